Context: an optimization exercise on an open-source flow, tuned for a short achievable clock period and few clock cycles per item. The choices shown serve that exercise and are no tape-out recipe. Only simulation tests tie the RTL to the original design; equivalence was not proved. The runs stand in the order in which they began. Some may have run side by side, so a run need not build on the results above it, and the first need not be the original design. Some runs may be left out. An edit can pass the tests and still lose a function that they never use. Power figures rest on the tool's default switching activity, not on a simulated workload.

File: design/flow/config.mk
export PLATFORM = sky130hd
export DESIGN_NAME = datapath
export DESIGN_NICKNAME = datapath
export VERILOG_FILES = /design/flow/design.v
export SDC_FILE = /design/flow/constraint.sdc
export NUM_CORES = 4
export LEC_CHECK = 0
export CAP_MARGIN = 20
export CORE_MARGIN = 2
export CORE_UTILIZATION = 30
export PLACE_DENSITY = 0.45
export SLEW_MARGIN = 20
File: design/flow/constraint.sdc
create_clock -name core_clock -period 9.0 [get_ports {CLK}]
set_input_delay 1.8000 -clock core_clock [delete_from_list [all_inputs] [get_ports {CLK}]]
set_output_delay 1.8000 -clock core_clock [all_outputs]
set_load 0.01 [all_outputs]
File: design/flow/design.v
`default_nettype none
package isa_pkg;
  typedef logic [31:0] word_t;
  typedef logic [4:0]  regbits_t;
  typedef enum logic [5:0] {
    RTYPE = 6'h00,
    J     = 6'h02,
    BEQ   = 6'h04,
    BNE   = 6'h05,
    ADDIU = 6'h09,
    ORI   = 6'h0d,
    LUI   = 6'h0f,
    LW    = 6'h23,
    SW    = 6'h2b,
    HALT  = 6'h3f
  } opcode_t;
  typedef enum logic [5:0] {
    ADDU = 6'h21,
    SUBU = 6'h23,
    AND  = 6'h24,
    OR   = 6'h25,
    SLT  = 6'h2a
  } funct_t;
endpackage
`default_nettype wire
`timescale 1ns/1ps
`default_nettype none
module register_file (
  input  wire logic              CLK,
  input  wire logic              nRST,
  input  wire logic              wen_i,
  input  isa_pkg::regbits_t      wsel_i,
  input  isa_pkg::word_t         wdat_i,
  input  isa_pkg::regbits_t      rsel1_i,
  input  isa_pkg::regbits_t      rsel2_i,
  output isa_pkg::word_t         rdat1_o,
  output isa_pkg::word_t         rdat2_o
);
  isa_pkg::word_t regs [31:1];
  always_ff @(posedge CLK, negedge nRST) begin
    if (!nRST) begin
      for (int i = 1; i < 32; i++) begin
        regs[i] <= '0;
      end
    end else if (wen_i && wsel_i != '0) begin
      regs[wsel_i] <= wdat_i;
    end
  end
  always_comb begin
    if (rsel1_i == '0) rdat1_o = '0;
    else if (wen_i && wsel_i == rsel1_i) rdat1_o = wdat_i;
    else rdat1_o = regs[rsel1_i];
    if (rsel2_i == '0) rdat2_o = '0;
    else if (wen_i && wsel_i == rsel2_i) rdat2_o = wdat_i;
    else rdat2_o = regs[rsel2_i];
  end
endmodule
`default_nettype wire
`timescale 1ns/1ps
`default_nettype none
module decode_unit (
  input  wire logic              valid_i,
  input  isa_pkg::word_t         instr_i,
  output isa_pkg::regbits_t      rs_o,       
  output isa_pkg::regbits_t      rt_o,       
  output isa_pkg::regbits_t      st_o,       
  output isa_pkg::regbits_t      wsel_o,     
  output logic                   use_imm_o,
  output isa_pkg::word_t         imm32_o,
  output logic                   sub_o,
  output logic                   sel_add_o,
  output logic                   sel_and_o,
  output logic                   sel_or_o,
  output logic                   sel_slt_o,
  output logic                   dren_o,
  output logic                   dwen_o,
  output logic                   halt_o,
  output logic                   br_o,       
  output logic                   bne_o
);
  logic [5:0] op;
  logic [5:0] fn;
  assign op = instr_i[31:26];
  assign fn = instr_i[5:0];
  always_comb begin
    rs_o      = '0;
    rt_o      = '0;
    st_o      = '0;
    wsel_o    = '0;
    use_imm_o = 1'b0;
    imm32_o   = {{16{instr_i[15]}}, instr_i[15:0]};
    sub_o     = 1'b0;
    sel_add_o = 1'b0;
    sel_and_o = 1'b0;
    sel_or_o  = 1'b0;
    sel_slt_o = 1'b0;
    dren_o    = 1'b0;
    dwen_o    = 1'b0;
    halt_o    = 1'b0;
    br_o      = 1'b0;
    bne_o     = 1'b0;
    case (op)
      isa_pkg::RTYPE: begin
        if (fn == isa_pkg::ADDU || fn == isa_pkg::SUBU || fn == isa_pkg::AND ||
            fn == isa_pkg::OR || fn == isa_pkg::SLT) begin
          rs_o   = instr_i[25:21];
          rt_o   = instr_i[20:16];
          wsel_o = instr_i[15:11];
        end
        sel_add_o = (fn == isa_pkg::ADDU) || (fn == isa_pkg::SUBU);
        sub_o     = (fn == isa_pkg::SUBU) || (fn == isa_pkg::SLT);
        sel_and_o = (fn == isa_pkg::AND);
        sel_or_o  = (fn == isa_pkg::OR);
        sel_slt_o = (fn == isa_pkg::SLT);
      end
      isa_pkg::ADDIU, isa_pkg::LW: begin
        rs_o      = instr_i[25:21];
        wsel_o    = instr_i[20:16];
        use_imm_o = 1'b1;
        sel_add_o = 1'b1;
        dren_o    = (op == isa_pkg::LW);
      end
      isa_pkg::ORI: begin
        rs_o      = instr_i[25:21];
        wsel_o    = instr_i[20:16];
        use_imm_o = 1'b1;
        imm32_o   = {16'h0000, instr_i[15:0]};
        sel_or_o  = 1'b1;
      end
      isa_pkg::LUI: begin
        wsel_o    = instr_i[20:16];
        use_imm_o = 1'b1;
        imm32_o   = {instr_i[15:0], 16'h0000};
        sel_or_o  = 1'b1;
      end
      isa_pkg::SW: begin
        rs_o      = instr_i[25:21];
        st_o      = instr_i[20:16];
        use_imm_o = 1'b1;
        sel_add_o = 1'b1;
        dwen_o    = 1'b1;
      end
      isa_pkg::BEQ, isa_pkg::BNE: begin
        rs_o  = instr_i[25:21];
        rt_o  = instr_i[20:16];
        br_o  = (instr_i[9:0] != '0);
        bne_o = (op == isa_pkg::BNE);
      end
      isa_pkg::HALT: halt_o = 1'b1;
      default: ;
    endcase
    if (!valid_i) begin
      rs_o   = '0;
      rt_o   = '0;
      st_o   = '0;
      wsel_o = '0;
      dren_o = 1'b0;
      dwen_o = 1'b0;
      halt_o = 1'b0;
      br_o   = 1'b0;
    end
  end
endmodule
`default_nettype wire
`timescale 1ns/1ps
`default_nettype none
module execute_stage (
  input  isa_pkg::word_t  a_i,
  input  isa_pkg::word_t  b_i,
  input  wire logic       sub_i,
  input  wire logic       sel_add_i,
  input  wire logic       sel_and_i,
  input  wire logic       sel_or_i,
  input  wire logic       sel_slt_i,
  output isa_pkg::word_t  result_o,
  output logic            equal_o
);
  logic [32:0] sum;
  logic        slt;
  assign sum = {a_i, 1'b1} + {b_i ^ {32{sub_i}}, sub_i};
  assign slt = (a_i[31] ^ b_i[31]) ? a_i[31] : sum[32];
  assign result_o = ({32{sel_add_i}} & sum[32:1]) |
                    ({32{sel_and_i}} & (a_i & b_i)) |
                    ({32{sel_or_i}}  & (a_i | b_i)) |
                    {31'd0, sel_slt_i & slt};
  assign equal_o = (a_i == b_i);
endmodule
`default_nettype wire
`timescale 1ns/1ps
`default_nettype none
module hazard_forward_unit (
  input  isa_pkg::regbits_t  rs_i,
  input  isa_pkg::regbits_t  rt_i,
  input  isa_pkg::regbits_t  st_i,
  input  isa_pkg::regbits_t  dx_wsel_i,    
  input  wire logic          dx_dren_i,
  input  isa_pkg::regbits_t  xm_wsel_i,    
  output logic [1:0]         fwd_a_o,      
  output logic [1:0]         fwd_b_o,
  output logic [2:0]         fwd_s_o,      
  output logic               stall_o
);
  logic a_x, b_x, s_x, a_m, b_m, s_m;
  assign a_x = (rs_i != '0) && (rs_i == dx_wsel_i);
  assign b_x = (rt_i != '0) && (rt_i == dx_wsel_i);
  assign s_x = (st_i != '0) && (st_i == dx_wsel_i);
  assign a_m = (rs_i != '0) && (rs_i == xm_wsel_i);
  assign b_m = (rt_i != '0) && (rt_i == xm_wsel_i);
  assign s_m = (st_i != '0) && (st_i == xm_wsel_i);
  assign fwd_a_o = {a_x, !a_x && a_m};
  assign fwd_b_o = {b_x, !b_x && b_m};
  assign fwd_s_o = {s_x && dx_dren_i, s_x && !dx_dren_i, !s_x && s_m};
  assign stall_o = dx_dren_i && (a_x || b_x);
endmodule
`default_nettype wire
`timescale 1ns/1ps
`default_nettype none
module datapath #(
  parameter isa_pkg::word_t PC_INIT = '0
) (
  input  wire logic           CLK,
  input  wire logic           nRST,
  output isa_pkg::word_t      imem_addr_o,
  input  isa_pkg::word_t      imem_load_i,
  input  wire logic           ihit_i,
  output logic                dmem_ren_o,
  output logic                dmem_wen_o,
  output isa_pkg::word_t      dmem_addr_o,
  output isa_pkg::word_t      dmem_store_o,
  input  isa_pkg::word_t      dmem_load_i,
  input  wire logic           dhit_i,
  output logic                halt_o
);
  logic [9:0]        pc;
  logic              fd_valid;
  isa_pkg::word_t    fd_instr;
  logic              fd_pred;
  logic [9:0]        fd_alt;
  isa_pkg::regbits_t dx_wsel;
  logic              dx_dren, dx_dwen, dx_halt, dx_br, dx_bne, dx_pred;
  logic [9:0]        dx_alt;
  logic              dx_sub, dx_sel_add, dx_sel_and, dx_sel_or, dx_sel_slt;
  logic [1:0]        dx_fa, dx_fb;
  logic [2:0]        dx_fs;
  isa_pkg::word_t    dx_a, dx_b, dx_s;
  isa_pkg::regbits_t xm_wsel;
  logic              xm_dren, xm_dwen;
  isa_pkg::word_t    xm_alu, xm_store;
  isa_pkg::regbits_t mw_wsel;
  isa_pkg::word_t    mw_wdat;
  logic              advance;
  assign advance = ihit_i && (!(xm_dren || xm_dwen) || dhit_i) && !halt_o;
  logic [5:0] f_op;
  logic       f_j, f_br, f_halt, f_pred;
  logic [9:0] f_pc4, f_btgt, f_next;
  assign f_op   = imem_load_i[31:26];
  assign f_j    = (f_op == isa_pkg::J);
  assign f_br   = (f_op == isa_pkg::BEQ) || (f_op == isa_pkg::BNE);
  assign f_halt = (f_op == isa_pkg::HALT);
  assign f_pc4  = pc + 10'd1;
  assign f_btgt = f_pc4 + imem_load_i[9:0];
  assign f_pred = f_br && ((f_op == isa_pkg::BNE) || imem_load_i[15] ||
                           (imem_load_i[25:21] == imem_load_i[20:16]));
  assign f_next = f_halt ? pc :
                  f_j    ? imem_load_i[9:0] :
                  f_pred ? f_btgt : f_pc4;
  assign imem_addr_o = {20'd0, pc, 2'b00};
  isa_pkg::regbits_t d_rs, d_rt, d_st, d_wsel;
  logic              d_use_imm, d_sub, d_sel_add, d_sel_and, d_sel_or, d_sel_slt;
  logic              d_dren, d_dwen, d_halt, d_br, d_bne;
  isa_pkg::word_t    d_imm, rdat1, rdat2;
  logic [1:0]        d_fa, d_fb;
  logic [2:0]        d_fs;
  logic              stall;
  decode_unit du (
    .valid_i   (fd_valid),
    .instr_i   (fd_instr),
    .rs_o      (d_rs),
    .rt_o      (d_rt),
    .st_o      (d_st),
    .wsel_o    (d_wsel),
    .use_imm_o (d_use_imm),
    .imm32_o   (d_imm),
    .sub_o     (d_sub),
    .sel_add_o (d_sel_add),
    .sel_and_o (d_sel_and),
    .sel_or_o  (d_sel_or),
    .sel_slt_o (d_sel_slt),
    .dren_o    (d_dren),
    .dwen_o    (d_dwen),
    .halt_o    (d_halt),
    .br_o      (d_br),
    .bne_o     (d_bne)
  );
  register_file rf (
    .CLK     (CLK),
    .nRST    (nRST),
    .wen_i   (mw_wsel != '0),
    .wsel_i  (mw_wsel),
    .wdat_i  (mw_wdat),
    .rsel1_i (fd_instr[25:21]),
    .rsel2_i (fd_instr[20:16]),
    .rdat1_o (rdat1),
    .rdat2_o (rdat2)
  );
  hazard_forward_unit hfu (
    .rs_i      (d_rs),
    .rt_i      (d_rt),
    .st_i      (d_st),
    .dx_wsel_i (dx_wsel),
    .dx_dren_i (dx_dren),
    .xm_wsel_i (xm_wsel),
    .fwd_a_o   (d_fa),
    .fwd_b_o   (d_fb),
    .fwd_s_o   (d_fs),
    .stall_o   (stall)
  );
  isa_pkg::word_t e_a, e_b, e_s, e_result;
  logic           e_equal, e_taken, mispredict;
  assign e_a = dx_fa[1] ? xm_alu : dx_fa[0] ? mw_wdat : dx_a;
  assign e_b = dx_fb[1] ? xm_alu : dx_fb[0] ? mw_wdat : dx_b;
  assign e_s = dx_fs[2] ? dmem_load_i : dx_fs[1] ? xm_alu : dx_fs[0] ? mw_wdat : dx_s;
  execute_stage ex (
    .a_i       (e_a),
    .b_i       (e_b),
    .sub_i     (dx_sub),
    .sel_add_i (dx_sel_add),
    .sel_and_i (dx_sel_and),
    .sel_or_i  (dx_sel_or),
    .sel_slt_i (dx_sel_slt),
    .result_o  (e_result),
    .equal_o   (e_equal)
  );
  assign e_taken    = e_equal ^ dx_bne;
  assign mispredict = dx_br && (e_taken != dx_pred);
  always_ff @(posedge CLK, negedge nRST) begin
    if (!nRST) begin
      pc         <= PC_INIT[11:2];
      fd_valid   <= 1'b0;
      fd_instr   <= '0;
      fd_pred    <= 1'b0;
      fd_alt     <= '0;
      dx_wsel    <= '0;
      dx_dren    <= 1'b0;
      dx_dwen    <= 1'b0;
      dx_halt    <= 1'b0;
      dx_br      <= 1'b0;
      dx_bne     <= 1'b0;
      dx_pred    <= 1'b0;
      dx_alt     <= '0;
      dx_sub     <= 1'b0;
      dx_sel_add <= 1'b0;
      dx_sel_and <= 1'b0;
      dx_sel_or  <= 1'b0;
      dx_sel_slt <= 1'b0;
      dx_fa      <= '0;
      dx_fb      <= '0;
      dx_fs      <= '0;
      dx_a       <= '0;
      dx_b       <= '0;
      dx_s       <= '0;
      xm_wsel    <= '0;
      xm_dren    <= 1'b0;
      xm_dwen    <= 1'b0;
      xm_alu     <= '0;
      xm_store   <= '0;
      mw_wsel    <= '0;
      mw_wdat    <= '0;
    end else if (advance) begin
      mw_wsel <= xm_wsel;
      mw_wdat <= xm_dren ? dmem_load_i : xm_alu;
      xm_wsel  <= dx_wsel;
      xm_dren  <= dx_dren;
      xm_dwen  <= dx_dwen;
      xm_alu   <= e_result;
      xm_store <= e_s;
      dx_sub     <= d_sub;
      dx_sel_add <= d_sel_add;
      dx_sel_and <= d_sel_and;
      dx_sel_or  <= d_sel_or;
      dx_sel_slt <= d_sel_slt;
      dx_bne     <= d_bne;
      dx_pred    <= fd_pred;
      dx_alt     <= fd_alt;
      dx_fa      <= d_fa;
      dx_fb      <= d_use_imm ? 2'b00 : d_fb;
      dx_fs      <= d_fs;
      dx_a       <= rdat1;
      dx_b       <= d_use_imm ? d_imm : rdat2;
      dx_s       <= rdat2;
      if (mispredict || dx_halt || stall) begin
        dx_wsel <= '0;
        dx_dren <= 1'b0;
        dx_dwen <= 1'b0;
        dx_halt <= 1'b0;
        dx_br   <= 1'b0;
      end else begin
        dx_wsel <= d_wsel;
        dx_dren <= d_dren;
        dx_dwen <= d_dwen;
        dx_halt <= d_halt;
        dx_br   <= d_br;
      end
      if (mispredict) begin
        pc       <= dx_alt;
        fd_valid <= 1'b0;
      end else if (!stall) begin
        pc       <= f_next;
        fd_valid <= 1'b1;
        fd_instr <= imem_load_i;
        fd_pred  <= f_pred;
        fd_alt   <= f_pred ? f_pc4 : f_btgt;
      end
    end
  end
  always_ff @(posedge CLK, negedge nRST) begin
    if (!nRST) begin
      halt_o <= 1'b0;
    end else if (advance && dx_halt) begin
      halt_o <= 1'b1;
    end
  end
  assign dmem_ren_o   = xm_dren;
  assign dmem_wen_o   = xm_dwen;
  assign dmem_addr_o  = xm_alu;
  assign dmem_store_o = xm_store;
endmodule
`default_nettype wire
File: design/flow/run.sh
#!/bin/bash
# synth_recipe.tcl (not shown) runs the flow's synth.tcl, then flattens the netlist and writes it again
# the make line also repeats each setting of config.mk as NAME=value (left out here)
make -C /OpenROAD-flow-scripts/flow DESIGN_CONFIG=/design/flow/config.mk WORK_HOME=/design/flow/orfs CLKGATE_MAP_FILE= SYNTH_SCRIPT=/design/flow/synth_recipe.tcl finish
==> results of run 1 <==
[area by class of cell]
| cell class | instances | share of cell area |
|---|---|---|
| Inverter | 87 | 0.00417 |
| Timing Repair Buffer | 359 | 0.0424 |
| Multi-Input combinational cell | 4352 | 0.431 |
| Clock buffer | 228 | 0.0569 |
| Clock inverter | 46 | 0.00754 |
| Tap cell | 2992 | 0.0478 |
| Sequential cell | 1284 | 0.410 |
| Antenna cell | 7 | 0.000224 |
[logic make-up (layout without fill, tap and decap cells)]
family / Yosys count / in the layout / synth area share
xor gates and xnor gates: 109 / 109 / 0.0141
buffers and inverters: 704 / 720 / 0.0420
and+or+nand+nor: 1287 / 1287 / 0.0877
DFF: 1284 / 1284 / 0.473
other: 1 / 29 / 0.0000552
AOI/OAI and AO/OA: 1662 / 1662 / 0.171
adders and majority gates: 106 / 106 / 0.0196
muxes: 1166 / 1166 / 0.192
[synthesized netlist by cell type, types with 122 or more instances]
cell / instances / area share
a221oi_1: 122 / 0.016
a22oi_1: 632 / 0.070
nand2_1: 493 / 0.027
dfrtp_1: 1284 / 0.47
o21ai_0: 152 / 0.011
clkbuf_1: 457 / 0.025
a21oi_1: 273 / 0.020
mux2i_1: 141 / 0.021
o21ai_1: 144 / 0.011
nor2_1: 300 / 0.017
mux2_2: 933 / 0.15
nand4_1: 150 / 0.014
[critical path, cell delays in order (launching register included)]
cell and delay, ns:
dfrtp_2 0.92, mux2i_1 0.28, nor2_1 0.05, a21oi_1 0.27, ha_1 0.29, nor4_1 0.52
nand4_1 0.39, or3_1 0.41, nand3_1 0.56, nand2_1 0.26, nor2b_4 0.77, buf_4 0.59
nand3b_2 0.18, o31ai_1 0.27
[power by group through the flow]
stage,clock network [mW],registers (mW),logic [mW]
2_1_floorplan,0,6.89,3.61
3_3_place_gp,0,7.33,6.39
3_5_place_dp,0,7.34,6.39
4_1_cts,6.45,7.24,6.41
5_1_grt,6.68,7.33,6.91
6_report,6.37,7.24,6.61
[final timing paths]
path | start | end | slack (ns) | cells past startpoint
worst min-delay path | fd_alt[7] | dx_alt[7] | 0.47 | 2
min in group asynchronous | nRST | pc[9] | 0.91 | 1
worst max register to register | dx_fb[0] | dx_halt | 3.06 | 13
worst min register to register | fd_alt[7] | dx_alt[7] | 0.47 | 2
worst max-delay path | dx_fb[0] | dx_halt | 3.06 | 13
max in group asynchronous | nRST | rf.regs[15][4] | 6.02 | 3
[routing by layer]
| metal | track usage | vias up | wire length [um] |
|---|---|---|---|
| met5 | 0.00207 | - | 223 |
| met2 | 0.436 | 3969 | 148000 |
| met4 | 0.151 | 19 | 21200 |
| met3 | 0.0761 | 1142 | 34500 |
| li1 | - | 23400 | - |
| met1 | 0.374 | 29700 | 136000 |
[registers in the layout (all words and copies together), names as in the netlist, 2 cells and up]
register / cells
dx_a: 32
dx_alt: 10
dx_b: 32
dx_fa: 2
dx_fb: 2
dx_fs: 3
dx_s: 32
dx_wsel: 5
fd_alt: 10
fd_instr: 32
mw_wdat: 32
mw_wsel: 5
pc: 10
rf.regs: 992
xm_alu: 32
xm_store: 32
xm_wsel: 5
[through the flow]
stage	power, mW	hold WS, ns	cells
5_1_grt	20.9	0.490	9348
4_1_cts	20.1	0.468	9348
3_5_place_dp	13.7	0.455	9074
2_1_floorplan	10.5	0.438	6340
3_3_place_gp	13.7	0.450	9073
6_report	20.2	0.467	9355
==> flow_metrics.py, run 1 <==
metrics = {
    "timing": {
        "rsz0062_at_grt": "false",
        "hold_violations": 0,
        "fin_crit_ns": 5.94,
        "finalCritPeriodShare": 0.660,
        "setup_tns_ns": 0,
        "fmax_mhz": 168,
        "relSlewSlack": 0.191,
        "finalSetupViolCount": 0,
        "skew_ns": 0.0472,
        "finalWorstSetupSlack_ns": 3.06,
        "worst_pin_slew_ns": 1.21,
        "drv_slew": 0,
    },
    "synth": {
        "syn-instance-count": 6319,
        "avgSynthCellArea_um2": 10.7,
        "yosysSeqAreaShare": 0.473,
        "ys_ff_latch": 1284,
        "ys_async_sr_fraction": 1.00,
        "ys_types": 83,
        "ys_warn_count": 4,
        "syn-cell-area_um2": 67900,
        "synth-edff-count": 0,
        "synth_top_flop_cell": "dfrtp_1",
    },
    "cts": {
        "clk_path_buf_depth": 3,
        "post-cts-setup-buffer-count": 0,
        "numClockSinks": 1284,
        "cts_hold_buf": 0,
        "cts_resized": 0,
        "cts_buffers": 150,
        "clk_latency_ns": 0.85,
        "h-tree-depth": 4,
        "clock-root-buffer": "clkbuf_16",
        "cts_tree": "done",
        "clk_pin_slew_ns": 0.06,
    },
    "place": {
        "dpl_cell_area_um2": 73300,
        "detailedPlacementHpwl_um": 200000,
        "dpl_worst_slack_ns": 2.89,
        "gp_congestion": 0.888,
        "portBuffers": 144,
    },
    "grt": {
        "first_global_vias": 55900,
        "antenna_found_initial": 14,
        "gr-total-overflow": 0,
        "grt_pass1_wl_um": 468000,
        "grt_usage": 0.287,
        "grt_max_degree": 219,
    },
    "floorplanning": {
        "initial_utilization": 0.302,
        "rows": 174,
        "die_h_um": 480,
        "io_pins": 167,
        "dieArea_um2": 230000,
        "fp.dieW_um": 480,
        "core_area_um2": 225000,
    },
    "layout": {
        "layout.nets": 6408,
        "seqCellArea_um2": 32100,
        "multiInputGateArea_um2": 33800,
        "drive_gt1_frac": 0.247,
        "final_util": 0.348,
        "final_common_cell": "dfrtp_1",
        "mostFrequentLayoutCells": "1,270 x dfrtp_1, 933 x mux2_2, 632 x a22oi_1",
        "fillers": 22400,
        "fin_area_um2": 78400,
        "synthToLayoutAreaGrowth_pct": 15.4,
    },
    "drt": {
        "vias_per_cell": 6.22,
        "ant_nets": 0,
        "drt-initial-drc-count": 9116,
        "drcViolationCount": 0,
        "wl_per_cell_um": 36.3,
        "drt-total-wl_um": 339000,
        "vias": 58200,
        "dr.pass1.iters": 9,
    },
    "setup_path": {
        "worstPathMaxFanout": 32,
        "worstPathRequired_ns": 9.71,
        "setup.worst_path.start_class": "flop",
        "critical_path_class": "flop to flop",
        "cp.arrival_ns": 6.65,
        "critPathCaptureType": "flop",
    },
    "run": {
        "cap_violations": 0,
    },
    "power": {
        "clockPowerShare": 0.315,
        "power_frac_comb": 0.327,
        "worst_ir_drop_vdd_uv": 189,
        "switching_share": 0.406,
        "p_per_area_nw_per_um2": 258,
        "seqPwrFrac": 0.358,
        "switching_power_mw": 8.21,
        "p_leak_nw": 35.3,
        "internal_power_mw": 12.0,
    },
    "worst_hold_path": {
        "hp-class": "flop to flop",
    },
    "outcome": {
        "status": "timing/DRC/antenna clean",
    },
}
Testbench counts, summed over its fixed seeds: cycles 120,368, instrs 113,530.
==> run 2, diff against run 1 <==
--- a/design/flow/config.mk
+++ b/design/flow/config.mk
@@ -6,7 +6,10 @@
 export NUM_CORES = 4
 export LEC_CHECK = 0
+export ABC_CLOCK_PERIOD_IN_PS = 3000
 export CAP_MARGIN = 20
 export CORE_MARGIN = 2
 export CORE_UTILIZATION = 30
 export PLACE_DENSITY = 0.45
+export SETUP_SLACK_MARGIN = 5.0
 export SLEW_MARGIN = 20
+export TNS_END_PERCENT = 100
==> flow_metrics.py, run 2 <==
metrics = {
    "floorplanning": {
        "fp.dieW_um": 480,
        "die_h_um": 480,
        "core_area_um2": 225000,
        "rows": 174,
        "dieArea_um2": 230000,
        "initial_utilization": 0.302,
        "io_pins": 167,
    },
    "timing": {
        "rsz0062_at_grt": "true",
        "finalWorstSetupSlack_ns": 4.88,
        "setup_tns_ns": 0,
        "finalCritPeriodShare": 0.458,
        "skew_ns": 0.0312,
        "finalSetupViolCount": 0,
        "worst_pin_slew_ns": 1.24,
        "relSlewSlack": 0.176,
        "hold_violations": 0,
        "fmax_mhz": 243,
        "drv_slew": 0,
        "fin_crit_ns": 4.12,
    },
    "setup_path": {
        "critPathCaptureType": "flop",
        "crit_path_top_delay_cell": "or3b_2",
        "cp_slowest_stage_delay_ns": 0.63,
        "cp.arrival_ns": 4.89,
        "setup.worst_path.start_class": "flop",
        "reg2reg_depth": 12,
        "critical_path_class": "flop to flop",
        "worstPathRequired_ns": 9.77,
        "crit_chain": "or3b_2 > nor2_4 > buf_4 > buf_6 > a22oi_1 > nand2_1 > nor3_1 > a211oi_1 > o21ai_1 > nand2_1 > o2111ai_1 > nand2_1",
        "worstPathMaxFanout": 15,
        "cp_common_cell": "nand2_1",
    },
    "layout": {
        "fillers": 22400,
        "drive_gt1_frac": 0.266,
        "largest_reg_flops": 992,
        "top_register": "rf.regs",
        "layout.cells.non_filler": 9404,
        "mostFrequentLayoutCells": "1,261 x dfrtp_1, 933 x mux2_2, 632 x a22oi_1",
        "synthToLayoutAreaGrowth_pct": 16.9,
        "layout.nets": 6459,
        "multiInputGateArea_um2": 34100,
        "seqCellArea_um2": 32200,
        "final_common_cell": "dfrtp_1",
    },
    "grt": {
        "first_global_vias": 57100,
        "grt_pass1_wl_um": 477000,
        "grt_usage": 0.293,
        "grt_max_degree": 143,
        "antenna_found_initial": 19,
        "gr-total-overflow": 0,
    },
    "cts": {
        "cts_tree": "done",
        "numClockSinks": 1284,
        "clock-root-buffer": "clkbuf_16",
        "clk_path_buf_depth": 3,
        "clk_latency_ns": 0.84,
        "clk_pin_slew_ns": 0.06,
        "h-tree-depth": 4,
        "cts_hold_buf": 0,
        "cts_buffers": 150,
    },
    "synth": {
        "syn-cell-area_um2": 67900,
        "synth_top_area_cell": "dfrtp_1",
        "yosys-top-cells-area": "dfrtp_1 47%, mux2_2 15%, a22oi_1 7.0%, nand2_1 2.7%, clkbuf_1 2.5%",
        "synthTopCellsByCount": "1,284 x dfrtp_1, 933 x mux2_2, 632 x a22oi_1",
        "ys_types": 83,
        "yosysSeqAreaShare": 0.473,
        "ys_warn_count": 4,
        "avgSynthCellArea_um2": 10.7,
        "synth_top_area_frac": 0.473,
        "ys_ff_latch": 1284,
        "syn-instance-count": 6319,
        "synth-edff-count": 0,
        "synth_most_common_cell": "dfrtp_1",
        "ys_async_sr_fraction": 1.00,
        "synth_top_flop_cell": "dfrtp_1",
    },
    "power": {
        "p_leak_nw": 35.8,
        "worst_ir_drop_vdd_uv": 146,
        "power_mw": 20.7,
        "p_per_area_nw_per_um2": 260,
    },
    "place": {
        "dp.cells": 9074,
        "detailedPlacementHpwl_um": 204000,
        "portBuffers": 144,
        "gp_congestion": 0.890,
        "dpl_worst_slack_ns": 3.07,
    },
    "drt": {
        "ant_nets": 0,
        "drcViolationCount": 0,
        "vias": 58600,
        "drt-initial-drc-count": 8836,
        "drt-total-wl_um": 347000,
        "dr.pass1.iters": 7,
        "wl_per_cell_um": 36.8,
        "vias_per_cell": 6.23,
    },
    "worst_hold_path": {
        "hold_depth": 2,
        "hp-class": "flop to flop",
    },
    "outcome": {
        "status": "timing/DRC/antenna clean",
    },
    "run": {
        "cap_violations": 0,
    },
}
==> run 2: cell counts after synthesis <==
Identical to the previous run, type by type.
==> run 2: worst max-delay path: cells and delay by family (launching register included) <==
kind                   cells  cell delay, ns
AO/OA/AOI/OAI              4            1.00
buffers and inverters      2            0.89
flip-flops                 1            0.58
AND/OR/NAND/NOR            6            1.55
==> run 2: worst paths after layout <==
check,start,slack [ns],end
worst max-delay path,fd_instr[18],4.88,dx_b[14]
max in group asynchronous,nRST,6.03,dx_a[30]
worst min register to register,fd_alt[1],0.47,dx_alt[1]
worst max register to register,fd_instr[18],4.88,dx_b[14]
min in group asynchronous,nRST,0.95,pc[8]
worst min-delay path,fd_alt[1],0.47,dx_alt[1]
==> run 2: layer usage <==
layer  global-route usage  wire length (um)
met2                0.438            148000
met1                0.374            137000
met4                0.177             25000
met5              0.00518               214
met3               0.0845             35900
==> run 2: repair_timing <==
action | in CTS | in global routing
gates resized for setup | 66 | 61
pin swaps | 11 | 17
endpoints found under the setup margin | 143 | 92
setup buffers | 28 | 21
cloned | 1 | 0
==> run 2: cells by family after synthesis <==
kind of cell               share of synthesized area
other                                      0.0000552
adders and majority gates                     0.0196
xor gates and xnor gates                      0.0141
and+or+nand+nor                               0.0877
buffers and inverters                         0.0420
muxes                                          0.192
AOI/OAI and AO/OA                              0.171
DFF                                            0.473
==> run 2: power by group <==
part,internal (mW),switching [mW]
Sequential,6.39,0.920
Clock,3.81,2.66
Combinational,2.10,4.80
==> run 2: cell type report <==
cell class / count / share of cell area
clock buffer: 225 / 0.0573
inverter: 87 / 0.00411
tap: 2992 / 0.0471
antenna: 10 / 0.000315
sequential: 1284 / 0.405
multi-input combinational: 4353 / 0.430
clock inverter: 44 / 0.00720
timing repair buffer: 409 / 0.0489
==> run 2: through the flow <==
stage	instance area (um2)	util	hold WS, ns
6_report	79400	0.353	0.468
3_3_place_gp	73300	0.326	0.449
4_1_cts	79000	0.351	0.462
3_5_place_dp	73300	0.326	0.454
5_1_grt	79400	0.353	0.492
2_1_floorplan	68000	-	0.438
==> run 3, diff against run 2 <==
--- a/design/flow/design.v
+++ b/design/flow/design.v
@@ -260,6 +260,6 @@
   assign f_pc4  = pc + 10'd1;
   assign f_btgt = f_pc4 + imem_load_i[9:0];
-  assign f_pred = f_br && ((f_op == isa_pkg::BNE) || imem_load_i[15] ||
-                           (imem_load_i[25:21] == imem_load_i[20:16]));
+  assign f_pred = f_br && (imem_load_i[15] ||
+                           ((f_op == isa_pkg::BNE) != (imem_load_i[25:21] == imem_load_i[20:16])));
   assign f_next = f_halt ? pc :
                   f_j    ? imem_load_i[9:0] :
@@ -402,10 +402,9 @@
         dx_br   <= d_br;
       end
-      if (mispredict) begin
-        pc       <= dx_alt;
-        fd_valid <= 1'b0;
-      end else if (!stall) begin
-        pc       <= f_next;
-        fd_valid <= 1'b1;
+      if (mispredict) pc <= dx_alt;
+      else if (!stall) pc <= f_next;
+      if (mispredict) fd_valid <= 1'b0;
+      else if (!stall) fd_valid <= 1'b1;
+      if (!stall) begin
         fd_instr <= imem_load_i;
         fd_pred  <= f_pred;
==> design/flow/flow/run.sh (new file) <==
#!/bin/bash
set -euo pipefail
cd "$(dirname "$0")/.."
bash standard.sh SETUP_SLACK_MARGIN=6.0 ABC_CLOCK_PERIOD_IN_PS=2800 finish > make_finish.log 2>&1
==> design/flow/standard.sh (new file) <==
#!/bin/bash
# synth_recipe.tcl (not shown) runs the flow's synth.tcl, then flattens the netlist and writes it again
# the make line also repeats each setting of config.mk as NAME=value (left out here)
make -C /OpenROAD-flow-scripts/flow DESIGN_CONFIG=/design/flow/config.mk WORK_HOME=/design/flow/orfs CLKGATE_MAP_FILE= SYNTH_SCRIPT=/design/flow/synth_recipe.tcl "${@:-finish}"
--- a/design/flow/config.mk
+++ b/design/flow/config.mk
@@ -6,10 +6,8 @@
 export NUM_CORES = 4
 export LEC_CHECK = 0
-export ABC_CLOCK_PERIOD_IN_PS = 3000
 export CAP_MARGIN = 20
 export CORE_MARGIN = 2
 export CORE_UTILIZATION = 30
 export PLACE_DENSITY = 0.45
-export SETUP_SLACK_MARGIN = 5.0
 export SLEW_MARGIN = 20
 export TNS_END_PERCENT = 100
removed: design/flow/run.sh
==> flow_metrics.py, run 3 <==
metrics = {
    "outcome": {
        "status": "timing/DRC/antenna clean",
    },
    "synth": {
        "synth_most_common_cell": "dfrtp_1",
        "synth_top_flop_cell": "dfrtp_1",
        "yosys-top-cells-area": "dfrtp_1 47%, mux2_2 17%, a22oi_1 9.6%, nand2_1 3.2%, mux2i_1 2.1%",
        "synth_top_area_frac": 0.472,
        "syn-cell-area_um2": 68100,
        "synthTopCellsByCount": "1,284 x dfrtp_1, 1,019 x mux2_2, 873 x a22oi_1",
        "ys_warn_count": 4,
        "avgSynthCellArea_um2": 10.6,
        "syn-instance-count": 6396,
        "ys_types": 89,
        "synth_fa_ha_area_frac": 0.0196,
        "synth_compound_area_frac": 0.172,
        "synth.area.mux_share": 0.191,
        "synth_xor_area_frac": 0.0129,
        "synth-edff-count": 0,
        "ys_ff_latch": 1284,
        "yosysSeqAreaShare": 0.472,
        "synth_top_area_cell": "dfrtp_1",
        "synth_comb_area_leader": "multiplexers",
        "ys_async_sr_fraction": 1.00,
        "yosys.area_share.simple": 0.0882,
    },
    "drt": {
        "dr.pass1.iters": 12,
        "vias_per_cell": 6.32,
        "drcViolationCount": 0,
        "drt-initial-drc-count": 10300,
        "ant_nets": 0,
        "wl_met3_um": 44500,
        "vias": 63500,
        "drt-total-wl_um": 381000,
        "wl_per_cell_um": 37.9,
        "wl_met2_um": 160000,
        "topRoutingLayerUsed": "met5",
        "wl_met1_um": 144000,
    },
    "place": {
        "gp_congestion": 0.895,
        "detailedPlacementHpwl_um": 210000,
        "dpl_cell_area_um2": 73500,
        "dpl_worst_slack_ns": 3.67,
        "portBuffers": 144,
        "dp.cells": 9159,
    },
    "setup_path": {
        "critical_path_class": "flop to flop",
        "crit_path_top_delay_cell": "dfrtp_4",
        "worstPathRequired_ns": 9.75,
        "cp_common_cell": "a21oi_2",
        "r2r-end": "xm_alu[26]",
        "cp.arrival_ns": 4.47,
        "cp_slowest_stage_delay_ns": 0.57,
        "r2r_setup_slack_ns": 5.28,
        "r2r-start": "dx_fb[0]",
        "reg2reg_depth": 17,
        "setup.worst_path.start_class": "flop",
        "worstPathMaxFanout": 6,
        "crit_chain": "clkbuf_16 > mux2i_1 > nor2_1 > a21oi_2 > xnor2_1 > ha_1 > buf_4 > inv_1 > o221ai_2 > a21oi_2 > nand2_4 > a221o_1 > a31o_4 > buf_6 > nand2_1 > mux2_2 > a31oi_1",
        "critPathCaptureType": "flop",
    },
    "cts": {
        "cts_buffers": 148,
        "h-tree-depth": 4,
        "cts_tree": "done",
        "numClockSinks": 1284,
        "clk_path_buf_depth": 3,
        "clk_pin_slew_ns": 0.06,
        "clock-root-buffer": "clkbuf_16",
        "clk_latency_ns": 0.85,
    },
    "power": {
        "p_leak_nw": 40.7,
        "p_per_area_nw_per_um2": 264,
        "worst_ir_drop_vdd_uv": 172,
    },
    "worst_hold_path": {
        "hold_depth": 2,
        "hp-class": "flop to flop",
        "whs_endpoint": "dx_pred",
        "hold_start": "fd_pred",
    },
    "floorplanning": {
        "rows": 174,
        "io_pins": 167,
        "core_area_um2": 225000,
        "fp.dieW_um": 480,
        "die_h_um": 480,
        "dieArea_um2": 231000,
        "initial_utilization": 0.302,
    },
    "timing": {
        "drv_slew": 0,
        "setup_tns_ns": 0,
        "fmax_mhz": 269,
        "finalSetupViolCount": 0,
        "hold_violations": 0,
        "relSlewSlack": 0.179,
        "skew_ns": 0.0309,
        "finalWorstSetupSlack_ns": 5.28,
        "worst_pin_slew_ns": 1.23,
        "finalCritPeriodShare": 0.414,
        "fin_crit_ns": 3.72,
        "rsz0062_at_grt": "true",
    },
    "layout": {
        "mostFrequentLayoutCells": "1,217 x dfrtp_1, 1,014 x mux2_2, 818 x a22oi_1",
        "synthToLayoutAreaGrowth_pct": 30.4,
        "layout.cells.non_filler": 10000,
        "fillers": 21700,
        "largest_reg_flops": 992,
        "top_register": "rf.regs",
        "fin_area_um2": 88800,
        "drive_gt1_frac": 0.391,
        "layout.nets": 7105,
        "final_common_cell": "dfrtp_1",
    },
    "grt": {
        "gr-total-overflow": 0,
        "antenna_found_initial": 17,
        "grt_pass1_wl_um": 505000,
        "first_global_vias": 59600,
        "grt_usage": 0.312,
        "grt_max_degree": 155,
    },
    "run": {
        "cap_violations": 0,
    },
}
==> run 3: worst max-delay path by stage <==
stage,from,end,depth (start not counted)
global route,dx_fb[0],xm_alu[26],16
detailed placement,mw_wdat[3],pc[9],13
CTS,dx_fb[0],xm_alu[26],17
global placement,mw_wdat[3],pc[9],13
finish,dx_fb[0],xm_alu[26],17
floorplan,imem_load_i[1],pc[9],10
==> run 3: worst max-delay path: cells and delay by family, from the launching register on <==
kind | cells | cell delay [ns]
buf+inv | 4 | 0.59
flops | 1 | 0.57
compound gates | 6 | 1.32
xor+xnor | 1 | 0.08
simple gates | 3 | 0.24
mux | 2 | 0.48
fa+ha+maj | 1 | 0.35
==> run 3: through the flow <==
stage / hold WS [ns] / power (mW) / util
2_1_floorplan: 0.438 / 10.6 / -
3_3_place_gp: 0.447 / 14.2 / 0.326
3_5_place_dp: 0.463 / 14.2 / 0.326
4_1_cts: 0.474 / 21.9 / 0.373
5_1_grt: 0.497 / 24.0 / 0.394
6_report: 0.471 / 23.4 / 0.394
==> run 3: where the power goes <==
part           total (mW)  internal [mW]  switching, mW
Clock                6.23           3.54           2.69
Sequential           7.08           6.36          0.716
Combinational        10.1           3.75           6.38
==> run 3: per-layer routing <==
layer  track usage  vias up
met1         0.394    32300
met4         0.207       20
li1              -    24800
met2         0.458     4917
met3        0.0947     1493
met5             0        -
==> run 3: timing repair <==
item / CTS / global route
pin swaps: 159 / 251
cloned: 20 / 23
setup endpoints to repair: 732 / 614
setup buffers: 334 / 237
hold buffers: 0 / 0
resized for setup: 998 / 459
==> run 3: area by class of cell <==
type                    count  area (um2)  area share
inverters                  93         349     0.00393
flip-flops and latches   1284       32200       0.363
clock inverters            52         556     0.00626
well taps                2992        3740      0.0422
repair buffers            976       11200       0.126
clock buffers             211        4280      0.0482
diodes                     10        25.0    0.000282
multi-input cells        4428       36400       0.410
==> run 3: kinds of logic after synthesis <==
family / Yosys count
compound gates: 1695
xor+xnor: 100
fa+ha+maj: 106
buf+inv: 708
flops: 1284
mux: 1173
other cells: 1
simple gates: 1329
Testbench counts for the RTL of run 3, summed over its fixed seeds: cycles 120,060, instrs 113,530.
==> run 4, diff against run 3 <==
--- a/design/flow/design.v
+++ b/design/flow/design.v
@@ -30,28 +30,30 @@
   input  wire logic              nRST,
   input  wire logic              wen_i,
-  input  isa_pkg::regbits_t      wsel_i,
+  input  isa_pkg::regbits_t      wsel_i,     
   input  isa_pkg::word_t         wdat_i,
-  input  isa_pkg::regbits_t      rsel1_i,
-  input  isa_pkg::regbits_t      rsel2_i,
+  input  wire logic [31:1]       rsel1_i,    
+  input  wire logic [31:1]       rsel2_i,
   output isa_pkg::word_t         rdat1_o,
   output isa_pkg::word_t         rdat2_o
 );
   isa_pkg::word_t regs [31:1];
+  logic [31:1]    valid;
   always_ff @(posedge CLK, negedge nRST) begin
     if (!nRST) begin
-      for (int i = 1; i < 32; i++) begin
-        regs[i] <= '0;
-      end
+      valid <= '0;
     end else if (wen_i && wsel_i != '0) begin
-      regs[wsel_i] <= wdat_i;
+      valid[wsel_i] <= 1'b1;
     end
   end
+  always_ff @(posedge CLK) begin
+    if (wen_i && wsel_i != '0) regs[wsel_i] <= wdat_i;
+  end
   always_comb begin
-    if (rsel1_i == '0) rdat1_o = '0;
-    else if (wen_i && wsel_i == rsel1_i) rdat1_o = wdat_i;
-    else rdat1_o = regs[rsel1_i];
-    if (rsel2_i == '0) rdat2_o = '0;
-    else if (wen_i && wsel_i == rsel2_i) rdat2_o = wdat_i;
-    else rdat2_o = regs[rsel2_i];
+    rdat1_o = '0;
+    rdat2_o = '0;
+    for (int i = 1; i < 32; i++) begin
+      rdat1_o = rdat1_o | ({32{rsel1_i[i] & valid[i]}} & regs[i]);
+      rdat2_o = rdat2_o | ({32{rsel2_i[i] & valid[i]}} & regs[i]);
+    end
   end
 endmodule
@@ -60,5 +62,4 @@
 `default_nettype none
 module decode_unit (
-  input  wire logic              valid_i,
   input  isa_pkg::word_t         instr_i,
   output isa_pkg::regbits_t      rs_o,       
@@ -66,4 +67,5 @@
   output isa_pkg::regbits_t      st_o,       
   output isa_pkg::regbits_t      wsel_o,     
+  output logic                   a_zero_o,   
   output logic                   use_imm_o,
   output isa_pkg::word_t         imm32_o,
@@ -81,6 +83,9 @@
   logic [5:0] op;
   logic [5:0] fn;
+  logic       rtype_ok;
   assign op = instr_i[31:26];
   assign fn = instr_i[5:0];
+  assign rtype_ok = (fn == isa_pkg::ADDU) || (fn == isa_pkg::SUBU) || (fn == isa_pkg::AND) ||
+                    (fn == isa_pkg::OR) || (fn == isa_pkg::SLT);
   always_comb begin
     rs_o      = '0;
@@ -88,4 +93,5 @@
     st_o      = '0;
     wsel_o    = '0;
+    a_zero_o  = 1'b0;
     use_imm_o = 1'b0;
     imm32_o   = {{16{instr_i[15]}}, instr_i[15:0]};
@@ -102,6 +108,5 @@
     case (op)
       isa_pkg::RTYPE: begin
-        if (fn == isa_pkg::ADDU || fn == isa_pkg::SUBU || fn == isa_pkg::AND ||
-            fn == isa_pkg::OR || fn == isa_pkg::SLT) begin
+        if (rtype_ok) begin
           rs_o   = instr_i[25:21];
           rt_o   = instr_i[20:16];
@@ -130,4 +135,5 @@
       isa_pkg::LUI: begin
         wsel_o    = instr_i[20:16];
+        a_zero_o  = 1'b1;
         use_imm_o = 1'b1;
         imm32_o   = {instr_i[15:0], 16'h0000};
@@ -150,14 +156,4 @@
       default: ;
     endcase
-    if (!valid_i) begin
-      rs_o   = '0;
-      rt_o   = '0;
-      st_o   = '0;
-      wsel_o = '0;
-      dren_o = 1'b0;
-      dwen_o = 1'b0;
-      halt_o = 1'b0;
-      br_o   = 1'b0;
-    end
   end
 endmodule
@@ -195,20 +191,16 @@
   input  isa_pkg::regbits_t  dx_wsel_i,    
   input  wire logic          dx_dren_i,
-  input  isa_pkg::regbits_t  xm_wsel_i,    
-  output logic [1:0]         fwd_a_o,      
-  output logic [1:0]         fwd_b_o,
-  output logic [2:0]         fwd_s_o,      
+  output logic               fwd_a_o,      
+  output logic               fwd_b_o,      
+  output logic [1:0]         fwd_s_o,      
   output logic               stall_o
 );
-  logic a_x, b_x, s_x, a_m, b_m, s_m;
+  logic a_x, b_x, s_x;
   assign a_x = (rs_i != '0) && (rs_i == dx_wsel_i);
   assign b_x = (rt_i != '0) && (rt_i == dx_wsel_i);
   assign s_x = (st_i != '0) && (st_i == dx_wsel_i);
-  assign a_m = (rs_i != '0) && (rs_i == xm_wsel_i);
-  assign b_m = (rt_i != '0) && (rt_i == xm_wsel_i);
-  assign s_m = (st_i != '0) && (st_i == xm_wsel_i);
-  assign fwd_a_o = {a_x, !a_x && a_m};
-  assign fwd_b_o = {b_x, !b_x && b_m};
-  assign fwd_s_o = {s_x && dx_dren_i, s_x && !dx_dren_i, !s_x && s_m};
+  assign fwd_a_o = a_x;
+  assign fwd_b_o = b_x;
+  assign fwd_s_o = {s_x && dx_dren_i, s_x && !dx_dren_i};
   assign stall_o = dx_dren_i && (a_x || b_x);
 endmodule
@@ -232,26 +224,33 @@
   output logic                halt_o
 );
-  logic [9:0]        pc;
-  logic              fd_valid;
-  isa_pkg::word_t    fd_instr;
-  logic              fd_pred;
-  logic [9:0]        fd_alt;
-  isa_pkg::regbits_t dx_wsel;
-  logic              dx_dren, dx_dwen, dx_halt, dx_br, dx_bne, dx_pred;
-  logic [9:0]        dx_alt;
-  logic              dx_sub, dx_sel_add, dx_sel_and, dx_sel_or, dx_sel_slt;
-  logic [1:0]        dx_fa, dx_fb;
-  logic [2:0]        dx_fs;
-  isa_pkg::word_t    dx_a, dx_b, dx_s;
-  isa_pkg::regbits_t xm_wsel;
-  logic              xm_dren, xm_dwen;
-  isa_pkg::word_t    xm_alu, xm_store;
-  isa_pkg::regbits_t mw_wsel;
-  isa_pkg::word_t    mw_wdat;
-  logic              advance;
+  localparam int BHT_BITS = 6;
+  logic [9:0]               pc;
+  logic                     fd_valid;
+  logic                     dx_valid;
+  isa_pkg::regbits_t        dx_wsel;
+  logic                     dx_dren, dx_dwen, dx_halt, dx_br, dx_bne, dx_pred;
+  logic                     dx_sub, dx_sel_add, dx_sel_and, dx_sel_or, dx_sel_slt;
+  logic                     dx_fa, dx_fb;
+  logic [1:0]               dx_fs;
+  isa_pkg::regbits_t        xm_wsel;
+  logic                     xm_dren, xm_dwen;
+  logic [(1<<BHT_BITS)-1:0] bht_v, bht_t;
+  isa_pkg::word_t           fd_instr;
+  logic [31:1]              fd_rs_oh, fd_rt_oh;
+  logic                     fd_pred;
+  logic [9:0]               fd_alt;
+  logic [BHT_BITS-1:0]      fd_bi;
+  logic [9:0]               dx_alt;
+  logic [BHT_BITS-1:0]      dx_bi;
+  isa_pkg::word_t           dx_a, dx_b, dx_s;
+  isa_pkg::word_t           xm_alu, xm_store;
+  logic                     advance;
+  isa_pkg::word_t           m_value;
   assign advance = ihit_i && (!(xm_dren || xm_dwen) || dhit_i) && !halt_o;
-  logic [5:0] f_op;
-  logic       f_j, f_br, f_halt, f_pred;
-  logic [9:0] f_pc4, f_btgt, f_next;
+  logic [5:0]          f_op;
+  logic                f_j, f_br, f_halt, f_spred, f_pred;
+  logic [9:0]          f_pc4, f_btgt, f_next;
+  logic [BHT_BITS-1:0] f_bi;
+  logic [31:1]         f_rs_oh, f_rt_oh;
   assign f_op   = imem_load_i[31:26];
   assign f_j    = (f_op == isa_pkg::J);
@@ -260,19 +259,26 @@
   assign f_pc4  = pc + 10'd1;
   assign f_btgt = f_pc4 + imem_load_i[9:0];
-  assign f_pred = f_br && (imem_load_i[15] ||
-                           ((f_op == isa_pkg::BNE) != (imem_load_i[25:21] == imem_load_i[20:16])));
+  assign f_spred = imem_load_i[15] ||
+                   ((f_op == isa_pkg::BNE) != (imem_load_i[25:21] == imem_load_i[20:16]));
+  assign f_bi    = pc[BHT_BITS-1:0];
+  assign f_pred  = f_br && (bht_v[f_bi] ? bht_t[f_bi] : f_spred);
   assign f_next = f_halt ? pc :
                   f_j    ? imem_load_i[9:0] :
                   f_pred ? f_btgt : f_pc4;
+  always_comb begin
+    for (int i = 1; i < 32; i++) begin
+      f_rs_oh[i] = (imem_load_i[25:21] == 5'(i));
+      f_rt_oh[i] = (imem_load_i[20:16] == 5'(i));
+    end
+  end
   assign imem_addr_o = {20'd0, pc, 2'b00};
   isa_pkg::regbits_t d_rs, d_rt, d_st, d_wsel;
-  logic              d_use_imm, d_sub, d_sel_add, d_sel_and, d_sel_or, d_sel_slt;
+  logic              d_a_zero, d_use_imm, d_sub, d_sel_add, d_sel_and, d_sel_or, d_sel_slt;
   logic              d_dren, d_dwen, d_halt, d_br, d_bne;
-  isa_pkg::word_t    d_imm, rdat1, rdat2;
-  logic [1:0]        d_fa, d_fb;
-  logic [2:0]        d_fs;
-  logic              stall;
+  isa_pkg::word_t    d_imm, rdat1, rdat2, d_a, d_b, d_s;
+  logic              d_fa, d_fb;
+  logic [1:0]        d_fs;
+  logic              stall, wt1, wt2;
   decode_unit du (
-    .valid_i   (fd_valid),
     .instr_i   (fd_instr),
     .rs_o      (d_rs),
@@ -280,4 +286,5 @@
     .st_o      (d_st),
     .wsel_o    (d_wsel),
+    .a_zero_o  (d_a_zero),
     .use_imm_o (d_use_imm),
     .imm32_o   (d_imm),
@@ -296,19 +303,25 @@
     .CLK     (CLK),
     .nRST    (nRST),
-    .wen_i   (mw_wsel != '0),
-    .wsel_i  (mw_wsel),
-    .wdat_i  (mw_wdat),
-    .rsel1_i (fd_instr[25:21]),
-    .rsel2_i (fd_instr[20:16]),
+    .wen_i   (advance),
+    .wsel_i  (xm_wsel),
+    .wdat_i  (m_value),
+    .rsel1_i (fd_rs_oh),
+    .rsel2_i (fd_rt_oh),
     .rdat1_o (rdat1),
     .rdat2_o (rdat2)
   );
+  assign m_value = xm_dren ? dmem_load_i : xm_alu;
+  assign wt1 = (xm_wsel != '0) && (xm_wsel == fd_instr[25:21]);
+  assign wt2 = (xm_wsel != '0) && (xm_wsel == fd_instr[20:16]);
+  assign d_a = ({32{!d_a_zero && !wt1}} & rdat1) | ({32{!d_a_zero && wt1}} & m_value);
+  assign d_s = ({32{!wt2}} & rdat2) | ({32{wt2}} & m_value);
+  assign d_b = ({32{!d_use_imm && !wt2}} & rdat2) | ({32{!d_use_imm && wt2}} & m_value) |
+               ({32{d_use_imm}} & d_imm);
   hazard_forward_unit hfu (
     .rs_i      (d_rs),
     .rt_i      (d_rt),
     .st_i      (d_st),
-    .dx_wsel_i (dx_wsel),
-    .dx_dren_i (dx_dren),
-    .xm_wsel_i (xm_wsel),
+    .dx_wsel_i (dx_valid ? dx_wsel : 5'd0),
+    .dx_dren_i (dx_valid && dx_dren),
     .fwd_a_o   (d_fa),
     .fwd_b_o   (d_fb),
@@ -317,8 +330,8 @@
   );
   isa_pkg::word_t e_a, e_b, e_s, e_result;
-  logic           e_equal, e_taken, mispredict;
-  assign e_a = dx_fa[1] ? xm_alu : dx_fa[0] ? mw_wdat : dx_a;
-  assign e_b = dx_fb[1] ? xm_alu : dx_fb[0] ? mw_wdat : dx_b;
-  assign e_s = dx_fs[2] ? dmem_load_i : dx_fs[1] ? xm_alu : dx_fs[0] ? mw_wdat : dx_s;
+  logic           e_equal, e_taken, mispredict, e_halt;
+  assign e_a = dx_fa ? xm_alu : dx_a;
+  assign e_b = dx_fb ? xm_alu : dx_b;
+  assign e_s = dx_fs[1] ? dmem_load_i : dx_fs[0] ? xm_alu : dx_s;
   execute_stage ex (
     .a_i       (e_a),
@@ -333,12 +346,11 @@
   );
   assign e_taken    = e_equal ^ dx_bne;
-  assign mispredict = dx_br && (e_taken != dx_pred);
+  assign mispredict = dx_valid && dx_br && (e_taken != dx_pred);
+  assign e_halt     = dx_valid && dx_halt;
   always_ff @(posedge CLK, negedge nRST) begin
     if (!nRST) begin
       pc         <= PC_INIT[11:2];
       fd_valid   <= 1'b0;
-      fd_instr   <= '0;
-      fd_pred    <= 1'b0;
-      fd_alt     <= '0;
+      dx_valid   <= 1'b0;
       dx_wsel    <= '0;
       dx_dren    <= 1'b0;
@@ -348,5 +360,4 @@
       dx_bne     <= 1'b0;
       dx_pred    <= 1'b0;
-      dx_alt     <= '0;
       dx_sub     <= 1'b0;
       dx_sel_add <= 1'b0;
@@ -357,22 +368,19 @@
       dx_fb      <= '0;
       dx_fs      <= '0;
-      dx_a       <= '0;
-      dx_b       <= '0;
-      dx_s       <= '0;
       xm_wsel    <= '0;
       xm_dren    <= 1'b0;
       xm_dwen    <= 1'b0;
-      xm_alu     <= '0;
-      xm_store   <= '0;
-      mw_wsel    <= '0;
-      mw_wdat    <= '0;
     end else if (advance) begin
-      mw_wsel <= xm_wsel;
-      mw_wdat <= xm_dren ? dmem_load_i : xm_alu;
-      xm_wsel  <= dx_wsel;
-      xm_dren  <= dx_dren;
-      xm_dwen  <= dx_dwen;
-      xm_alu   <= e_result;
-      xm_store <= e_s;
+      xm_wsel <= dx_valid ? dx_wsel : 5'd0;
+      xm_dren <= dx_valid && dx_dren;
+      xm_dwen <= dx_valid && dx_dwen;
+      dx_valid   <= fd_valid && !(mispredict || e_halt || stall);
+      dx_wsel    <= d_wsel;
+      dx_dren    <= d_dren;
+      dx_dwen    <= d_dwen;
+      dx_halt    <= d_halt;
+      dx_br      <= d_br;
+      dx_bne     <= d_bne;
+      dx_pred    <= fd_pred;
       dx_sub     <= d_sub;
       dx_sel_add <= d_sel_add;
@@ -380,34 +388,29 @@
       dx_sel_or  <= d_sel_or;
       dx_sel_slt <= d_sel_slt;
-      dx_bne     <= d_bne;
-      dx_pred    <= fd_pred;
-      dx_alt     <= fd_alt;
       dx_fa      <= d_fa;
-      dx_fb      <= d_use_imm ? 2'b00 : d_fb;
+      dx_fb      <= !d_use_imm && d_fb;
       dx_fs      <= d_fs;
-      dx_a       <= rdat1;
-      dx_b       <= d_use_imm ? d_imm : rdat2;
-      dx_s       <= rdat2;
-      if (mispredict || dx_halt || stall) begin
-        dx_wsel <= '0;
-        dx_dren <= 1'b0;
-        dx_dwen <= 1'b0;
-        dx_halt <= 1'b0;
-        dx_br   <= 1'b0;
-      end else begin
-        dx_wsel <= d_wsel;
-        dx_dren <= d_dren;
-        dx_dwen <= d_dwen;
-        dx_halt <= d_halt;
-        dx_br   <= d_br;
-      end
       if (mispredict) pc <= dx_alt;
       else if (!stall) pc <= f_next;
       if (mispredict) fd_valid <= 1'b0;
       else if (!stall) fd_valid <= 1'b1;
+    end
+  end
+  always_ff @(posedge CLK) begin
+    if (advance) begin
+      xm_alu   <= e_result;
+      xm_store <= e_s;
+      dx_alt   <= fd_alt;
+      dx_bi    <= fd_bi;
+      dx_a     <= d_a;
+      dx_b     <= d_b;
+      dx_s     <= d_s;
       if (!stall) begin
         fd_instr <= imem_load_i;
+        fd_rs_oh <= f_rs_oh;
+        fd_rt_oh <= f_rt_oh;
         fd_pred  <= f_pred;
         fd_alt   <= f_pred ? f_pc4 : f_btgt;
+        fd_bi    <= f_bi;
       end
     end
@@ -415,6 +418,15 @@
   always_ff @(posedge CLK, negedge nRST) begin
     if (!nRST) begin
+      bht_v <= '0;
+      bht_t <= '0;
+    end else if (advance && dx_valid && dx_br) begin
+      bht_v[dx_bi] <= 1'b1;
+      bht_t[dx_bi] <= e_taken;
+    end
+  end
+  always_ff @(posedge CLK, negedge nRST) begin
+    if (!nRST) begin
       halt_o <= 1'b0;
-    end else if (advance && dx_halt) begin
+    end else if (advance && e_halt) begin
       halt_o <= 1'b1;
     end
==> flow_metrics.py, run 4 <==
metrics = {
    "synth": {
        "synth_top_flop_cell": "edfxtp_1",
        "syn-cell-area_um2": 67000,
        "ys_types": 84,
        "synthTopCellsByCount": "1,279 x edfxtp_1, 364 x a221oi_1, 358 x a22o_1",
        "synth_top_area_cell": "edfxtp_1",
        "yosysSeqAreaShare": 0.648,
        "ys_warn_count": 3,
        "ys_async_sr_fraction": 0.135,
        "syn-instance-count": 4891,
        "synth_most_common_cell": "edfxtp_1",
        "synth-edff-count": 1279,
        "yosys-top-cells-area": "edfxtp_1 57%, dfrtp_1 7.4%, a221oi_1 4.8%, a22o_1 4.7%, ha_1 2.3%",
        "avgSynthCellArea_um2": 13.7,
        "synth_top_area_frac": 0.573,
        "ys_ff_latch": 1478,
    },
    "layout": {
        "drive_gt1_frac": 0.242,
        "mostFrequentLayoutCells": "1,279 x edfxtp_1, 360 x a221oi_1, 358 x a22o_1",
        "seqCellArea_um2": 43400,
        "final_common_cell": "edfxtp_1",
        "fillers": 21100,
        "largest_reg_flops": 992,
        "layout.nets": 5414,
        "multiInputGateArea_um2": 24400,
        "reg_top3": "rf.regs x992, bht_t x64, bht_v x64",
        "top_register": "rf.regs",
        "synthToLayoutAreaGrowth_pct": 24.5,
    },
    "floorplanning": {
        "initial_utilization": 0.302,
        "rows": 173,
        "dieArea_um2": 227000,
        "io_pins": 167,
        "die_h_um": 477,
        "fp.dieW_um": 477,
        "core_area_um2": 222000,
    },
    "drt": {
        "dr.pass1.iters": 10,
        "wl_per_cell_um": 40.4,
        "drcViolationCount": 0,
        "vias": 54000,
        "vias_per_cell": 6.46,
        "ant_nets": 0,
        "drt-initial-drc-count": 10800,
        "drt-total-wl_um": 337000,
    },
    "place": {
        "portBuffers": 144,
        "gp_congestion": 0.902,
        "dpl_worst_slack_ns": 3.39,
        "detailedPlacementHpwl_um": 183000,
    },
    "setup_path": {
        "critical_path_class": "flop to flop",
        "cp.arrival_ns": 4.40,
        "critPathCaptureType": "flop",
        "setup.worst_path.start_class": "flop",
        "worstPathRequired_ns": 9.57,
        "worstPathMaxFanout": 8,
    },
    "timing": {
        "fin_crit_ns": 3.82,
        "finalWorstSetupSlack_ns": 5.18,
        "hold_violations": 0,
        "rsz0062_at_grt": "true",
        "finalCritPeriodShare": 0.425,
        "finalSetupViolCount": 0,
        "skew_ns": 0.0653,
        "drv_slew": 0,
        "setup_tns_ns": 0,
        "relSlewSlack": 0.249,
        "worst_pin_slew_ns": 1.13,
        "fmax_mhz": 262,
    },
    "outcome": {
        "status": "timing/DRC/antenna clean",
    },
    "power": {
        "p_leak_nw": 28.5,
        "p_per_area_nw_per_um2": 292,
        "power_mw": 24.4,
        "worst_ir_drop_vdd_uv": 157,
    },
    "cts": {
        "cts_tree": "done",
        "numClockSinks": 1478,
        "clk_latency_ns": 0.85,
        "cts_buffers": 164,
        "clk_path_buf_depth": 3,
        "clk_pin_slew_ns": 0.06,
        "h-tree-depth": 4,
        "clock-root-buffer": "clkbuf_16",
    },
    "grt": {
        "gr-total-overflow": 0,
        "grt_usage": 0.286,
        "grt_pass1_wl_um": 450000,
        "grt_max_degree": 91,
        "first_global_vias": 51500,
        "antenna_found_initial": 18,
    },
    "run": {
        "cap_violations": 0,
    },
    "worst_hold_path": {
        "hp-class": "flop to flop",
    },
}
[run 4: changes by cell type after synthesis, sizes merged, moves of 43 or more]
cell and change:
a21oi -163, a221oi +340, a22o +341, a22oi -671, and2 +74, buf -182
dfrtp -1085, edfxtp +1279, inv +43, mux2 -1007, nand2 -344, nor2 -121
o21ai -53
[run 4: area by class of cell]
class                      instances  share of cell area
tap                             2975              0.0446
inverter                         135             0.00729
clock buffer                     210              0.0527
antenna                           11            0.000330
sequential                      1478               0.521
timing repair inverter            20             0.00171
timing repair buffer             527              0.0669
multi-input combinational       2897               0.292
clock inverter                    98              0.0134
[run 4: path summary, 6_finish.rpt]
path | from | endpoint | slack [ns] | depth (start not counted)
worst min-delay path | fd_alt[4] | dx_alt[4] | 0.41 | 0
worst min register to register | fd_alt[4] | dx_alt[4] | 0.41 | 0
min in group asynchronous | nRST | bht_v[59] | 0.99 | 1
worst max-delay path | dx_fb | xm_alu[31] | 5.18 | 14
max in group asynchronous | nRST | dx_fb | 6.57 | 2
worst max register to register | dx_fb | xm_alu[31] | 5.18 | 14
[run 4: critical path, stage by stage, from the launching register on]
cell and delay [ns]:
dfrtp_4 0.57, buf_6 0.15, buf_12 0.15, mux2i_4 0.22, buf_4 0.15, xnor2_1 0.12
ha_1 0.39, nand2_1 0.15, o211ai_1 0.41, a211oi_2 0.08, buf_4 0.17, o31ai_4 0.29
a31oi_4 0.16, xor2_2 0.19, a221o_1 0.33
[run 4: through the flow]
step	util	hold slack (ns)	cell area, um2	std cells
global route	0.375	0.424	83400	8342
floorplan	-	0.400	68000	4912
finish	0.376	0.411	83400	8351
CTS	0.370	0.408	82100	8284
detailed placement	0.326	0.405	72500	7775
global placement	0.326	0.401	72500	7774
[run 4: repair_timing]
item / CTS / global route
gates resized for setup: 984 / 196
gates cloned: 34 / 6
endpoints found under the setup margin: 1997 / 729
pin swaps: 99 / 83
setup buffers: 167 / 50
hold buffers: 0 / 0
[run 4: cell families (layout without fill, tap and decap cells)]
family	count (synthesis)	in the layout	synth area share
other	1	33	0.0000560
muxes	200	200	0.0358
DFF	1478	1478	0.648
buffers and inverters	540	990	0.0329
AOI/OAI and AO/OA	1532	1532	0.178
adders and majority gates	123	123	0.0231
xor gates and xnor gates	109	109	0.0143
and+or+nand+nor	908	911	0.0684
[run 4: metal layers]
metal,track usage,wire (um),vias up,part of all wire
met5,0.00441,157,-,0.00047
met4,0.146,22200,20,0.066
met3,0.0824,44100,1122,0.13
met2,0.412,140000,4847,0.41
met1,0.390,131000,27500,0.39
li1,-,-,20500,-
[run 4: where the power goes]
group / switching (mW) / leakage [nW] / internal (mW) / total (mW)
Clock: 3.05 / 2.68 / 3.96 / 7.01
Combinational: 5.53 / 11.5 / 3.08 / 8.61
Sequential: 0.360 / 14.4 / 8.39 / 8.75
Total: 8.94 / 28.5 / 15.4 / 24.4
Testbench counts for the RTL of run 4, summed over its fixed seeds: cycles 118,832, instrs 113,530.
==> run 5, diff against run 4 <==
--- a/design/flow/design.v
+++ b/design/flow/design.v
@@ -173,7 +173,9 @@
 );
   logic [32:0] sum;
+  logic        b_sign;
   logic        slt;
-  assign sum = {a_i, 1'b1} + {b_i ^ {32{sub_i}}, sub_i};
-  assign slt = (a_i[31] ^ b_i[31]) ? a_i[31] : sum[32];
+  assign sum    = {a_i, 1'b1} + {b_i, sub_i};
+  assign b_sign = b_i[31] ^ sub_i;
+  assign slt    = (a_i[31] ^ b_sign) ? a_i[31] : sum[32];
   assign result_o = ({32{sel_add_i}} & sum[32:1]) |
                     ({32{sel_and_i}} & (a_i & b_i)) |
@@ -231,6 +233,5 @@
   logic                     dx_dren, dx_dwen, dx_halt, dx_br, dx_bne, dx_pred;
   logic                     dx_sub, dx_sel_add, dx_sel_and, dx_sel_or, dx_sel_slt;
-  logic                     dx_fa, dx_fb;
-  logic [1:0]               dx_fs;
+  logic                     dx_fs;
   isa_pkg::regbits_t        xm_wsel;
   logic                     xm_dren, xm_dwen;
@@ -243,5 +244,5 @@
   logic [9:0]               dx_alt;
   logic [BHT_BITS-1:0]      dx_bi;
-  isa_pkg::word_t           dx_a, dx_b, dx_s;
+  isa_pkg::word_t           dx_a, dx_b, dx_s;    
   isa_pkg::word_t           xm_alu, xm_store;
   logic                     advance;
@@ -329,12 +330,10 @@
     .stall_o   (stall)
   );
-  isa_pkg::word_t e_a, e_b, e_s, e_result;
+  isa_pkg::word_t e_s, e_result;
   logic           e_equal, e_taken, mispredict, e_halt;
-  assign e_a = dx_fa ? xm_alu : dx_a;
-  assign e_b = dx_fb ? xm_alu : dx_b;
-  assign e_s = dx_fs[1] ? dmem_load_i : dx_fs[0] ? xm_alu : dx_s;
+  assign e_s = dx_fs ? dmem_load_i : dx_s;
   execute_stage ex (
-    .a_i       (e_a),
-    .b_i       (e_b),
+    .a_i       (dx_a),
+    .b_i       (dx_b),
     .sub_i     (dx_sub),
     .sel_add_i (dx_sel_add),
@@ -365,7 +364,5 @@
       dx_sel_or  <= 1'b0;
       dx_sel_slt <= 1'b0;
-      dx_fa      <= '0;
-      dx_fb      <= '0;
-      dx_fs      <= '0;
+      dx_fs      <= 1'b0;
       xm_wsel    <= '0;
       xm_dren    <= 1'b0;
@@ -388,7 +385,5 @@
       dx_sel_or  <= d_sel_or;
       dx_sel_slt <= d_sel_slt;
-      dx_fa      <= d_fa;
-      dx_fb      <= !d_use_imm && d_fb;
-      dx_fs      <= d_fs;
+      dx_fs      <= d_fs[1];
       if (mispredict) pc <= dx_alt;
       else if (!stall) pc <= f_next;
@@ -403,7 +398,7 @@
       dx_alt   <= fd_alt;
       dx_bi    <= fd_bi;
-      dx_a     <= d_a;
-      dx_b     <= d_b;
-      dx_s     <= d_s;
+      dx_a     <= d_fa ? e_result : d_a;
+      dx_b     <= (!d_use_imm && d_fb) ? (e_result ^ {32{d_sub}}) : (d_b ^ {32{d_sub}});
+      dx_s     <= d_fs[0] ? e_result : d_s;
       if (!stall) begin
         fd_instr <= imem_load_i;
==> flow_metrics.py, run 5 <==
metrics = {
    "drt": {
        "drcViolationCount": 0,
        "vias": 56000,
        "ant_nets": 0,
        "vias_per_cell": 6.58,
        "dr.pass1.iters": 13,
        "wl_per_cell_um": 42.2,
        "drt-initial-drc-count": 10900,
        "drt-total-wl_um": 360000,
    },
    "setup_path": {
        "r2r_setup_slack_ns": 5.65,
        "critPathCaptureType": "output port",
        "worstPathMaxFanout": 1,
        "r2r-end": "pc[9]",
        "crit_chain": "buf_2",
        "crit_cells": 1,
        "cp_slowest_stage_delay_ns": 0.56,
        "setup.worst_path.start_class": "flop",
        "crit_family": "flip-flops",
        "cp.arrival_ns": 1.63,
        "crit_path_top_delay_cell": "edfxtp_1",
        "reg2reg_depth": 15,
        "critical_path_class": "flop to output port",
        "crit_buf_inv": 1,
        "r2r-start": "pc[0]",
        "worstPathRequired_ns": 7.20,
    },
    "synth": {
        "synth_comb_area_leader": "compound AO/OA/AOI/OAI gates",
        "synth_top_flop_cell": "edfxtp_1",
        "synthTopCellsByCount": "1,279 x edfxtp_1, 421 x a22o_1, 366 x a221oi_1",
        "ys_ff_latch": 1475,
        "yosysSeqAreaShare": 0.647,
        "avgSynthCellArea_um2": 13.6,
        "ys_warn_count": 3,
        "syn-cell-area_um2": 66900,
        "syn-instance-count": 4917,
        "synth_most_common_cell": "edfxtp_1",
        "synth_fa_ha_area_frac": 0.0178,
        "synth-edff-count": 1279,
        "yosys-top-cells-area": "edfxtp_1 57%, dfrtp_1 7.3%, a22o_1 5.5%, a221oi_1 4.8%, a22oi_1 2.3%",
        "ys_types": 77,
        "yosys.area_share.simple": 0.0758,
        "synth_top_area_frac": 0.574,
        "synth_compound_area_frac": 0.181,
        "synth.area.mux_share": 0.0301,
        "synth_top_area_cell": "edfxtp_1",
        "ys_async_sr_fraction": 0.133,
        "synth_xor_area_frac": 0.0140,
    },
    "timing": {
        "rsz0062_at_grt": "true",
        "fin_crit_ns": 3.43,
        "fmax_mhz": 292,
        "setup_tns_ns": 0,
        "drv_slew": 0,
        "relSlewSlack": 0.130,
        "finalCritPeriodShare": 0.381,
        "worst_pin_slew_ns": 1.30,
        "hold_violations": 0,
        "finalSetupViolCount": 0,
        "skew_ns": 0.0522,
    },
    "cts": {
        "clk_path_buf_depth": 3,
        "clock-root-buffer": "clkbuf_16",
        "numClockSinks": 1475,
        "clk_latency_ns": 0.84,
        "cts_hold_buf": 0,
        "cts_buffers": 165,
        "h-tree-depth": 4,
        "clk_pin_slew_ns": 0.06,
        "cts_tree": "done",
    },
    "floorplanning": {
        "core_area_um2": 222000,
        "fp.dieW_um": 476,
        "die_h_um": 476,
        "dieArea_um2": 227000,
        "rows": 173,
        "io_pins": 167,
        "initial_utilization": 0.302,
    },
    "grt": {
        "gr-total-overflow": 0,
        "grt_usage": 0.302,
        "first_global_vias": 52300,
        "grt_pass1_wl_um": 470000,
        "antenna_found_initial": 20,
        "grt_max_degree": 80,
    },
    "worst_hold_path": {
        "hold_start": "fd_alt[4]",
        "hp-class": "flop to flop",
        "whs_endpoint": "dx_alt[4]",
        "hold_depth": 0,
    },
    "layout": {
        "fillers": 20700,
        "mostFrequentLayoutCells": "1,279 x edfxtp_1, 418 x a22o_1, 356 x a221oi_1",
        "top_register": "rf.regs",
        "reg_top3": "rf.regs x992, bht_t x64, bht_v x64",
        "synthToLayoutAreaGrowth_pct": 28.6,
        "layout.nets": 5549,
        "drive_gt1_frac": 0.283,
        "largest_reg_flops": 992,
        "final_util": 0.388,
        "final_common_cell": "edfxtp_1",
    },
    "place": {
        "detailedPlacementHpwl_um": 187000,
        "portBuffers": 144,
        "gp_congestion": 0.925,
    },
    "power": {
        "p_per_area_nw_per_um2": 211,
        "p_leak_nw": 30.3,
        "worst_ir_drop_vdd_uv": 194,
    },
    "outcome": {
        "status": "timing/DRC/antenna clean",
    },
    "run": {
        "cap_violations": 0,
    },
}
-- run 5: cell count changes in the layout (fill, tap and decap cells not counted), sizes merged, moves of 35 or more --
cell and delta:
nor2 +47, mux2i -131, o21ai -67, clkinvlp -35, mux2 +83, buf +141, a22o +63, o22ai -38
-- run 5: final cells by class --
class	count	area [um2]	share of cell area
Sequential cell	1475	43400	0.504
Multi-Input combinational cell	2921	24900	0.289
Timing Repair Buffer	681	8050	0.0936
Clock buffer	198	4380	0.0509
Tap cell	2975	3720	0.0433
Clock inverter	106	957	0.0111
Inverter	140	563	0.00655
Timing Repair inverter	4	65.1	0.000756
Antenna cell	16	40.0	0.000466
-- run 5: how the worst max path moves through the flow --
| stage | start | endpoint | slack, ns |
|---|---|---|---|
| after floorplan | imem_load_i[0] | pc[8] | 5.26 |
| after global placement | dhit_i | rf.regs[30][17] | 3.46 |
| after detailed placement | dhit_i | rf.regs[30][1] | 3.41 |
| after CTS | xm_store[16] | dmem_store_o[16] | 5.50 |
| after global routing | xm_store[16] | dmem_store_o[16] | 5.53 |
| final | xm_store[16] | dmem_store_o[16] | 5.57 |
-- run 5: power breakdown --
part           leakage, nW  internal, mW  total [mW]  switching, mW
Combinational         13.3          1.30        3.20           1.90
Sequential            14.4          7.94        8.13          0.193
Clock                 2.60          3.83        6.83           3.00
-- run 5: logic make-up (layout without fill, tap and decap cells) --
logic type / after synthesis / after routing
AOI/OAI and AO/OA: 1529 / 1529
xor gates and xnor gates: 107 / 107
adders and majority gates: 94 / 94
buffers and inverters: 555 / 1129
DFF: 1475 / 1475
muxes: 149 / 154
other: 1 / 38
and+or+nand+nor: 1007 / 1015
-- run 5: timing repair --
| action | CTS | global route |
|---|---|---|
| resized for setup | 1016 | 337 |
| gates cloned | 54 | 8 |
| setup buffers | 235 | 108 |
| setup endpoints to repair | 1649 | 560 |
| pin swaps | 150 | 168 |
-- run 5: per-stage QoR --
stage                     power [mW]  setup WS [ns]  cells  instance area, um2  hold slack (ns)
after detailed placement        10.5           3.41   7791               72600            0.407
after global routing            18.6           5.53   8503               86000            0.427
final                           18.2           5.57   8516               86000            0.424
after global placement          10.5           3.46   7790               72600            0.402
after floorplan                 9.53           5.26   4938               68100            0.400
after CTS                       17.8           5.50   8384               83600            0.423
-- run 5: routing by layer --
layer | global-route usage | wire length [um] | vias up
li1 | - | - | 20900
met1 | 0.391 | 134000 | 28500
met2 | 0.421 | 145000 | 5288
met3 | 0.118 | 52300 | 1337
met4 | 0.180 | 28400 | 22
met5 | 0.00252 | 314 | -
Testbench counts for the RTL of run 5, summed over its fixed seeds: cycles 118,832, instrs 113,530.
==> run 6, diff against run 5 <==
--- a/design/flow/design.v
+++ b/design/flow/design.v
@@ -42,10 +42,14 @@
     if (!nRST) begin
       valid <= '0;
-    end else if (wen_i && wsel_i != '0) begin
-      valid[wsel_i] <= 1'b1;
+    end else begin
+      for (int i = 1; i < 32; i++) begin
+        if (wen_i && wsel_i == 5'(i)) valid[i] <= 1'b1;
+      end
     end
   end
   always_ff @(posedge CLK) begin
-    if (wen_i && wsel_i != '0) regs[wsel_i] <= wdat_i;
+    for (int i = 1; i < 32; i++) begin
+      if (wen_i && wsel_i == 5'(i)) regs[i] <= wdat_i;
+    end
   end
   always_comb begin
@@ -231,14 +235,14 @@
   logic                     dx_valid;
   isa_pkg::regbits_t        dx_wsel;
-  logic                     dx_dren, dx_dwen, dx_halt, dx_br, dx_bne, dx_pred;
+  logic                     dx_dren, dx_dwen, dx_halt, dx_br, dx_bne, dx_pred, dx_spred;
   logic                     dx_sub, dx_sel_add, dx_sel_and, dx_sel_or, dx_sel_slt;
   logic                     dx_fs;
   isa_pkg::regbits_t        xm_wsel;
   logic                     xm_dren, xm_dwen;
-  logic [(1<<BHT_BITS)-1:0] bht_v, bht_t;
+  logic [(1<<BHT_BITS)-1:0] bht_flip;
   isa_pkg::word_t           fd_instr;
   logic [31:1]              fd_rs_oh, fd_rt_oh;
-  logic                     fd_pred;
-  logic [9:0]               fd_alt;
+  logic                     fd_pred, fd_spred;
+  logic [9:0]               fd_pc4, fd_btgt;
   logic [BHT_BITS-1:0]      fd_bi;
   logic [9:0]               dx_alt;
@@ -263,8 +267,12 @@
                    ((f_op == isa_pkg::BNE) != (imem_load_i[25:21] == imem_load_i[20:16]));
   assign f_bi    = pc[BHT_BITS-1:0];
-  assign f_pred  = f_br && (bht_v[f_bi] ? bht_t[f_bi] : f_spred);
-  assign f_next = f_halt ? pc :
-                  f_j    ? imem_load_i[9:0] :
-                  f_pred ? f_btgt : f_pc4;
+  logic f_eq, f_flip, f_t_beq, f_t_bne;
+  assign f_eq    = (imem_load_i[25:21] == imem_load_i[20:16]);
+  assign f_flip  = bht_flip[f_bi];
+  assign f_t_beq = f_flip ^ (imem_load_i[15] || f_eq);
+  assign f_t_bne = f_flip ^ (imem_load_i[15] || !f_eq);
+  assign f_pred  = ((f_op == isa_pkg::BEQ) && f_t_beq) || ((f_op == isa_pkg::BNE) && f_t_bne);
+  assign f_next = ({10{f_halt}} & pc) | ({10{f_j}} & imem_load_i[9:0]) |
+                  ({10{f_pred}} & f_btgt) | ({10{!(f_halt || f_j || f_pred)}} & f_pc4);
   always_comb begin
     for (int i = 1; i < 32; i++) begin
@@ -304,5 +312,5 @@
     .CLK     (CLK),
     .nRST    (nRST),
-    .wen_i   (advance),
+    .wen_i   (!xm_dren || dhit_i),
     .wsel_i  (xm_wsel),
     .wdat_i  (m_value),
@@ -359,4 +367,5 @@
       dx_bne     <= 1'b0;
       dx_pred    <= 1'b0;
+      dx_spred   <= 1'b0;
       dx_sub     <= 1'b0;
       dx_sel_add <= 1'b0;
@@ -380,4 +389,5 @@
       dx_bne     <= d_bne;
       dx_pred    <= fd_pred;
+      dx_spred   <= fd_spred;
       dx_sub     <= d_sub;
       dx_sel_add <= d_sel_add;
@@ -396,5 +406,5 @@
       xm_alu   <= e_result;
       xm_store <= e_s;
-      dx_alt   <= fd_alt;
+      dx_alt   <= fd_pred ? fd_pc4 : fd_btgt;
       dx_bi    <= fd_bi;
       dx_a     <= d_fa ? e_result : d_a;
@@ -406,5 +416,7 @@
         fd_rt_oh <= f_rt_oh;
         fd_pred  <= f_pred;
-        fd_alt   <= f_pred ? f_pc4 : f_btgt;
+        fd_spred <= f_spred;
+        fd_pc4   <= f_pc4;
+        fd_btgt  <= f_btgt;
         fd_bi    <= f_bi;
       end
@@ -413,9 +425,7 @@
   always_ff @(posedge CLK, negedge nRST) begin
     if (!nRST) begin
-      bht_v <= '0;
-      bht_t <= '0;
+      bht_flip <= '0;
     end else if (advance && dx_valid && dx_br) begin
-      bht_v[dx_bi] <= 1'b1;
-      bht_t[dx_bi] <= e_taken;
+      bht_flip[dx_bi] <= e_taken ^ dx_spred;
     end
   end
==> design/flow/flow/run.sh (replaced) <==
#!/bin/bash
set -euo pipefail
cd "$(dirname "$0")/.."
bash standard.sh SETUP_SLACK_MARGIN=6.0 ABC_CLOCK_PERIOD_IN_PS=2800 \
  "BUFFER_PORTS_ARGS=-buffer_cell sky130_fd_sc_hd__buf_4" finish > make_finish.log 2>&1
--- a/design/flow/config.mk
+++ b/design/flow/config.mk
@@ -8,6 +8,6 @@
 export CAP_MARGIN = 20
 export CORE_MARGIN = 2
-export CORE_UTILIZATION = 30
-export PLACE_DENSITY = 0.45
+export CORE_UTILIZATION = 50
+export PLACE_DENSITY = 0.6
 export SLEW_MARGIN = 20
 export TNS_END_PERCENT = 100
==> flow_metrics.py, run 6 <==
metrics = {
    "grt": {
        "grt_usage": 0.432,
        "first_global_vias": 48600,
        "antenna_found_initial": 10,
        "grt_max_degree": 75,
        "grt_pass1_wl_um": 390000,
        "gr-total-overflow": 0,
    },
    "timing": {
        "worst_pin_slew_ns": 1.17,
        "finalCritPeriodShare": 0.368,
        "setup_tns_ns": 0,
        "rsz0062_at_grt": "true",
        "fmax_mhz": 302,
        "fin_crit_ns": 3.31,
        "drv_slew": 0,
        "finalSetupViolCount": 0,
        "relSlewSlack": 0.217,
        "skew_ns": 0.0652,
        "hold_violations": 0,
    },
    "floorplanning": {
        "dieArea_um2": 132000,
        "initial_utilization": 0.504,
        "fp.dieW_um": 363,
        "core_area_um2": 128000,
        "die_h_um": 363,
        "io_pins": 167,
        "rows": 131,
    },
    "layout": {
        "fin_area_um2": 78200,
        "synthToLayoutAreaGrowth_pct": 21.5,
        "top_register": "rf.regs",
        "final_common_cell": "edfxtp_1",
        "largest_reg_flops": 992,
        "layout.nets": 5241,
        "reg_top3": "rf.regs x992, bht_flip x64",
        "drive_gt1_frac": 0.264,
        "mostFrequentLayoutCells": "1,290 x edfxtp_1, 380 x a22o_1, 357 x a221oi_1",
    },
    "place": {
        "detailedPlacementHpwl_um": 153000,
        "gp_congestion": 0.971,
        "portBuffers": 144,
        "dpl_cell_area_um2": 67500,
    },
    "cts": {
        "clk_pin_slew_ns": 0.06,
        "clock-root-buffer": "clkbuf_16",
        "numClockSinks": 1423,
        "clk_latency_ns": 0.84,
        "cts_buffers": 153,
        "cts_hold_buf": 0,
        "h-tree-depth": 4,
        "clk_path_buf_depth": 3,
        "cts_tree": "done",
    },
    "setup_path": {
        "crit_buf_inv": 1,
        "cp.arrival_ns": 4.04,
        "critical_path_class": "input port to flop",
        "worstPathMaxFanout": 3,
        "r2r_setup_slack_ns": 5.73,
        "crit_path_top_delay_cell": "fa_2",
        "crit_chain": "buf_8 > ha_4 > fa_2 > a21o_1 > a21oi_2 > nor2b_1 > o21a_1 > o41ai_2 > xnor2_1 > nor3_1 > or3_1 > o21ai_1",
        "critPathCapture": "pc[8]",
        "r2r-end": "pc[8]",
        "critPathCaptureType": "flop",
        "cp-startpoint": "imem_load_i[0]",
        "worstPathRequired_ns": 9.73,
        "setup.worst_path.start_class": "input port",
        "reg2reg_depth": 14,
        "r2r-start": "pc[0]",
        "crit_cells": 12,
        "cp_slowest_stage_delay_ns": 0.37,
        "crit_family": "compound AO/OA/AOI/OAI gates",
    },
    "synth": {
        "synthTopCellsByCount": "1,290 x edfxtp_1, 380 x a22o_1, 377 x a221oi_1",
        "yosys-top-cells-area": "edfxtp_1 60%, a22o_1 5.2%, dfrtp_1 5.2%, a221oi_1 5.1%, a22oi_1 2.0%",
        "synth-edff-count": 1290,
        "ys_warn_count": 4,
        "ys_types": 86,
        "avgSynthCellArea_um2": 13.5,
        "synth_top_flop_cell": "edfxtp_1",
        "synth_top_area_frac": 0.602,
        "yosysSeqAreaShare": 0.653,
        "synth_most_common_cell": "edfxtp_1",
        "syn-instance-count": 4773,
        "ys_ff_latch": 1423,
        "syn-cell-area_um2": 64400,
        "synth_top_area_cell": "edfxtp_1",
        "ys_async_sr_fraction": 0.0935,
    },
    "drt": {
        "vias": 53300,
        "wl_per_cell_um": 43.0,
        "drt-initial-drc-count": 12500,
        "vias_per_cell": 7.73,
        "drcViolationCount": 0,
        "dr.pass1.iters": 12,
        "ant_nets": 0,
        "drt-total-wl_um": 296000,
    },
    "power": {
        "clockPowerShare": 0.371,
        "power_mw": 16.9,
        "switching_share": 0.277,
        "seqPwrFrac": 0.462,
        "p_leak_nw": 27.1,
        "p_per_area_nw_per_um2": 216,
        "worst_ir_drop_vdd_uv": 191,
        "switching_power_mw": 4.68,
        "internal_power_mw": 12.2,
        "power_frac_comb": 0.166,
    },
    "outcome": {
        "status": "timing/DRC/antenna clean",
    },
    "run": {
        "cap_violations": 0,
    },
    "worst_hold_path": {
        "hp-class": "flop to flop",
    },
}
run 6: cell count changes in the layout (fill, tap and decap cells not counted), moves of 30 or more:
cell             delta
dfrtp_1            -64
o21ai_0            +55
buf_2              -51
nor2_1             +49
clkdlybuf4s50_1    -44
buf_12             -43
buf_4              +40
a22o_1             -38
nor2_4             -34
buf_16             -33
a21oi_1            +32
nand2b_1           -30
run 6: cell type report:
class                      instances  area, um2
tap                             1662       2080
sequential                      1423      42100
multi-input combinational       2821      22800
clock inverter                    80        711
fill                            9675      49500
clock buffer                     201       4180
antenna                            7       17.5
timing repair buffer             548       5720
inverter                         146        564
run 6: metal layers:
| layer | up-vias | part of all wire | global-route usage |
|---|---|---|---|
| met4 | 18 | 0.086 | 0.291 |
| li1 | 19900 | - | - |
| met2 | 5822 | 0.40 | 0.579 |
| met1 | 25900 | 0.34 | 0.558 |
| met3 | 1560 | 0.18 | 0.196 |
| met5 | - | 0.0018 | 0.00592 |
run 6: what timing repair did:
| action | CTS | global route |
|---|---|---|
| setup endpoints to repair | 726 | 509 |
| setup buffers | 109 | 149 |
| resized for setup | 397 | 447 |
| pin swaps | 61 | 205 |
| cloned | 12 | 11 |
run 6: worst reg2reg max path, delay by kind of cell, from the launching register on:
| kind | cells | cell delay, ns |
|---|---|---|
| buf+inv | 3 | 0.44 |
| flops | 1 | 0.42 |
| compound gates | 5 | 0.92 |
| xor+xnor | 1 | 0.19 |
| simple gates | 3 | 0.49 |
| fa+ha+maj | 2 | 0.73 |
run 6: cell families (layout without fill, tap and decap cells):
kind of cell,after synthesis,in the layout,share of synthesized area
simple gates,955,956,0.0739
compound gates,1524,1526,0.183
xor+xnor,97,97,0.0134
fa+ha+maj,80,80,0.0158
other cells,1,29,0.0000582
buf+inv,554,975,0.0349
mux,139,140,0.0254
flops,1423,1423,0.653
run 6: power groups by stage:
stage	Combinational [mW]	Sequential [mW]	Clock [mW]
after floorplan	1.28	7.87	0
after global placement	2.04	7.96	0
after detailed placement	2.05	7.96	0
after CTS	2.40	7.79	6.25
after global routing	2.87	7.81	6.49
final	2.80	7.80	6.27
run 6: how the worst min path moves through the flow:
stage                  start        to  depth (start not counted)  slack (ns)
floorplan           fd_bi[0]  dx_bi[0]                          0        0.40
global placement    fd_bi[4]  dx_bi[4]                          0        0.41
detailed placement  fd_bi[3]  dx_bi[3]                          0        0.41
CTS                 fd_bi[3]  dx_bi[3]                          0        0.42
global route        fd_bi[3]  dx_bi[3]                          0        0.43
finish              fd_bi[3]  dx_bi[3]                          0        0.42
run 6: per-stage QoR:
step	cells	utilization	hold WS (ns)	setup WS (ns)
6_report	6888	0.612	0.423	5.69
5_1_grt	6883	0.612	0.434	5.62
4_1_cts	6720	0.589	0.418	5.69
3_5_place_dp	6318	0.529	0.408	4.17
3_3_place_gp	6318	0.529	0.406	4.17
2_1_floorplan	4794	-	0.400	5.16
Testbench counts for the RTL of run 6, summed over its fixed seeds: cycles 118,814, instrs 113,530.
==> run 7, diff against run 6 <==
--- a/design/flow/design.v
+++ b/design/flow/design.v
@@ -176,11 +176,16 @@
   output logic            equal_o
 );
-  logic [32:0] sum;
-  logic        b_sign;
-  logic        slt;
-  assign sum    = {a_i, 1'b1} + {b_i, sub_i};
+  isa_pkg::word_t sum;
+  logic           b_sign;
+  logic           slt;
+  prefix_add #(.W(32), .L(6)) add (
+    .a_i   (a_i),
+    .b_i   (b_i),
+    .cin_i (sub_i),
+    .sum_o (sum)
+  );
   assign b_sign = b_i[31] ^ sub_i;
-  assign slt    = (a_i[31] ^ b_sign) ? a_i[31] : sum[32];
-  assign result_o = ({32{sel_add_i}} & sum[32:1]) |
+  assign slt    = (a_i[31] ^ b_sign) ? a_i[31] : sum[31];
+  assign result_o = ({32{sel_add_i}} & sum) |
                     ({32{sel_and_i}} & (a_i & b_i)) |
                     ({32{sel_or_i}}  & (a_i | b_i)) |
@@ -189,4 +194,32 @@
 endmodule
 `default_nettype wire
+`default_nettype none
+module prefix_add #(
+  parameter int W = 32,
+  parameter int L = 6        
+) (
+  input  wire logic [W-1:0] a_i,
+  input  wire logic [W-1:0] b_i,
+  input  wire logic         cin_i,
+  output logic      [W-1:0] sum_o
+);
+  logic [W:0] g [0:L];
+  logic [W:0] p [0:L];
+  assign g[0] = {a_i & b_i, cin_i};
+  assign p[0] = {a_i ^ b_i, 1'b0};
+  for (genvar l = 0; l < L; l++) begin : g_level
+    for (genvar i = 0; i <= W; i++) begin : g_pos
+      if (i >= (1 << l)) begin : g_comb
+        assign g[l+1][i] = g[l][i] | (p[l][i] & g[l][i-(1<<l)]);
+        assign p[l+1][i] = p[l][i] & p[l][i-(1<<l)];
+      end else begin : g_pass
+        assign g[l+1][i] = g[l][i];
+        assign p[l+1][i] = p[l][i];
+      end
+    end
+  end
+  assign sum_o = p[0][W:1] ^ g[L][W-1:0];
+endmodule
+`default_nettype wire
 `timescale 1ns/1ps
 `default_nettype none
@@ -241,4 +274,5 @@
   logic                     xm_dren, xm_dwen;
   logic [(1<<BHT_BITS)-1:0] bht_flip;
+  isa_pkg::word_t           xm_addr, xm_store;
   isa_pkg::word_t           fd_instr;
   logic [31:1]              fd_rs_oh, fd_rt_oh;
@@ -249,5 +283,5 @@
   logic [BHT_BITS-1:0]      dx_bi;
   isa_pkg::word_t           dx_a, dx_b, dx_s;    
-  isa_pkg::word_t           xm_alu, xm_store;
+  isa_pkg::word_t           xm_alu;
   logic                     advance;
   isa_pkg::word_t           m_value;
@@ -263,5 +297,10 @@
   assign f_halt = (f_op == isa_pkg::HALT);
   assign f_pc4  = pc + 10'd1;
-  assign f_btgt = f_pc4 + imem_load_i[9:0];
+  prefix_add #(.W(10), .L(4)) btgt_add (
+    .a_i   (pc),
+    .b_i   (imem_load_i[9:0]),
+    .cin_i (1'b1),
+    .sum_o (f_btgt)
+  );
   assign f_spred = imem_load_i[15] ||
                    ((f_op == isa_pkg::BNE) != (imem_load_i[25:21] == imem_load_i[20:16]));
@@ -405,5 +444,4 @@
     if (advance) begin
       xm_alu   <= e_result;
-      xm_store <= e_s;
       dx_alt   <= fd_pred ? fd_pc4 : fd_btgt;
       dx_bi    <= fd_bi;
@@ -432,4 +470,13 @@
   always_ff @(posedge CLK, negedge nRST) begin
     if (!nRST) begin
+      xm_addr  <= '0;
+      xm_store <= '0;
+    end else if (advance) begin
+      xm_addr  <= e_result;
+      xm_store <= e_s;
+    end
+  end
+  always_ff @(posedge CLK, negedge nRST) begin
+    if (!nRST) begin
       halt_o <= 1'b0;
     end else if (advance && e_halt) begin
@@ -439,5 +486,5 @@
   assign dmem_ren_o   = xm_dren;
   assign dmem_wen_o   = xm_dwen;
-  assign dmem_addr_o  = xm_alu;
+  assign dmem_addr_o  = xm_addr;
   assign dmem_store_o = xm_store;
 endmodule
--- a/design/flow/config.mk
+++ b/design/flow/config.mk
@@ -8,6 +8,6 @@
 export CAP_MARGIN = 20
 export CORE_MARGIN = 2
-export CORE_UTILIZATION = 50
-export PLACE_DENSITY = 0.6
+export CORE_UTILIZATION = 45
+export PLACE_DENSITY = 0.55
 export SLEW_MARGIN = 20
 export TNS_END_PERCENT = 100
==> flow_metrics.py, run 7 <==
metrics = {
    "power": {
        "p_per_area_nw_per_um2": 262,
        "p_leak_nw": 27.8,
        "worst_ir_drop_vdd_uv": 170,
    },
    "cts": {
        "numClockSinks": 1455,
        "cts_tree": "done",
        "cts_buffers": 160,
        "clk_path_buf_depth": 3,
        "h-tree-depth": 4,
        "cts_hold_buf": 0,
        "clk_pin_slew_ns": 0.06,
        "clk_latency_ns": 0.81,
        "clock-root-buffer": "clkbuf_16",
    },
    "timing": {
        "relSlewSlack": 0.218,
        "rsz0062_at_grt": "true",
        "setup_tns_ns": 0,
        "drv_slew": 0,
        "hold_violations": 0,
        "skew_ns": 0.0445,
        "finalSetupViolCount": 0,
        "hold_ws_ns": 0.393,
        "fmax_mhz": 301,
        "fin_crit_ns": 3.33,
        "finalCritPeriodShare": 0.370,
        "worst_pin_slew_ns": 1.17,
    },
    "drt": {
        "wl_met1_um": 107000,
        "drt-total-wl_um": 307000,
        "wl_met2_um": 126000,
        "drt-initial-drc-count": 11000,
        "wl_per_cell_um": 42.3,
        "topRoutingLayerUsed": "met5",
        "dr.pass1.iters": 7,
        "drcViolationCount": 0,
        "vias_per_cell": 7.39,
        "wl_met3_um": 49300,
        "vias": 53600,
        "ant_nets": 0,
    },
    "layout": {
        "drive_gt1_frac": 0.257,
        "top_register": "rf.regs",
        "fillers": 11600,
        "reg_top3": "rf.regs x992, bht_flip x64",
        "mostFrequentLayoutCells": "1,258 x edfxtp_1, 375 x a22oi_1, 334 x a22o_1",
        "final_common_cell": "edfxtp_1",
        "layout.nets": 5360,
        "final_util": 0.558,
        "largest_reg_flops": 992,
        "synthToLayoutAreaGrowth_pct": 22.8,
    },
    "synth": {
        "yosysSeqAreaShare": 0.653,
        "synthTopCellsByCount": "1,258 x edfxtp_1, 381 x a22oi_1, 339 x clkbuf_1",
        "avgSynthCellArea_um2": 13.4,
        "ys_ff_latch": 1455,
        "synth_top_area_cell": "edfxtp_1",
        "ys_async_sr_fraction": 0.135,
        "synth_most_common_cell": "edfxtp_1",
        "yosys-top-cells-area": "edfxtp_1 58%, dfrtp_1 7.5%, a22o_1 4.5%, a22oi_1 4.4%, a221oi_1 3.9%",
        "synth-edff-count": 1258,
        "syn-instance-count": 4893,
        "synth_top_flop_cell": "edfxtp_1",
        "synth_top_area_frac": 0.578,
        "ys_warn_count": 10,
        "syn-cell-area_um2": 65400,
        "ys_types": 80,
    },
    "setup_path": {
        "critPathCaptureType": "flop",
        "setup.worst_path.start_class": "flop",
        "r2r_setup_slack_ns": 5.67,
        "critical_path_class": "flop to flop",
        "r2r-start": "pc[0]",
        "worstPathMaxFanout": 8,
        "reg2reg_depth": 12,
        "cp.arrival_ns": 4.02,
        "worstPathRequired_ns": 9.69,
        "r2r-end": "pc[0]",
    },
    "grt": {
        "first_global_vias": 50000,
        "gr-total-overflow": 0,
        "antenna_found_initial": 7,
        "grt_max_degree": 102,
        "grt_pass1_wl_um": 411000,
        "grt_usage": 0.403,
    },
    "floorplanning": {
        "core_area_um2": 144000,
        "rows": 139,
        "dieArea_um2": 148000,
        "initial_utilization": 0.454,
        "fp.dieW_um": 385,
        "die_h_um": 385,
        "io_pins": 167,
    },
    "place": {
        "gp_congestion": 0.929,
        "portBuffers": 144,
        "detailedPlacementHpwl_um": 161000,
    },
    "outcome": {
        "status": "timing/DRC/antenna clean",
    },
    "worst_hold_path": {
        "hold_start": "fd_bi[1]",
        "hold_depth": 0,
        "hp-class": "flop to flop",
        "whs_endpoint": "dx_bi[1]",
    },
    "run": {
        "cap_violations": 0,
    },
}
-- run 7: cell count changes in the layout (fill, tap and decap cells not counted), sizes merged, moves of 32 or more --
cell    previous run  this run
o21ai            199       140
nand3             79       140
a221oi           377       289
nand2            204       309
a22oi            175       381
a22o             380       334
dfrtp            133       197
edfxtp          1290      1258
inv              155       107
nand4            137        99
-- run 7: cell families (layout without fill, tap and decap cells) --
logic type	after synthesis	after routing	synth area share
simple gates	1096	1101	0.0818
xor+xnor	96	96	0.0129
flops	1455	1455	0.653
fa+ha+maj	81	81	0.0156
buf+inv	515	940	0.0312
other cells	1	27	0.0000573
mux	133	134	0.0258
compound gates	1516	1516	0.180
-- run 7: worst max-delay path, stage by stage, from the launching register on --
cell      delay (ns)
dfrtp_2         0.41
buf_12          0.13
buf_8           0.10
buf_16          0.12
mux4_2          0.50
mux4_2          0.48
mux4_2          0.52
xnor2_2         0.21
nand2_4         0.15
buf_4           0.20
nand2_4         0.08
o221ai_2        0.11
a22o_1          0.19
-- run 7: timing repair --
action	in CTS	in global routing
endpoints found under the setup margin	1026	527
resized for setup	508	291
gates cloned	17	6
pin swaps	75	113
setup buffers	122	114
-- run 7: layout make-up --
type / count / area, um2 / share of cell area
Sequential cell: 1455 / 42700 / 0.532
Multi-Input combinational cell: 2950 / 23700 / 0.295
Timing Repair Buffer: 542 / 5850 / 0.0728
Clock buffer: 218 / 4390 / 0.0546
Tap cell: 1903 / 2380 / 0.0296
Clock inverter: 77 / 813 / 0.0101
Inverter: 101 / 420 / 0.00523
Timing Repair inverter: 2 / 17.5 / 0.000218
Antenna cell: 5 / 12.5 / 0.000156
-- run 7: worst max-delay path by stage --
stage	slack, ns	cells past startpoint	startpoint	to
final	5.67	12	pc[0]	pc[0]
after global routing	5.57	12	pc[0]	pc[1]
after CTS	5.64	2	pc[0]	imem_addr_o[2]
after detailed placement	3.78	7	ihit_i	fd_rs_oh[20]
after global placement	3.81	7	ihit_i	fd_rs_oh[22]
after floorplan	5.47	12	imem_load_i[25]	pc[2]
-- run 7: power by group --
part,switching [mW],total (mW),internal [mW]
logic,3.76,5.75,1.99
clock network,2.82,6.62,3.80
registers,0.399,8.67,8.27
total,6.98,21.0,14.1
-- run 7: routing by layer --
| layer | track usage | vias to the layer above |
|---|---|---|
| li1 | - | 20300 |
| met1 | 0.529 | 26500 |
| met2 | 0.561 | 5485 |
| met3 | 0.147 | 1329 |
| met4 | 0.257 | 12 |
| met5 | 0.00195 | - |
-- run 7: through the flow --
stage	cell area, um2	worst slack [ns]	std cells	power [mW]
detailed placement	69100	3.78	6694	13.2
CTS	78000	5.64	7128	20.4
finish	80300	5.67	7253	21.0
global route	80300	5.57	7248	21.4
global placement	69100	3.81	6693	13.2
floorplan	66000	5.47	4914	11.1
Testbench counts for the RTL of run 7, summed over its fixed seeds: cycles 118,814, instrs 113,530.
==> run 8, diff against run 7 <==
--- a/design/flow/design.v
+++ b/design/flow/design.v
@@ -263,5 +263,5 @@
   output logic                halt_o
 );
-  localparam int BHT_BITS = 6;
+  localparam int BHT_BITS = 5;
   logic [9:0]               pc;
   logic                     fd_valid;
@@ -362,7 +362,17 @@
   assign wt1 = (xm_wsel != '0) && (xm_wsel == fd_instr[25:21]);
   assign wt2 = (xm_wsel != '0) && (xm_wsel == fd_instr[20:16]);
-  assign d_a = ({32{!d_a_zero && !wt1}} & rdat1) | ({32{!d_a_zero && wt1}} & m_value);
-  assign d_s = ({32{!wt2}} & rdat2) | ({32{wt2}} & m_value);
-  assign d_b = ({32{!d_use_imm && !wt2}} & rdat2) | ({32{!d_use_imm && wt2}} & m_value) |
+  logic sa_rf, sa_alu, sa_ld, sb_rf, sb_alu, sb_ld, ss_rf, ss_alu, ss_ld;
+  assign sa_rf  = !d_a_zero && !wt1;
+  assign sa_alu = !d_a_zero && wt1 && !xm_dren;
+  assign sa_ld  = !d_a_zero && wt1 && xm_dren;
+  assign sb_rf  = !d_use_imm && !wt2;
+  assign sb_alu = !d_use_imm && wt2 && !xm_dren;
+  assign sb_ld  = !d_use_imm && wt2 && xm_dren;
+  assign ss_rf  = !wt2;
+  assign ss_alu = wt2 && !xm_dren;
+  assign ss_ld  = wt2 && xm_dren;
+  assign d_a = ({32{sa_rf}} & rdat1) | ({32{sa_alu}} & xm_alu) | ({32{sa_ld}} & dmem_load_i);
+  assign d_s = ({32{ss_rf}} & rdat2) | ({32{ss_alu}} & xm_alu) | ({32{ss_ld}} & dmem_load_i);
+  assign d_b = ({32{sb_rf}} & rdat2) | ({32{sb_alu}} & xm_alu) | ({32{sb_ld}} & dmem_load_i) |
                ({32{d_use_imm}} & d_imm);
   hazard_forward_unit hfu (
--- a/design/flow/config.mk
+++ b/design/flow/config.mk
@@ -8,6 +8,6 @@
 export CAP_MARGIN = 20
 export CORE_MARGIN = 2
-export CORE_UTILIZATION = 45
-export PLACE_DENSITY = 0.55
+export CORE_UTILIZATION = 50
+export PLACE_DENSITY = 0.6
 export SLEW_MARGIN = 20
 export TNS_END_PERCENT = 100
==> flow_metrics.py, run 8 <==
metrics = {
    "outcome": {
        "status": "timing/DRC/antenna clean",
    },
    "power": {
        "worst_ir_drop_vdd_uv": 196,
        "p_leak_nw": 27.3,
        "p_per_area_nw_per_um2": 229,
    },
    "timing": {
        "fmax_mhz": 297,
        "rsz0062_at_grt": "true",
        "drv_slew": 0,
        "relSlewSlack": 0.198,
        "worst_pin_slew_ns": 1.20,
        "hold_violations": 0,
        "finalWorstSetupSlack_ns": 5.63,
        "setup_tns_ns": 0,
        "fin_crit_ns": 3.37,
        "finalSetupViolCount": 0,
        "skew_ns": 0.0584,
        "hold_ws_ns": 0.414,
        "finalCritPeriodShare": 0.374,
    },
    "synth": {
        "yosys-top-cells-area": "edfxtp_1 59%, dfrtp_1 6.5%, a22oi_1 4.7%, a221oi_1 4.1%, a22o_1 4.0%",
        "ys_ff_latch": 1421,
        "synth_top_flop_cell": "edfxtp_1",
        "ys_async_sr_fraction": 0.116,
        "synth-edff-count": 1256,
        "synthTopCellsByCount": "1,256 x edfxtp_1, 399 x a22oi_1, 327 x clkbuf_1",
        "avgSynthCellArea_um2": 13.4,
        "synth_most_common_cell": "edfxtp_1",
        "synth_top_area_cell": "edfxtp_1",
        "syn-cell-area_um2": 64000,
        "ys_warn_count": 10,
        "yosysSeqAreaShare": 0.654,
        "ys_types": 87,
        "synth_top_area_frac": 0.590,
        "syn-instance-count": 4769,
    },
    "place": {
        "dpl_worst_slack_ns": 3.74,
        "detailedPlacementHpwl_um": 153000,
        "gp_congestion": 0.960,
        "dp.cells": 6330,
        "portBuffers": 144,
    },
    "layout": {
        "synthToLayoutAreaGrowth_pct": 22.6,
        "layout.nets": 5270,
        "fillers": 9611,
        "top_register": "rf.regs",
        "largest_reg_flops": 992,
        "layout.cells.non_filler": 6915,
        "final_common_cell": "edfxtp_1",
        "drive_gt1_frac": 0.261,
        "mostFrequentLayoutCells": "1,256 x edfxtp_1, 394 x a22oi_1, 322 x buf_4",
    },
    "grt": {
        "grt_pass1_wl_um": 389000,
        "gr-total-overflow": 0,
        "antenna_found_initial": 11,
        "grt_usage": 0.431,
        "first_global_vias": 49300,
        "grt_max_degree": 92,
    },
    "setup_path": {
        "worstPathRequired_ns": 9.52,
        "cp.arrival_ns": 3.89,
        "cp_slowest_stage_delay_ns": 0.55,
        "critPathCaptureType": "flop",
        "critical_path_class": "flop to flop",
        "worstPathMaxFanout": 7,
        "crit_chain": "inv_2 > ha_4 > a211oi_4 > o311ai_2 > a21o_1 > a221o_1 > or4_4 > a21oi_4 > o41ai_4 > buf_4 > a22oi_2 > xor2_1",
        "crit_path_top_delay_cell": "or4_4",
        "setup.worst_path.start_class": "flop",
    },
    "floorplanning": {
        "fp.dieW_um": 362,
        "io_pins": 167,
        "core_area_um2": 127000,
        "rows": 131,
        "die_h_um": 362,
        "dieArea_um2": 131000,
        "initial_utilization": 0.503,
    },
    "drt": {
        "drcViolationCount": 0,
        "drt-total-wl_um": 293000,
        "vias": 53200,
        "drt-initial-drc-count": 12000,
        "ant_nets": 0,
        "vias_per_cell": 7.70,
        "dr.pass1.iters": 10,
        "wl_per_cell_um": 42.3,
    },
    "cts": {
        "cts_tree": "done",
        "cts_buffers": 152,
        "clock-root-buffer": "clkbuf_16",
        "clk_path_buf_depth": 3,
        "numClockSinks": 1421,
        "clk_latency_ns": 0.82,
        "clk_pin_slew_ns": 0.06,
        "h-tree-depth": 4,
    },
    "worst_hold_path": {
        "hp-class": "flop to flop",
    },
    "run": {
        "cap_violations": 0,
    },
}
-- run 8: final cells by class --
| cell class | count | area (um2) | area share |
|---|---|---|---|
| Antenna cell | 12 | 30.0 | 0.000383 |
| Tap cell | 1662 | 2080 | 0.0265 |
| Sequential cell | 1421 | 41900 | 0.534 |
| Multi-Input combinational cell | 2846 | 23000 | 0.293 |
| Inverter | 127 | 509 | 0.00649 |
| Clock inverter | 70 | 639 | 0.00815 |
| Clock buffer | 203 | 4150 | 0.0529 |
| Timing Repair Buffer | 574 | 6180 | 0.0788 |
-- run 8: where the power goes --
group          switching, mW  leakage (nW)  internal [mW]
sequential             0.244          13.3           7.83
clock                   2.69          2.32           3.50
combinational           2.31          11.7           1.42
-- run 8: critical path, delay by kind of cell, from the launching register on --
family / cells / cell delay, ns
simple gates: 1 / 0.55
buf+inv: 2 / 0.30
compound gates: 7 / 1.43
xor+xnor: 1 / 0.08
fa+ha+maj: 1 / 0.23
flops: 1 / 0.46
-- run 8: kinds of logic after synthesis --
| family | count (synthesis) | synth area share |
|---|---|---|
| adder cells (fa/ha/maj) | 80 | 0.0158 |
| other | 1 | 0.0000586 |
| AO/OA/AOI/OAI | 1473 | 0.178 |
| multiplexers | 141 | 0.0255 |
| flip-flops | 1421 | 0.654 |
| XOR/XNOR | 91 | 0.0125 |
| buffers and inverters | 529 | 0.0328 |
| AND/OR/NAND/NOR | 1033 | 0.0813 |
-- run 8: worst paths after layout --
path                          start          to  slack [ns]  depth (start not counted)
max                        dx_a[15]    dx_b[30]        5.63                         12
min reg2reg                fd_bi[4]    dx_bi[4]        0.41                          0
min                        fd_bi[4]    dx_bi[4]        0.41                          0
min in group asynchronous      nRST  xm_addr[2]        0.97                          1
max reg2reg                dx_a[15]    dx_b[30]        5.63                         12
max in group asynchronous      nRST       pc[1]        6.54                          2
-- run 8: metal layers --
metal,track usage,routed length [um],vias to the layer above
met2,0.596,118000,5729
li1,-,-,19900
met4,0.296,26200,12
met3,0.171,51100,1499
met1,0.556,97300,26100
met5,0.00703,186,-
-- run 8: metrics by stage --
step	utilization	total power, mW	instance area (um2)
2_1_floorplan	-	9.73	64700
3_3_place_gp	0.529	10.9	67300
3_5_place_dp	0.529	11.0	67300
4_1_cts	0.598	17.5	76000
5_1_grt	0.617	18.4	78400
6_report	0.617	18.0	78500
-- run 8: timing repair --
action                     in CTS  in global routing
hold buffers                    0                  0
cloned                         24                 15
setup endpoints to repair     864                435
setup buffers                 168                 93
pin swaps                      86                143
resized for setup             476                324
Testbench counts for the RTL of run 8, summed over its fixed seeds: cycles 118,958, instrs 113,530.
==> run 9, diff against run 8 <==
--- a/design/flow/design.v
+++ b/design/flow/design.v
@@ -291,4 +291,5 @@
   logic [9:0]          f_pc4, f_btgt, f_next;
   logic [BHT_BITS-1:0] f_bi;
+  logic [BHT_BITS-1:0] pc_bi;
   logic [31:1]         f_rs_oh, f_rt_oh;
   assign f_op   = imem_load_i[31:26];
@@ -308,5 +309,5 @@
   logic f_eq, f_flip, f_t_beq, f_t_bne;
   assign f_eq    = (imem_load_i[25:21] == imem_load_i[20:16]);
-  assign f_flip  = bht_flip[f_bi];
+  assign f_flip  = bht_flip[pc_bi];
   assign f_t_beq = f_flip ^ (imem_load_i[15] || f_eq);
   assign f_t_bne = f_flip ^ (imem_load_i[15] || !f_eq);
@@ -471,4 +472,12 @@
     end
   end
+  always_ff @(posedge CLK, negedge nRST) begin
+    if (!nRST) begin
+      pc_bi <= '1;
+    end else if (advance) begin
+      if (mispredict) pc_bi <= dx_alt[BHT_BITS-1:0];
+      else if (!stall) pc_bi <= f_next[BHT_BITS-1:0];
+    end
+  end
   always_ff @(posedge CLK, negedge nRST) begin
     if (!nRST) begin
==> flow_metrics.py, run 9 <==
metrics = {
    "layout": {
        "fillers": 9512,
        "final_common_cell": "edfxtp_1",
        "mostFrequentLayoutCells": "1,256 x edfxtp_1, 391 x a22oi_1, 294 x a22o_1",
        "largest_reg_flops": 992,
        "drive_gt1_frac": 0.268,
        "top_register": "rf.regs",
        "multiInputGateArea_um2": 23100,
        "synthToLayoutAreaGrowth_pct": 23.4,
        "final_util": 0.620,
        "seqCellArea_um2": 42000,
        "fin_area_um2": 78700,
        "layout.nets": 5256,
    },
    "floorplanning": {
        "die_h_um": 361,
        "rows": 131,
        "dieArea_um2": 130000,
        "core_area_um2": 127000,
        "fp.dieW_um": 361,
        "initial_utilization": 0.502,
        "io_pins": 167,
    },
    "cts": {
        "numClockSinks": 1426,
        "cts_hold_buf": 0,
        "cts_buffers": 152,
        "h-tree-depth": 4,
        "clk_pin_slew_ns": 0.06,
        "cts_tree": "done",
        "clock-root-buffer": "clkbuf_16",
        "clk_path_buf_depth": 3,
        "clk_latency_ns": 0.81,
    },
    "timing": {
        "finalCritPeriodShare": 0.374,
        "finalSetupViolCount": 0,
        "relSlewSlack": 0.192,
        "fmax_mhz": 297,
        "setup_tns_ns": 0,
        "hold_violations": 0,
        "worst_pin_slew_ns": 1.21,
        "drv_slew": 0,
        "rsz0062_at_grt": "true",
        "skew_ns": 0.0350,
        "fin_crit_ns": 3.37,
    },
    "synth": {
        "synth_top_area_frac": 0.591,
        "synth_top_flop_cell": "edfxtp_1",
        "synth-edff-count": 1256,
        "syn-cell-area_um2": 63800,
        "avgSynthCellArea_um2": 13.4,
        "yosys-top-cells-area": "edfxtp_1 59%, dfrtp_1 6.5%, a22oi_1 4.7%, a22o_1 4.0%, a221oi_1 3.7%",
        "yosysSeqAreaShare": 0.658,
        "syn-instance-count": 4761,
        "ys_async_sr_fraction": 0.119,
        "ys_warn_count": 10,
        "synth_top_area_cell": "edfxtp_1",
        "ys_ff_latch": 1426,
        "synth_most_common_cell": "edfxtp_1",
        "synthTopCellsByCount": "1,256 x edfxtp_1, 400 x a22oi_1, 326 x clkbuf_1",
        "ys_types": 77,
    },
    "drt": {
        "drcViolationCount": 0,
        "ant_nets": 0,
        "vias_per_cell": 7.73,
        "wl_per_cell_um": 42.5,
        "dr.pass1.iters": 13,
        "drt-total-wl_um": 294000,
        "drt-initial-drc-count": 12400,
        "vias": 53400,
    },
    "worst_hold_path": {
        "hold_start": "fd_bi[3]",
        "hp-class": "flop to flop",
    },
    "setup_path": {
        "r2r-start": "fd_rt_oh[15]",
        "r2r_setup_slack_ns": 5.63,
        "cp-startpoint": "fd_rt_oh[15]",
        "worstPathRequired_ns": 9.56,
        "critical_path_class": "flop to flop",
        "critPathCaptureType": "flop",
        "setup.worst_path.start_class": "flop",
        "cp.arrival_ns": 3.93,
        "worstPathMaxFanout": 17,
    },
    "grt": {
        "first_global_vias": 48900,
        "gr-total-overflow": 0,
        "antenna_found_initial": 3,
        "grt_pass1_wl_um": 390000,
        "grt_usage": 0.432,
        "grt_max_degree": 117,
    },
    "place": {
        "gp_congestion": 0.967,
        "detailedPlacementHpwl_um": 154000,
        "dpl_cell_area_um2": 67200,
        "portBuffers": 144,
    },
    "power": {
        "worst_ir_drop_vdd_uv": 219,
        "p_per_area_nw_per_um2": 231,
        "p_leak_nw": 27.8,
    },
    "run": {
        "cap_violations": 0,
    },
    "outcome": {
        "status": "timing/DRC/antenna clean",
    },
}
[run 9: metal layers]
layer  wire length (um)  GRT usage  up-vias  share of wire
met2             121000      0.620     5765           0.41
li1                   -          -    19800              -
met4              26900      0.287        6          0.092
met5                195    0.00962        -        0.00066
met1              96300      0.532    26100           0.33
met3              48700      0.180     1667           0.17
[run 9: power by group]
part | leakage (nW) | internal (mW) | total (mW) | switching, mW
Sequential | 13.5 | 7.79 | 8.02 | 0.239
Combinational | 11.8 | 1.39 | 3.65 | 2.25
Clock | 2.48 | 3.80 | 6.52 | 2.72
Total | 27.8 | 13.0 | 18.2 | 5.21
[run 9: logic make-up after synthesis]
group           after synthesis  share of synthesized area
compound gates             1456                      0.177
flops                      1426                      0.658
simple gates               1077                     0.0825
buf+inv                     498                     0.0309
mux                         123                     0.0226
xor+xnor                    100                     0.0137
fa+ha+maj                    80                     0.0158
other cells                   1                  0.0000588
[run 9: worst max-delay path: stages, from the launching register on]
cell	delay, ns
edfxtp_1	0.38
and2_4	0.48
buf_4	0.54
a22o_1	0.20
a221oi_1	0.05
nand4_1	0.13
nor3_1	0.08
a31oi_1	0.77
a22oi_1	0.16
a22oi_1	0.24
xnor2_1	0.08
[run 9: repair_timing]
action                     4_1_cts  5_1_grt
setup endpoints to repair      724      567
setup buffers                  169       87
hold endpoints to repair         0        0
cloned                          13       27
pin swaps                      127      104
gates resized for setup        533      277
[run 9: path summary, 6_finish.rpt]
| check | endpoint | cells past startpoint |
|---|---|---|
| min in group asynchronous | xm_addr[28] | 1 |
| worst min-delay path | dx_bi[3] | 0 |
| max in group asynchronous | pc[3] | 2 |
| worst max register to register | dx_b[26] | 10 |
| worst min register to register | dx_bi[3] | 0 |
| worst max-delay path | dx_b[26] | 10 |
[run 9: per-stage QoR]
step           hold WS [ns]  worst slack, ns  power, mW  cells
6_report              0.427             5.63       18.2   6904
5_1_grt               0.434             5.58       18.5   6896
4_1_cts               0.423             5.63       17.7   6781
3_5_place_dp          0.407             4.31       10.7   6319
3_3_place_gp          0.401             4.34       10.7   6317
2_1_floorplan         0.400             4.62       9.57   4782
[run 9: cell type report]
cell class | instances | area share
clock buffers | 191 | 0.0519
repair buffers | 563 | 0.0772
well taps | 1662 | 0.0264
flip-flops and latches | 1426 | 0.534
diodes | 8 | 0.000254
inverters | 101 | 0.00520
multi-input cells | 2864 | 0.293
clock inverters | 89 | 0.0126
Testbench counts for the RTL of run 9, summed over its fixed seeds: cycles 118,958, instrs 113,530.
==> run 10, diff against run 9 <==
--- a/design/flow/design.v
+++ b/design/flow/design.v
@@ -232,6 +232,5 @@
   output logic               fwd_a_o,      
   output logic               fwd_b_o,      
-  output logic [1:0]         fwd_s_o,      
-  output logic               stall_o
+  output logic [1:0]         fwd_s_o       
 );
   logic a_x, b_x, s_x;
@@ -242,5 +241,4 @@
   assign fwd_b_o = b_x;
   assign fwd_s_o = {s_x && dx_dren_i, s_x && !dx_dren_i};
-  assign stall_o = dx_dren_i && (a_x || b_x);
 endmodule
 `default_nettype wire
@@ -266,4 +264,5 @@
   logic [9:0]               pc;
   logic                     fd_valid;
+  logic                     fd_ldhaz;
   logic                     dx_valid;
   isa_pkg::regbits_t        dx_wsel;
@@ -385,7 +384,31 @@
     .fwd_a_o   (d_fa),
     .fwd_b_o   (d_fb),
-    .fwd_s_o   (d_fs),
-    .stall_o   (stall)
+    .fwd_s_o   (d_fs)
   );
+  isa_pkg::regbits_t f_rs, f_rt;
+  logic              f_ldhaz;
+  decode_unit fdu (
+    .instr_i   (imem_load_i),
+    .rs_o      (f_rs),
+    .rt_o      (f_rt),
+    .st_o      (),
+    .wsel_o    (),
+    .a_zero_o  (),
+    .use_imm_o (),
+    .imm32_o   (),
+    .sub_o     (),
+    .sel_add_o (),
+    .sel_and_o (),
+    .sel_or_o  (),
+    .sel_slt_o (),
+    .dren_o    (),
+    .dwen_o    (),
+    .halt_o    (),
+    .br_o      (),
+    .bne_o     ()
+  );
+  assign f_ldhaz = fd_valid && d_dren && (d_wsel != '0) &&
+                   ((f_rs == d_wsel) || (f_rt == d_wsel));
+  assign stall = fd_valid && fd_ldhaz && dx_valid;
   isa_pkg::word_t e_s, e_result;
   logic           e_equal, e_taken, mispredict, e_halt;
@@ -409,4 +432,5 @@
       pc         <= PC_INIT[11:2];
       fd_valid   <= 1'b0;
+      fd_ldhaz   <= 1'b0;
       dx_valid   <= 1'b0;
       dx_wsel    <= '0;
@@ -450,4 +474,5 @@
       if (mispredict) fd_valid <= 1'b0;
       else if (!stall) fd_valid <= 1'b1;
+      fd_ldhaz <= !stall && f_ldhaz;
     end
   end
==> flow_metrics.py, run 10 <==
metrics = {
    "synth": {
        "synth_xor_area_frac": 0.0136,
        "ys_ff_latch": 1427,
        "ys_types": 82,
        "yosys-top-cells-area": "edfxtp_1 59%, dfrtp_1 6.4%, a22oi_1 4.3%, a221oi_1 3.8%, a22o_1 3.7%",
        "synth_fa_ha_area_frac": 0.0155,
        "synth_compound_area_frac": 0.176,
        "avgSynthCellArea_um2": 13.4,
        "synth.area.mux_share": 0.0291,
        "synth_most_common_cell": "edfxtp_1",
        "syn-cell-area_um2": 64400,
        "synth_top_flop_cell": "edfxtp_1",
        "synth_comb_area_leader": "compound AO/OA/AOI/OAI gates",
        "yosys.area_share.simple": 0.0822,
        "yosysSeqAreaShare": 0.652,
        "synth-edff-count": 1256,
        "ys_async_sr_fraction": 0.120,
        "synth_top_area_cell": "edfxtp_1",
        "synthTopCellsByCount": "1,256 x edfxtp_1, 371 x a22oi_1, 322 x clkbuf_1",
        "synth_top_area_frac": 0.586,
        "syn-instance-count": 4811,
        "ys_warn_count": 10,
    },
    "place": {
        "portBuffers": 144,
        "dpl_worst_slack_ns": 4.40,
        "dp.cells": 6354,
        "gp_congestion": 0.931,
        "detailedPlacementHpwl_um": 147000,
        "dpl_cell_area_um2": 67400,
    },
    "timing": {
        "setup_tns_ns": 0,
        "worst_pin_slew_ns": 1.15,
        "rsz0062_at_grt": "true",
        "fin_crit_ns": 3.21,
        "drv_slew": 0,
        "skew_ns": 0.0360,
        "hold_ws_ns": 0.416,
        "finalCritPeriodShare": 0.356,
        "finalSetupViolCount": 0,
        "finalWorstSetupSlack_ns": 5.79,
        "fmax_mhz": 312,
        "hold_violations": 0,
        "relSlewSlack": 0.234,
    },
    "drt": {
        "vias_per_cell": 7.79,
        "dr.pass1.iters": 11,
        "vias": 53900,
        "ant_nets": 0,
        "drt-initial-drc-count": 11400,
        "drcViolationCount": 0,
        "drt-total-wl_um": 296000,
        "wl_per_cell_um": 42.9,
    },
    "cts": {
        "h-tree-depth": 4,
        "clock-root-buffer": "clkbuf_16",
        "cts_tree": "done",
        "cts_buffers": 151,
        "clk_path_buf_depth": 3,
        "clk_pin_slew_ns": 0.06,
        "numClockSinks": 1427,
        "clk_latency_ns": 0.82,
    },
    "layout": {
        "final_common_cell": "edfxtp_1",
        "final_util": 0.612,
        "multiInputGateArea_um2": 23000,
        "seqCellArea_um2": 42000,
        "top_register": "rf.regs",
        "layout.nets": 5255,
        "drive_gt1_frac": 0.243,
        "largest_reg_flops": 992,
        "fillers": 9654,
        "layout.cells.non_filler": 6914,
        "synthToLayoutAreaGrowth_pct": 21.3,
        "mostFrequentLayoutCells": "1,256 x edfxtp_1, 369 x a22oi_1, 287 x buf_4",
        "fin_area_um2": 78100,
    },
    "floorplanning": {
        "fp.dieW_um": 363,
        "core_area_um2": 128000,
        "io_pins": 167,
        "die_h_um": 363,
        "rows": 131,
        "dieArea_um2": 132000,
        "initial_utilization": 0.504,
    },
    "setup_path": {
        "setup.worst_path.start_class": "flop",
        "worstPathRequired_ns": 7.20,
        "crit_path_top_delay_cell": "dfrtp_2",
        "cp_slowest_stage_delay_ns": 0.46,
        "critical_path_class": "flop to output port",
        "cp.arrival_ns": 1.41,
        "crit_buf_inv": 1,
        "worstPathMaxFanout": 2,
        "crit_family": "flip-flops",
        "crit_chain": "buf_6",
        "critPathCaptureType": "output port",
    },
    "grt": {
        "gr-total-overflow": 0,
        "grt_pass1_wl_um": 387000,
        "grt_usage": 0.428,
        "first_global_vias": 47800,
        "grt_max_degree": 102,
        "antenna_found_initial": 10,
    },
    "power": {
        "power_mw": 22.3,
        "p_per_area_nw_per_um2": 286,
        "p_leak_nw": 27.2,
        "worst_ir_drop_vdd_uv": 203,
    },
    "run": {
        "cap_violations": 0,
    },
    "worst_hold_path": {
        "hp-class": "flop to flop",
    },
    "outcome": {
        "status": "timing/DRC/antenna clean",
    },
}
[run 10: cell count changes in the layout (fill, tap and decap cells not counted), sizes merged, moves of 20 or more]
cell,before,now
a211oi,16,40
nand2,289,269
a22o,294,270
nor3,73,41
a31oi,47,11
buf,542,490
and3,25,52
mux2i,44,96
nor2,218,173
a22oi,400,371
o21ai,150,210
[run 10: report_power, final]
| group | switching [mW] | internal (mW) |
|---|---|---|
| sequential | 0.439 | 8.56 |
| clock | 2.70 | 3.65 |
| combinational | 4.38 | 2.61 |
[run 10: timing repair]
item / 4_1_cts / 5_1_grt
pin swaps: 91 / 112
hold buffers: 0 / 0
setup endpoints to repair: 1116 / 950
cloned: 14 / 15
resized for setup: 507 / 278
setup buffers: 107 / 127
[run 10: final cells by class]
class	instances	share of cell area
Clock buffer	202	0.0542
Sequential cell	1427	0.538
Inverter	117	0.00612
Timing Repair inverter	3	0.000224
Tap cell	1662	0.0266
Multi-Input combinational cell	2899	0.295
Antenna cell	18	0.000576
Timing Repair Buffer	509	0.0700
Clock inverter	77	0.00953
[run 10: path summary, 6_finish.rpt]
check                             start              to  slack (ns)  depth (start not counted)
min reg2reg                    fd_bi[1]        dx_bi[1]        0.42                          0
min in group asynchronous          nRST      xm_addr[2]        1.04                          1
min                            fd_bi[1]        dx_bi[1]        0.42                          0
max                               pc[3]  imem_addr_o[5]        5.79                          1
max reg2reg                fd_instr[29]        dx_a[25]        5.84                          9
max in group asynchronous          nRST     rf.valid[5]        6.39                          2
[run 10: per-layer routing]
layer,vias up,part of all wire,routed length (um),track usage
met5,-,0.00095,283,0.0243
li1,20000,-,-,-
met4,9,0.088,26200,0.273
met3,1724,0.18,52700,0.204
met2,5900,0.40,119000,0.593
met1,26200,0.33,98100,0.532
[run 10: kinds of logic after synthesis]
| logic type | count (synthesis) |
|---|---|
| AOI/OAI and AO/OA | 1476 |
| xor gates and xnor gates | 100 |
| adders and majority gates | 79 |
| buffers and inverters | 513 |
| DFF | 1427 |
| muxes | 167 |
| other | 1 |
| and+or+nand+nor | 1048 |
Testbench counts for the RTL of run 10, summed over its fixed seeds: cycles 118,958, instrs 113,530.
==> run 11, diff against run 10 <==
--- a/design/flow/config.mk
+++ b/design/flow/config.mk
@@ -8,6 +8,6 @@
 export CAP_MARGIN = 20
 export CORE_MARGIN = 2
-export CORE_UTILIZATION = 50
-export PLACE_DENSITY = 0.6
+export CORE_UTILIZATION = 45
+export PLACE_DENSITY = 0.55
 export SLEW_MARGIN = 20
 export TNS_END_PERCENT = 100
==> flow_metrics.py, run 11 <==
metrics = {
    "synth": {
        "yosysSeqAreaShare": 0.652,
        "ys_types": 82,
        "synthTopCellsByCount": "1,256 x edfxtp_1, 371 x a22oi_1, 322 x clkbuf_1",
        "synth-edff-count": 1256,
        "syn-cell-area_um2": 64400,
        "synth_top_area_cell": "edfxtp_1",
        "synth_top_flop_cell": "edfxtp_1",
        "ys_async_sr_fraction": 0.120,
        "yosys-top-cells-area": "edfxtp_1 59%, dfrtp_1 6.4%, a22oi_1 4.3%, a221oi_1 3.8%, a22o_1 3.7%",
        "syn-instance-count": 4811,
        "synth_top_area_frac": 0.586,
        "avgSynthCellArea_um2": 13.4,
        "ys_ff_latch": 1427,
        "ys_warn_count": 10,
        "synth_most_common_cell": "edfxtp_1",
    },
    "place": {
        "portBuffers": 144,
        "dpl_worst_slack_ns": 4.19,
        "detailedPlacementHpwl_um": 155000,
        "dp.cells": 6583,
        "gp_congestion": 0.930,
    },
    "timing": {
        "setup_tns_ns": 0,
        "rsz0062_at_grt": "true",
        "worst_pin_slew_ns": 1.18,
        "finalSetupViolCount": 0,
        "fin_crit_ns": 3.36,
        "fmax_mhz": 298,
        "hold_violations": 0,
        "drv_slew": 0,
        "skew_ns": 0.0409,
        "finalWorstSetupSlack_ns": 5.64,
        "relSlewSlack": 0.212,
        "finalCritPeriodShare": 0.373,
    },
    "worst_hold_path": {
        "hp-class": "flop to flop",
    },
    "drt": {
        "wl_per_cell_um": 43.4,
        "drcViolationCount": 0,
        "drt-initial-drc-count": 11800,
        "drt-total-wl_um": 312000,
        "ant_nets": 0,
        "dr.pass1.iters": 10,
        "vias": 54100,
        "vias_per_cell": 7.52,
    },
    "grt": {
        "gr-total-overflow": 0,
        "first_global_vias": 48700,
        "grt_pass1_wl_um": 407000,
        "grt_max_degree": 134,
        "antenna_found_initial": 20,
        "grt_usage": 0.405,
    },
    "setup_path": {
        "critPathCaptureType": "output port",
        "critical_path_class": "flop to output port",
        "r2r_setup_slack_ns": 5.79,
        "setup.worst_path.start_class": "flop",
        "worstPathMaxFanout": 3,
        "worstPathRequired_ns": 7.20,
        "cp.arrival_ns": 1.56,
    },
    "floorplanning": {
        "dieArea_um2": 146000,
        "fp.dieW_um": 382,
        "die_h_um": 382,
        "io_pins": 167,
        "core_area_um2": 142000,
        "rows": 138,
        "initial_utilization": 0.454,
    },
    "layout": {
        "largest_reg_flops": 992,
        "seqCellArea_um2": 42000,
        "multiInputGateArea_um2": 23300,
        "fillers": 11500,
        "drive_gt1_frac": 0.254,
        "synthToLayoutAreaGrowth_pct": 22.9,
        "top_register": "rf.regs",
        "final_common_cell": "edfxtp_1",
        "mostFrequentLayoutCells": "1,256 x edfxtp_1, 366 x a22oi_1, 315 x buf_4",
        "layout.cells.non_filler": 7195,
        "final_util": 0.558,
        "layout.nets": 5285,
    },
    "power": {
        "worst_ir_drop_vdd_uv": 221,
        "p_per_area_nw_per_um2": 287,
        "p_leak_nw": 27.4,
        "power_mw": 22.7,
    },
    "cts": {
        "cts_buffers": 154,
        "clk_latency_ns": 0.83,
        "numClockSinks": 1427,
        "cts_hold_buf": 0,
        "clock-root-buffer": "clkbuf_16",
        "clk_pin_slew_ns": 0.06,
        "h-tree-depth": 4,
        "clk_path_buf_depth": 3,
        "cts_tree": "done",
    },
    "run": {
        "cap_violations": 0,
    },
    "outcome": {
        "status": "timing/DRC/antenna clean",
    },
}
[run 11: cell counts after synthesis]
No cell type changed its count.
[run 11: worst paths after layout]
kind | from | end | depth (start not counted)
min in group asynchronous | nRST | xm_addr[3] | 1
max reg2reg | pc_bi[0] | pc[9] | 10
max in group asynchronous | nRST | rf.valid[23] | 2
min reg2reg | fd_bi[4] | dx_bi[4] | 0
min | fd_bi[4] | dx_bi[4] | 0
max | xm_dren | dmem_ren_o | 2
[run 11: what timing repair did]
item                                    in CTS  in global routing
endpoints found under the setup margin     970                600
setup buffers                              137                121
pin swaps                                   95                131
gates resized for setup                    522                301
gates cloned                                16                 14
endpoints found under the hold margin        0                  0
[run 11: logic make-up (layout without fill, tap and decap cells)]
kind of cell,after synthesis,after routing,share of synthesized area
other cells,1,60,0.0000582
compound gates,1476,1476,0.176
mux,167,167,0.0291
flops,1427,1427,0.652
fa+ha+maj,79,79,0.0155
xor+xnor,100,100,0.0136
simple gates,1048,1056,0.0822
buf+inv,513,940,0.0316
[run 11: per-layer routing]
layer,part of all wire,wire length [um],GRT usage,up-vias
met5,0.0022,696,0.0255,-
met4,0.087,27100,0.264,16
met3,0.17,51900,0.187,1629
met2,0.40,126000,0.567,5831
met1,0.34,106000,0.500,26500
li1,-,-,-,20100
[run 11: final cells by class]
class	count	share of cell area
flip-flops and latches	1427	0.531
multi-input cells	2900	0.294
repair buffers	538	0.0733
clock buffers	195	0.0527
well taps	1890	0.0299
clock inverters	90	0.0119
inverters	117	0.00590
diodes	38	0.00120
[run 11: critical path, stage by stage, from the launching register on]
cell	delay, ns
dfrtp_4	0.50
buf_12	0.14
buf_8	0.12
[run 11: stage by stage]
step                area, um2  hold WS (ns)
floorplan               64700         0.400
global placement        67700         0.405
detailed placement      67700         0.407
CTS                     76500         0.422
global route            79100         0.439
finish                  79200         0.421
[run 11: power by group]
part | total (mW) | internal (mW) | switching, mW
Combinational | 7.16 | 2.68 | 4.49
Sequential | 9.00 | 8.56 | 0.444
Clock | 6.51 | 3.74 | 2.78

## port drivers added, routing unchanged
Ports are ideal in the flow. The routed layouts listed here were re-timed in OpenROAD. Step 1: set_driving_cell puts a clkbuf_16 on CLK and a buf_2 on each other input, an assumption about the parent block. Step 2 also shifts input and output timing later by t, the mid clock arrival at the registers, as if the neighbouring blocks saw the same clock. Slacks: ideal ports / drivers / drivers and shift; pairs: ideal ports / drivers.
run | shift t [ns] | setup slack, ns | worst setup path after step 2 | worst data-port slew with drivers (ns) | cell pins on the clock port's net
run 1 | 0.934 | 3.062 / 3.062 / 3.062 | register to register | 0.15 | 1
run 2 | 0.906 | 4.879 / 4.879 / 4.452 | input to register | 0.16 | 1
run 3 | 0.922 | 5.277 / 5.277 / 4.746 | input to register | 0.08 | 1
run 4 | 0.896 | 5.177 / 5.177 / 4.688 | input to register | 0.11 | 1
run 5 | 0.919 | 5.572 / 5.477 / 4.812 | input to register | 0.10 | 1
run 6 | 0.885 | 5.691 / 5.634 / 4.836 | input to register | 0.09 | 1
run 7 | 0.867 | 5.672 / 5.604 / 5.105 | input to register | 0.08 | 1
run 8 | 0.871 | 5.634 / 5.634 / 5.024 | input to register | 0.07 | 1
run 9 | 0.873 | 5.634 / 5.588 / 4.912 | input to register | 0.07 | 1
run 10 | 0.879 | 5.792 / 5.715 / 5.034 | input to register | 0.12 | 1
run 11 | 0.877 | 5.642 / 5.563 / 4.968 | input to register | 0.13 | 1
After both steps every run listed still meets setup and hold. For run 6, which loses most, drivers alone change the setup slack by -0.057 ns; drivers and shift together by -0.855 ns.
